Source: an optimization exercise on an open RTL-to-GDS flow (aim: small area and few clock cycles per item). Production flows keep margins and buffers that such runs may drop.
In this exercise RTL edits were held to simulation tests only and were not proved equivalent to the original.
The runs stand in the order in which they began. Some may have run side by side, so a run need not build on the results above it, and the first need not be the original design.
The series may have gaps, and a smaller design here may also do less where the tests do not look.
Power figures rest on the tool's default switching activity, not on a simulated workload.

**design/flow/run.sh**
```bash
#!/bin/bash
# synth_recipe.tcl (not shown) runs the flow's synth.tcl, then flattens the netlist and writes it again
# the make line also repeats each setting of config.mk as NAME=value (left out here)
make -C /OpenROAD-flow-scripts/flow DESIGN_CONFIG=/design/flow/config.mk WORK_HOME=/design/flow/orfs CLKGATE_MAP_FILE= SYNTH_SCRIPT=/design/flow/synth_recipe.tcl finish
```
**design/flow/config.mk**
```make
export PLATFORM = sky130hd
export DESIGN_NAME = huffman_symbol_bit_packer
export DESIGN_NICKNAME = huffman_symbol_bit_packer
export VERILOG_FILES = /design/flow/design.v
export SDC_FILE = /design/flow/constraint.sdc
export NUM_CORES = 4
export LEC_CHECK = 0
export CAP_MARGIN = 20
export CORE_MARGIN = 2
export CORE_UTILIZATION = 40
export SLEW_MARGIN = 20
```
**design/flow/constraint.sdc**
```tcl
create_clock -name core_clock -period 6.0 [get_ports {i_clk}]
set_input_delay 1.2000 -clock core_clock [delete_from_list [all_inputs] [get_ports {i_clk}]]
set_output_delay 1.2000 -clock core_clock [all_outputs]
set_load 0.01 [all_outputs]
```
**design/flow/design.v**
```verilog
package hsbp_pkg;
    localparam int SYMBOL_COUNT_DEF  = 256;
    localparam int MAX_CODE_BITS_DEF = 8;
    localparam int SYM_W   = 8;
    localparam int CODE_W  = 8;
    localparam int LEN_W   = 4;
    localparam int ACC_N_W = 3;
    localparam int BYTE_W  = 8;
    localparam int QUEUE_DEPTH = 4;
    localparam int QPTR_W      = $clog2(QUEUE_DEPTH);
    localparam int QCNT_W      = $clog2(QUEUE_DEPTH + 1);
    typedef enum logic [1:0] {
        KIND_LOAD   = 2'd0,
        KIND_ENCODE = 2'd1,
        KIND_FLUSH  = 2'd2,
        KIND_NONE   = 2'd3
    } t_kind;
    typedef enum logic [1:0] {
        OP_ENCODE  = 2'd0,
        OP_UNKNOWN = 2'd1,
        OP_FLUSH   = 2'd2
    } t_op;
    typedef struct packed {
        logic [CODE_W-1:0] code;
        logic [LEN_W-1:0]  len;
    } t_entry;
    typedef struct packed {
        t_op    op;
        t_entry entry;
    } t_qent;
endpackage
module hsbp_front #(
    parameter int SYMBOL_COUNT  = hsbp_pkg::SYMBOL_COUNT_DEF,
    parameter int MAX_CODE_BITS = hsbp_pkg::MAX_CODE_BITS_DEF
) (
    input  logic                       i_clk,
    input  logic                       i_rst_n,
    input  logic                       i_valid,
    output logic                       o_stall,
    input  logic [1:0]                 i_kind,
    input  logic [hsbp_pkg::SYM_W-1:0] i_symbol,
    input  logic [hsbp_pkg::CODE_W-1:0] i_code_bits,
    input  logic [hsbp_pkg::LEN_W-1:0] i_code_length,
    input  logic [hsbp_pkg::QCNT_W-1:0] i_q_count,
    output logic                       o_push,
    output hsbp_pkg::t_qent            o_push_ent
);
    localparam int AW = (SYMBOL_COUNT > 1) ? $clog2(SYMBOL_COUNT) : 1;
    logic [hsbp_pkg::CODE_W+hsbp_pkg::LEN_W-1:0] r_mem [SYMBOL_COUNT];
    logic [SYMBOL_COUNT-1:0] r_tab_vld;
    hsbp_pkg::t_entry r_rd_entry;
    logic             r_rd_vld;
    logic             r_s1_valid;
    logic             r_s1_flush;
    logic             r_s1_oob;
    logic                          accept;
    logic                          oob;
    logic [AW-1:0]                 addr;
    logic [hsbp_pkg::LEN_W-1:0]    len_sat;
    logic [hsbp_pkg::CODE_W-1:0]   mask;
    hsbp_pkg::t_entry              wr_entry;
    logic                          is_load;
    logic                          is_work;
    assign o_stall = (i_q_count + hsbp_pkg::QCNT_W'(r_s1_valid))
                     >= hsbp_pkg::QCNT_W'(hsbp_pkg::QUEUE_DEPTH);
    assign accept  = i_valid && !o_stall;
    assign oob     = {1'b0, i_symbol} >= (hsbp_pkg::SYM_W + 1)'(SYMBOL_COUNT);
    assign addr    = i_symbol[AW-1:0];
    assign is_load = (i_kind == hsbp_pkg::KIND_LOAD);
    assign is_work = (i_kind == hsbp_pkg::KIND_ENCODE) || (i_kind == hsbp_pkg::KIND_FLUSH);
    always_comb begin
        if (i_code_length > hsbp_pkg::LEN_W'(MAX_CODE_BITS)) begin
            len_sat = hsbp_pkg::LEN_W'(MAX_CODE_BITS);
        end else begin
            len_sat = i_code_length;
        end
        mask           = hsbp_pkg::CODE_W'(16'hFF00 >> len_sat);
        wr_entry.code  = i_code_bits & mask;
        wr_entry.len   = len_sat;
    end
    always_ff @(posedge i_clk) begin
        if (accept && is_load && !oob) begin
            r_mem[addr] <= wr_entry;
        end
        r_rd_entry <= r_mem[addr];
    end
    always_ff @(posedge i_clk) begin
        if (!i_rst_n) begin
            r_tab_vld  <= '0;
            r_rd_vld   <= 1'b0;
            r_s1_valid <= 1'b0;
            r_s1_flush <= 1'b0;
            r_s1_oob   <= 1'b0;
        end else begin
            if (accept && is_load && !oob) begin
                r_tab_vld[addr] <= 1'b1;
            end
            r_rd_vld   <= r_tab_vld[addr];
            r_s1_valid <= accept && is_work;
            r_s1_flush <= (i_kind == hsbp_pkg::KIND_FLUSH);
            r_s1_oob   <= oob;
        end
    end
    always_comb begin
        o_push           = r_s1_valid;
        o_push_ent.entry = r_rd_entry;
        if (r_s1_flush) begin
            o_push_ent.op = hsbp_pkg::OP_FLUSH;
        end else if (r_s1_oob || !r_rd_vld || (r_rd_entry.len == '0)) begin
            o_push_ent.op = hsbp_pkg::OP_UNKNOWN;
        end else begin
            o_push_ent.op = hsbp_pkg::OP_ENCODE;
        end
    end
endmodule
module hsbp_queue (
    input  logic                         i_clk,
    input  logic                         i_rst_n,
    input  logic                         i_push,
    input  hsbp_pkg::t_qent              i_push_ent,
    input  logic                         i_pop,
    output logic                         o_head_valid,
    output hsbp_pkg::t_qent              o_head,
    output logic [hsbp_pkg::QCNT_W-1:0]  o_count
);
    logic [2+hsbp_pkg::CODE_W+hsbp_pkg::LEN_W-1:0] r_mem [hsbp_pkg::QUEUE_DEPTH];
    logic [hsbp_pkg::QPTR_W-1:0] r_wp;
    logic [hsbp_pkg::QPTR_W-1:0] r_rp;
    logic [hsbp_pkg::QCNT_W-1:0] r_count;
    assign o_head_valid = (r_count != '0);
    assign o_head       = r_mem[r_rp];
    assign o_count      = r_count;
    always_ff @(posedge i_clk) begin
        if (i_push) begin
            r_mem[r_wp] <= i_push_ent;
        end
    end
    always_ff @(posedge i_clk) begin
        if (!i_rst_n) begin
            r_wp    <= '0;
            r_rp    <= '0;
            r_count <= '0;
        end else begin
            if (i_push) begin
                r_wp <= r_wp + 1'b1;
            end
            if (i_pop) begin
                r_rp <= r_rp + 1'b1;
            end
            r_count <= r_count + hsbp_pkg::QCNT_W'(i_push) - hsbp_pkg::QCNT_W'(i_pop);
        end
    end
endmodule
module hsbp_back (
    input  logic                          i_clk,
    input  logic                          i_rst_n,
    input  logic                          i_head_valid,
    input  hsbp_pkg::t_qent               i_head,
    output logic                          o_pop,
    output logic                          o_valid,
    input  logic                          i_stall,
    output logic [hsbp_pkg::BYTE_W-1:0]   o_packed_byte,
    output logic [hsbp_pkg::LEN_W-1:0]    o_valid_bits,
    output logic                          o_is_last,
    output logic                          o_unknown_symbol
);
    logic [hsbp_pkg::BYTE_W-1:0]  r_acc;
    logic [hsbp_pkg::ACC_N_W-1:0] r_cnt;
    logic                         r_out_valid;
    logic [hsbp_pkg::BYTE_W-1:0]  r_out_byte;
    logic [hsbp_pkg::LEN_W-1:0]   r_out_bits;
    logic                         r_out_last;
    logic                         r_out_unk;
    logic [hsbp_pkg::BYTE_W-1:0]  n_acc;
    logic [hsbp_pkg::ACC_N_W-1:0] n_cnt;
    logic                         n_emit;
    logic [hsbp_pkg::BYTE_W-1:0]  n_byte;
    logic [hsbp_pkg::LEN_W-1:0]   n_bits;
    logic                         n_last;
    logic                         n_unk;
    logic [2*hsbp_pkg::BYTE_W-1:0] wide;
    logic [hsbp_pkg::LEN_W-1:0]    total;
    assign o_pop = i_head_valid && (!r_out_valid || !i_stall);
    always_comb begin
        wide  = {r_acc, hsbp_pkg::BYTE_W'(0)}
              | ({i_head.entry.code, hsbp_pkg::BYTE_W'(0)} >> r_cnt);
        total = hsbp_pkg::LEN_W'(r_cnt) + i_head.entry.len;
        n_acc  = r_acc;
        n_cnt  = r_cnt;
        n_emit = 1'b0;
        n_byte = '0;
        n_bits = '0;
        n_last = 1'b0;
        n_unk  = 1'b0;
        unique case (i_head.op)
            hsbp_pkg::OP_ENCODE: begin
                if (total >= hsbp_pkg::LEN_W'(hsbp_pkg::BYTE_W)) begin
                    n_emit = 1'b1;
                    n_byte = wide[2*hsbp_pkg::BYTE_W-1:hsbp_pkg::BYTE_W];
                    n_bits = hsbp_pkg::LEN_W'(hsbp_pkg::BYTE_W);
                    n_acc  = wide[hsbp_pkg::BYTE_W-1:0];
                    n_cnt  = hsbp_pkg::ACC_N_W'(total - hsbp_pkg::LEN_W'(hsbp_pkg::BYTE_W));
                end else begin
                    n_acc = wide[2*hsbp_pkg::BYTE_W-1:hsbp_pkg::BYTE_W];
                    n_cnt = hsbp_pkg::ACC_N_W'(total);
                end
            end
            hsbp_pkg::OP_UNKNOWN: begin
                n_emit = 1'b1;
                n_unk  = 1'b1;
            end
            hsbp_pkg::OP_FLUSH: begin
                n_emit = 1'b1;
                n_byte = r_acc;
                n_bits = hsbp_pkg::LEN_W'(r_cnt);
                n_last = 1'b1;
                n_acc  = '0;
                n_cnt  = '0;
            end
            default: begin
                n_acc = r_acc;
            end
        endcase
    end
    always_ff @(posedge i_clk) begin
        if (!i_rst_n) begin
            r_acc       <= '0;
            r_cnt       <= '0;
            r_out_valid <= 1'b0;
        end else begin
            if (o_pop) begin
                r_acc <= n_acc;
                r_cnt <= n_cnt;
            end
            if (o_pop && n_emit) begin
                r_out_valid <= 1'b1;
            end else if (!i_stall) begin
                r_out_valid <= 1'b0;
            end
        end
    end
    always_ff @(posedge i_clk) begin
        if (o_pop && n_emit) begin
            r_out_byte <= n_byte;
            r_out_bits <= n_bits;
            r_out_last <= n_last;
            r_out_unk  <= n_unk;
        end
    end
    assign o_valid          = r_out_valid;
    assign o_packed_byte    = r_out_byte;
    assign o_valid_bits     = r_out_bits;
    assign o_is_last        = r_out_last;
    assign o_unknown_symbol = r_out_unk;
endmodule
module huffman_symbol_bit_packer #(
    parameter int SYMBOL_COUNT  = hsbp_pkg::SYMBOL_COUNT_DEF,
    parameter int MAX_CODE_BITS = hsbp_pkg::MAX_CODE_BITS_DEF
) (
    input  logic                        i_clk,
    input  logic                        i_rst_n,
    input  logic                        i_valid,
    output logic                        o_stall,
    input  logic [1:0]                  i_kind,
    input  logic [hsbp_pkg::SYM_W-1:0]  i_symbol,
    input  logic [hsbp_pkg::CODE_W-1:0] i_code_bits,
    input  logic [hsbp_pkg::LEN_W-1:0]  i_code_length,
    output logic                        o_valid,
    input  logic                        i_stall,
    output logic [hsbp_pkg::BYTE_W-1:0] o_packed_byte,
    output logic [hsbp_pkg::LEN_W-1:0]  o_valid_bits,
    output logic                        o_is_last,
    output logic                        o_unknown_symbol
);
    logic                        push;
    hsbp_pkg::t_qent             push_ent;
    logic                        pop;
    logic                        head_valid;
    hsbp_pkg::t_qent             head;
    logic [hsbp_pkg::QCNT_W-1:0] q_count;
    hsbp_front #(
        .SYMBOL_COUNT  (SYMBOL_COUNT),
        .MAX_CODE_BITS (MAX_CODE_BITS)
    ) u_front (
        .i_clk         (i_clk),
        .i_rst_n       (i_rst_n),
        .i_valid       (i_valid),
        .o_stall       (o_stall),
        .i_kind        (i_kind),
        .i_symbol      (i_symbol),
        .i_code_bits   (i_code_bits),
        .i_code_length (i_code_length),
        .i_q_count     (q_count),
        .o_push        (push),
        .o_push_ent    (push_ent)
    );
    hsbp_queue u_queue (
        .i_clk        (i_clk),
        .i_rst_n      (i_rst_n),
        .i_push       (push),
        .i_push_ent   (push_ent),
        .i_pop        (pop),
        .o_head_valid (head_valid),
        .o_head       (head),
        .o_count      (q_count)
    );
    hsbp_back u_back (
        .i_clk            (i_clk),
        .i_rst_n          (i_rst_n),
        .i_head_valid     (head_valid),
        .i_head           (head),
        .o_pop            (pop),
        .o_valid          (o_valid),
        .i_stall          (i_stall),
        .o_packed_byte    (o_packed_byte),
        .o_valid_bits     (o_valid_bits),
        .o_is_last        (o_is_last),
        .o_unknown_symbol (o_unknown_symbol)
    );
endmodule
```
==> run summary, run 1 <==
status finished clean; final setup fails 0; post-synth top area share 0.707; Slew HR 0.175; Switch Pwr about 12 mW; via count around 68k; Crit path required time 6.52 ns; Netlist Area Pre-Place about 130000 sq um; synth unique cells 77; Synth area leaders edfxtp_1 (71%), mux4_2 (16%), dfxtp_1 (4.4%); max-cap violations 0; Area Overhead vs Synth 15.0%; CTS tree built; f_max 0.222 GHz; FFs w/ async S/R, synth 0; Starting Density 0.401; Syn Area/Cell 20.7 sq um; first-pass GRT wire length 519 mm; critical path class flip-flop to flip-flop; final wirelength 368 mm; H-tree Lvls 5; later-pin clock latency in the skew report 0.97 ns; worst min path class flip-flop to flip-flop; number of gates resized after cts 0; row cnt 212; clock transition at the registers of the reported paths 0.06 ns; Synth Instances 6431; CP Max Fanout 16; P_leak between 40 and 50 nW; drt pass-1 iters 8; Final period util 0.750; Root Buffer clkbuf_16; Yosys reg bits 3434; startpoint types flip-flop; Final Non-Filler Cells 11.6k; Min Hold Slack 0.461 ns; clk sink count 3434; Synthesis Warnings 3; Nets 6945; fraction of layout cells with a size suffix above 1 0.284; post-detail-place hpwl 227 mm; pin count of the biggest net entering global routing 193; CORE AREA 333000 sq um; RD Place Congestion 0.905; initial drt markers 8844; Post-CTS Hold Fix Bufs 0; initial antenna violation count 20; drt wl/cell approximately 32 um; VDD IR max 0.289 mV; RSZ-0062 raised after global routing false; EDFF count, synth 3142; vias in the first global route 67.7k; Die W 581 um; Synth area leader edfxtp_1; GRT overflow 0; sw frac 0.226; fillers about 28k; Die Y 581 um; worst-margin pin slew 1.24 ns; setup TNS 0 ns; Seq/Total Area, Yosys 0.751; drt via density roughly 5.9; Reg power frac 0.514; power per cell area around 340 nW/um^2; Arr. time, crit path approximately 5.0 ns; placed cells approximately 11k; Ports 42; FF+latch area 100000 sq um; crit path time final around 4.5 ns; critical path capture point type flip-flop; max-slew violations 0; Post-CTS Setup Repair Bufs 0; DIE AREA roughly 340000 sq um; Util after Layout 0.461; Synth Flop Type edfxtp_1; Final Total Pwr 51.4 mW; # port buffers 41; ANT nets after route 0; Comb pwr share 0.064; CTS max path bufs 4; GRT Total Usage 0.215; Multi-input gate area 31500 sq um; Clk network pwr share 0.422; Worst Clk Skew 0.0794 ns; Remaining DRCs 0; Int Pwr 39.8 mW; final hold vios 0; total CTS buffers approximately 360
==> logic make-up (layout without fill, tap and decap cells) <==
| kind of cell | after synthesis | in the layout | share of synthesized area |
|---|---|---|---|
| AOI/OAI and AO/OA | 542 | 542 | 0.0298 |
| xor gates and xnor gates | 11 | 11 | 0.000722 |
| adders and majority gates | 23 | 23 | 0.00221 |
| buffers and inverters | 422 | 1182 | 0.0149 |
| DFF | 3434 | 3434 | 0.751 |
| muxes | 1115 | 1115 | 0.172 |
| other | 0 | 6 | 0 |
| and+or+nand+nor | 884 | 884 | 0.0287 |
==> power by group through the flow <==
| stage | clock (mW) | sequential [mW] | combinational [mW] |
|---|---|---|---|
| after floorplan | 0 | 27.0 | 1.93 |
| after global placement | 0 | 27.0 | 3.21 |
| after detailed placement | 0 | 27.0 | 3.26 |
| after CTS | 22.0 | 26.5 | 3.27 |
| after global routing | 23.0 | 26.5 | 3.44 |
| final | 21.7 | 26.5 | 3.27 |
==> metrics by stage <==
step                      worst slack, ns  area [sq um]
after floorplan                     -3.06        133000
after global placement              0.965        142000
after detailed placement            0.914        142000
after CTS                            1.58        153000
after global routing                 1.38        153000
final                                1.50        153000
==> routing by layer <==
metal	share of wire	vias to the layer above	routed length, um	GRT usage
met5	0.00026	-	97	0
li1	-	27465	-	-
met3	0.099	659	36200	0.0480
met4	0.042	14	15500	0.0812
met2	0.46	3440	168000	0.326
met1	0.40	36803	148000	0.303
==> synth_stat cells (48+ instances only) <==
cell type and n:
nor2_1 541, nand3_1 59, a22oi_1 56, clkbuf_1 178, dfxtp_1 292, o21a_1 259, mux2i_1 158, mux4_2 944
o22ai_1 61, buf_1 51, edfxtp_1 3142, a21oi_1 48, buf_2 112, nand2_1 132
==> registers in the layout (all words and copies together) (netlist names), 4 cells and up, named ones only <==
register	count
u_front.r_tab_vld	256
u_queue.r_mem	56
u_front.r_rd_entry	12
u_back.r_out_bits	4
u_front.r_mem	3072
u_back.r_out_byte	8
u_back.r_acc	8
==> final cells by class <==
type	instances	share of cell area
sequential	3434	0.654
multi-input combinational	2575	0.205
clock buffer	447	0.0616
tap	4387	0.0358
timing repair buffer	504	0.0296
clock inverter	208	0.0135
inverter	23	0.000612
antenna	6	0.0000979
==> worst paths after layout <==
check                    startpoint                      to  slack (ns)  cells after the start
min reg2reg  u_front.r_tab_vld[253]  u_front.r_tab_vld[253]        0.46                      1
min          u_front.r_tab_vld[253]  u_front.r_tab_vld[253]        0.46                      1
max reg2reg      u_front.r_s1_valid   u_front.r_mem[245][9]        1.50                      6
max              u_front.r_s1_valid   u_front.r_mem[245][9]        1.50                      6
==> placed cells by master, fill, tap and decap left out, types with 17 or more instances in the layout <==
cell type,Yosys,routed
edfxtp_1,3142,3142
mux4_2,944,944
nor2_1,541,523
buf_4,45,415
clkbuf_16,0,360
dfxtp_1,292,292
o21a_1,259,258
mux2i_1,158,158
nand2_1,132,131
clkinv_2,0,83
clkbuf_1,178,76
o22ai_1,61,61
clkinv_1,4,59
a22oi_1,56,56
a21oi_1,48,48
buf_12,0,46
nand3_1,59,44
clkdlybuf4s50_1,0,31
bufinv_16,0,24
ha_1,22,22
nor3_1,20,20
inv_1,17,17
nor2_2,0,17
==> worst max-delay path, cell delays in order, from the launching register on <==
cell and delay (ns):
dfxtp_1 0.39, ha_1 0.23, ha_1 0.19, xnor2_1 0.32, and3_2 0.76, nand3_2 0.95
nor2_1 1.16
Testbench counts, summed over its fixed seeds: cycles 34,080, items 34,056.
==> inputs of run 2 (changes only) <==
==> design/flow/design.v (replaced) <==
package hsbp_pkg;
    localparam int SYMBOL_COUNT_DEF  = 256;
    localparam int MAX_CODE_BITS_DEF = 8;
    localparam int SYM_W  = 8;
    localparam int CODE_W = 8;
    localparam int LEN_W  = 4;
    localparam int BYTE_W = 8;
    localparam int ENT_W = 9;
endpackage
module huffman_symbol_bit_packer #(
    parameter int SYMBOL_COUNT  = hsbp_pkg::SYMBOL_COUNT_DEF,
    parameter int MAX_CODE_BITS = hsbp_pkg::MAX_CODE_BITS_DEF
) (
    input  logic                        i_clk,
    input  logic                        i_rst_n,
    input  logic                        i_valid,
    output logic                        o_stall,
    input  logic [1:0]                  i_kind,
    input  logic [hsbp_pkg::SYM_W-1:0]  i_symbol,
    input  logic [hsbp_pkg::CODE_W-1:0] i_code_bits,
    input  logic [hsbp_pkg::LEN_W-1:0]  i_code_length,
    output logic                        o_valid,
    input  logic                        i_stall,
    output logic [hsbp_pkg::BYTE_W-1:0] o_packed_byte,
    output logic [hsbp_pkg::LEN_W-1:0]  o_valid_bits,
    output logic                        o_is_last,
    output logic                        o_unknown_symbol
);
    logic [255:0][8:0] r_tab;
    logic       accept;
    logic       blocked;
    logic       r_s1_valid;
    logic       r_s1_flush;
    logic [8:0] r_s1_ent;
    logic [8:0] wr_ent;
    logic [8:0] rd_ent;
    assign blocked = o_valid && i_stall;
    assign o_stall = r_s1_valid && blocked;
    assign accept  = i_valid && !o_stall;
    always_comb begin
        logic [3:0] len;
        len = (i_code_length > 4'd8) ? 4'd8 : i_code_length;
        if (len == 4'd0) begin
            wr_ent = '0;
        end else begin
            wr_ent = ({i_code_bits, 1'b0} & (9'h1FF << (4'd9 - len)))
                   | (9'h100 >> len);
        end
    end
    logic [8:0] wr_col;
    logic       wr_load;
    assign wr_col  = wr_ent & {9{i_rst_n}};
    assign wr_load = accept && i_kind == 2'd0;
    for (genvar i = 0; i < 256; i++) begin : g_row
        always_ff @(posedge i_clk) begin
            if (!i_rst_n || (wr_load && i_symbol == 8'(i))) begin
                r_tab[i] <= wr_col;
            end
        end
    end
    assign rd_ent = r_tab[i_symbol];
    always_ff @(posedge i_clk) begin
        if (!o_stall) begin
            r_s1_ent   <= rd_ent;
            r_s1_flush <= i_kind[1];
        end
    end
    logic proc;
    assign proc = r_s1_valid && !blocked;
    always_ff @(posedge i_clk) begin
        if (!i_rst_n) begin
            r_s1_valid <= 1'b0;
        end else if (!o_stall) begin
            r_s1_valid <= accept && (i_kind == 2'd1 || i_kind == 2'd2);
        end
    end
    logic [7:0]  r_acc;        
    logic [7:0]  acc_bits;     
    logic [2:0]  acc_cnt;
    logic [15:0] wide;
    logic        n_emit;
    logic [7:0]  n_acc;
    logic [7:0]  n_byte;
    logic [2:0]  n_cnt;
    logic        n_last;
    logic        n_unk;
    always_comb begin
        acc_cnt = 3'd0;
        for (int j = 0; j < 8; j++) begin
            if (r_acc[j] && (r_acc & ((8'd1 << j) - 8'd1)) == 8'd0) acc_cnt = 3'(7 - j);
        end
        acc_bits = r_acc & (r_acc - 8'd1);
        wide     = {acc_bits, 8'd0} | ({r_s1_ent, 7'd0} >> acc_cnt);
        n_emit = 1'b0;
        n_acc  = r_acc;
        n_byte = '0;
        n_cnt  = '0;
        n_last = 1'b0;
        n_unk  = 1'b0;
        if (r_s1_flush) begin
            n_emit = 1'b1;
            n_byte = acc_bits;
            n_cnt  = acc_cnt;
            n_last = 1'b1;
            n_acc  = 8'h80;
        end else if (r_s1_ent == 9'd0) begin
            n_emit = 1'b1;
            n_unk  = 1'b1;
        end else if (wide[7:0] != 8'd0) begin
            n_emit = 1'b1;
            n_byte = wide[15:8];
            n_acc  = wide[7:0];
        end else begin
            n_acc  = wide[15:8];
        end
    end
    logic [7:0] r_out_byte;
    logic [2:0] r_out_cnt;
    logic       r_out_last;
    logic       r_out_unk;
    logic       r_out_valid;
    always_ff @(posedge i_clk) begin
        if (!i_rst_n) begin
            r_acc       <= 8'h80;
            r_out_valid <= 1'b0;
        end else begin
            if (proc) begin
                r_acc <= n_acc;
            end
            if (proc && n_emit) begin
                r_out_valid <= 1'b1;
            end else if (!i_stall) begin
                r_out_valid <= 1'b0;
            end
        end
    end
    always_ff @(posedge i_clk) begin
        if (proc && n_emit) begin
            r_out_byte <= n_byte;
            r_out_cnt  <= n_cnt;
            r_out_last <= n_last;
            r_out_unk  <= n_unk;
        end
    end
    assign o_valid          = r_out_valid;
    assign o_packed_byte    = r_out_byte;
    assign o_valid_bits     = {!r_out_last && !r_out_unk, r_out_cnt};
    assign o_is_last        = r_out_last;
    assign o_unknown_symbol = r_out_unk;
endmodule
==> run summary, run 2 <==
status finished clean; max-slew violations 0 (unchanged); Largest register FFs 2304 (-25%); VDD IR max 0.313 mV (+8.2%); CTS tree built; Die W 483 um (-17%); FFs w/ async S/R, synth 0 (unchanged); critical path capture point type flip-flop; initial drt markers 6159 (-30%); drt via density 5.88 (-0.46%); H-tree Lvls 4 (-1); number of gates resized after cts 0 (unchanged); Final Total Pwr 37.2 mW (-28%); FF-to-FF Start r_acc[0]; Starting Density 0.403 (+0.00186); CTS max path bufs 3 (-1); pin count of the biggest net entering global routing 225 (+17%); clk sink count 2337 (-32%); drt pass-1 iters 7 (-1); initial antenna violation count 7 (-65%); later-pin clock latency in the skew report 0.87 ns (-0.10 ns); GRT overflow 0 (unchanged); drt wl/cell 31.0 um (-2.3%); commonest non-fill, non-tap cell in the layout edfxtp_1; Synth Instances 4198 (-35%); via count 46.0k (-33%); Slew HR 0.171 (-0.00490); row cnt 175 (-17%); Root Buffer clkbuf_16; Seq/Total Area, Yosys 0.764 (+0.0127); hold path startpoint r_out_valid; Synth Flop Type edfxtp_1; total CTS buffers 228 (-36%); Nets 4643 (-33%); final hold vios 0 (unchanged); EDFF count, synth 2327 (-26%); Switch Pwr 8.50 mW (-27%); dominant cell by count in the synthesized netlist edfxtp_1; power per cell area 352 nW/um^2 (+4.9%); Crit path required time 6.61 ns (+0.09 ns); Int Pwr 28.7 mW (-28%); Placed Area 98300 sq um (-31%); Synth top cells by count edfxtp_1 (2327), mux4_2 (648), o21ai_0 (294), clkbuf_1 (133), nand2_1 (120); Synthesis Warnings 1 (-2); Post-CTS Setup Repair Bufs 0 (unchanged); CORE AREA 228000 sq um (-32%); RSZ-0062 raised after global routing false; Top reg by flops r_tab; most frequent cells in the layout edfxtp_1 (2327), mux4_2 (648), buf_4 (382); Arr. time, crit path 4.78 ns (-0.23 ns); Netlist Area Pre-Place 91700 sq um (-31%); vias in the first global route 46.0k (-32%); GRT Total Usage 0.208 (-0.00700); worst-margin pin slew 1.24 ns (+0.00735 ns); Worst Clk Skew 0.0495 ns (-0.0298 ns); Synth area leaders edfxtp_1 (76%), mux4_2 (16%), o21ai_0 (1.6%); max-cap violations 0 (unchanged); cell area after layout 106000 sq um (-31%); Area Overhead vs Synth 15.1%; CP Max Fanout 49 (+33); startpoint types input port; fillers 18.8k (-32%); fraction of layout cells with a size suffix above 1 0.298 (+0.0145); P_leak 34.4 nW (-29%); Clk network pwr share 0.374 (-0.048); Ports 42 (unchanged); Yosys reg bits 2337 (-32%); RD Place Congestion 0.886 (-2.2%); DIE AREA 233000 sq um (-31%); final wirelength 243 mm (-34%); ANT nets after route 0 (unchanged); post-synth top area share 0.762 (+0.0543); crit path time final 4.17 ns (-0.331 ns); f_max 0.240 GHz (+8.0%); clock transition at the registers of the reported paths 0.06 ns (about the same); Remaining DRCs 0 (unchanged); worst min path class flip-flop to flip-flop; Multi-input gate area 20400 sq um (-35%); final setup fails 0 (unchanged); Final period util 0.694 (-0.0552); biggest regs r_tab x2304, r_s1_ent x9; critical path class input port to flip-flop; synth unique cells 64 (-17%); sw frac 0.228 (+0.00261); post-detail-place hpwl 150 mm (-34%); Comb pwr share 0.091 (+0.027); Syn Area/Cell 21.8 sq um (+5.4%); Synth area leader edfxtp_1; # port buffers 41 (unchanged); FF+latch area 70100 sq um (-30%); Post-CTS Hold Fix Bufs 0 (unchanged); Reg power frac 0.535 (+0.021); CP startpoint i_symbol[0]; Die Y 483 um (-17%); first-pass GRT wire length 345 mm (-34%)
==> run 2: cell types whose count changed after synthesis, sizes merged, moves of 53 or more <==
| cell | change |
|---|---|
| dfxtp | -282 |
| buf | -78 |
| o21a | -258 |
| o22ai | -53 |
| o21ai | +283 |
| mux4 | -296 |
| edfxtp | -815 |
| nor2 | -479 |
==> run 2: power groups by stage <==
stage / registers, mW / logic [mW] / clock network, mW
floorplan: 20.1 / 1.97 / 0
global placement: 20.2 / 3.36 / 0
detailed placement: 20.2 / 3.39 / 0
CTS: 19.9 / 3.40 / 14.1
global route: 20.0 / 3.54 / 14.8
finish: 19.9 / 3.39 / 13.9
==> run 2: cell type report <==
cell class,count,share of cell area
diodes,11,0.000261
clock inverters,139,0.0120
well taps,3009,0.0356
flip-flops and latches,2337,0.664
inverters,13,0.000462
multi-input cells,1572,0.193
clock buffers,280,0.0565
repair buffers,462,0.0386
==> run 2: path summary, 6_finish.rpt <==
path / end / cells after the start / slack, ns
worst max register to register: r_out_byte[7] / 8 / 2.39
worst max-delay path: r_s1_ent[5] / 11 / 1.83
worst min register to register: r_out_valid / 2 / 0.55
worst min-delay path: r_out_valid / 2 / 0.55
==> run 2: kinds of logic (layout without fill, tap and decap cells) <==
group | after synthesis | after routing | synth area share
and+or+nand+nor | 305 | 305 | 0.0155
DFF | 2337 | 2337 | 0.764
adders and majority gates | 3 | 3 | 0.000409
muxes | 763 | 763 | 0.172
buffers and inverters | 289 | 894 | 0.0156
other | 0 | 11 | 0
AOI/OAI and AO/OA | 501 | 501 | 0.0328
==> run 2: routing by layer <==
layer / up-vias / wire length [um] / track usage
met1: 24724 / 100000 / 0.292
met3: 405 / 19600 / 0.0430
met4: 4 / 8940 / 0.0764
met5: - / 26 / 0
met2: 2119 / 114000 / 0.321
li1: 18715 / - / -
==> run 2: worst max-delay path, cell delays in order <==
cell and delay (ns):
buf_8 0.51, buf_12 0.32, buf_4 0.37, mux4_2 0.57
mux2i_1 0.46, a311o_1 0.33, a21oi_1 0.05, o21ai_0 0.27
nand4_1 0.15, a211oi_1 0.27, o21ai_1 0.11
==> run 2: stage by stage <==
step	hold WS [ns]	TNS, ns	utilization	cells	setup WS (ns)
6_report	0.549	0	0.464	7823	1.83
2_1_floorplan	0.489	-1232.98	-	4198	-0.839
3_5_place_dp	0.537	0	0.432	7391	1.02
3_3_place_gp	0.524	0	0.432	7391	0.957
4_1_cts	0.547	0	0.463	7810	1.96
5_1_grt	0.577	0	0.464	7812	1.75
Testbench counts for the RTL of run 2, summed over its fixed seeds: cycles 34,072, items 34,056.
==> inputs of run 3 (changes only) <==
--- a/design/flow/design.v
+++ b/design/flow/design.v
@@ -9,2 +9,45 @@
 endpackage
+module hsbp_dec4_n (
+    input  logic [3:0]  i_a,
+    input  logic        i_en,
+    output logic [15:0] o_n
+);
+    for (genvar x = 0; x < 16; x++) begin : g_x
+        assign o_n[x] = ~(i_en && i_a == 4'(x));
+    end
+endmodule
+module hsbp_rows (
+    input  logic [15:0]  i_hi_n,
+    input  logic [15:0]  i_lo_n,
+    output logic [255:0] o_row
+);
+    for (genvar i = 0; i < 256; i++) begin : g_row
+        assign o_row[i] = ~(i_hi_n[i/16] | i_lo_n[i%16]);
+    end
+endmodule
+module hsbp_aoi222 (
+    input  logic [2:0] i_s,
+    input  logic [2:0] i_d,
+    output logic       o_n
+);
+    assign o_n = ~|(i_s & i_d);
+endmodule
+module hsbp_nand_tree (
+    input  logic [85:0] i_n,
+    output logic        o_y
+);
+    assign o_y = ~&i_n;
+endmodule
+module hsbp_rdmux (
+    input  logic [255:0] i_sel,
+    input  logic [255:0] i_d,
+    output logic         o_y
+);
+    logic [85:0] n;
+    for (genvar t = 0; t < 85; t++) begin : g_t
+        hsbp_aoi222 u_aoi (.i_s(i_sel[3*t +: 3]), .i_d(i_d[3*t +: 3]), .o_n(n[t]));
+    end
+    assign n[85] = ~(i_sel[255] & i_d[255]);
+    hsbp_nand_tree u_or (.i_n(n), .o_y(o_y));
+endmodule
 module huffman_symbol_bit_packer #(
@@ -49,9 +92,17 @@
     end
-    logic [8:0] wr_col;
-    logic       wr_load;
+    logic [8:0]   wr_col;
+    logic         wr_load;
+    logic [15:0]  rd_hi_n, rd_lo_n, wr_hi_n, wr_lo_n;
+    logic [255:0] rd_sel, wr_en;
     assign wr_col  = wr_ent & {9{i_rst_n}};
     assign wr_load = accept && i_kind == 2'd0;
+    hsbp_dec4_n u_rd_hi (.i_a(i_symbol[7:4]), .i_en(1'b1), .o_n(rd_hi_n));
+    hsbp_dec4_n u_rd_lo (.i_a(i_symbol[3:0]), .i_en(1'b1), .o_n(rd_lo_n));
+    hsbp_rows   u_rd    (.i_hi_n(rd_hi_n), .i_lo_n(rd_lo_n), .o_row(rd_sel));
+    hsbp_rows   u_wr    (.i_hi_n(wr_hi_n), .i_lo_n(wr_lo_n), .o_row(wr_en));
+    assign wr_hi_n = rd_hi_n & {16{i_rst_n}};
+    assign wr_lo_n = rd_lo_n & {16{i_rst_n}} | {16{i_rst_n && !wr_load}};
     for (genvar i = 0; i < 256; i++) begin : g_row
         always_ff @(posedge i_clk) begin
-            if (!i_rst_n || (wr_load && i_symbol == 8'(i))) begin
+            if (wr_en[i]) begin
                 r_tab[i] <= wr_col;
@@ -60,3 +111,9 @@
     end
-    assign rd_ent = r_tab[i_symbol];
+    for (genvar b = 0; b < 9; b++) begin : g_bit
+        logic [255:0] col;
+        for (genvar i = 0; i < 256; i++) begin : g_c
+            assign col[i] = r_tab[i][b];
+        end
+        hsbp_rdmux u_mux (.i_sel(rd_sel), .i_d(col), .o_y(rd_ent[b]));
+    end
     always_ff @(posedge i_clk) begin
--- a/design/flow/config.mk
+++ b/design/flow/config.mk
@@ -10,2 +10,6 @@
 export CORE_UTILIZATION = 40
+export CTS_BUF_LIST = sky130_fd_sc_hd__clkbuf_16
+export CTS_CLUSTER_DIAMETER = 60
+export CTS_CLUSTER_SIZE = 25
 export SLEW_MARGIN = 20
+export SYNTH_HIERARCHICAL = 1
==> run summary, run 3 <==
status finished clean; Nets 4612 (-0.67%); Starting Density 0.403 (about the same); Synth area leaders edfxtp_1 (83%), a222oi_1 (9.0%), nor2_1 (2.4%); pin count of the biggest net entering global routing 175 (-22%); Syn Area/Cell 19.5 sq um (-11%); Crit path required time 6.60 ns (about the same); most frequent cells in the layout edfxtp_1 (2327), a222oi_1 (765), nor2_1 (519); later-pin clock latency in the skew report 0.85 ns (-0.02 ns); EDFF count, synth 2327 (unchanged); CTS tree built; f_max 0.189 GHz (-21%); FFs w/ async S/R, synth 0 (unchanged); Int Pwr 24.8 mW (-14%); first-pass GRT wire length 345 mm (about the same); Seq/Total Area, Yosys 0.828 (+0.0638); Util after Layout 0.449 (-0.0146); Ports 42 (unchanged); final hold vios 0 (unchanged); Post-Place Worst Slack -0.0620 ns (-1.08 ns); worst-margin pin slew 1.22 ns (-0.0260 ns); GRT Total Usage 0.221 (+0.0136); crit path time final 5.30 ns (+1.13 ns); Yosys reg bits 2337 (unchanged); Clk network pwr share 0.340 (-0.034); Min Hold Slack 0.533 ns (-0.0157 ns); final worst slack 0.704 ns (-1.13 ns); max-slew violations 0 (unchanged); Reg power frac 0.617 (+0.082); synth unique cells 69 (+7.8%); drt wl/cell 32.6 um (+5.2%); Synth Instances 4344 (+3.5%); Root Buffer clkbuf_16; post-synth top area share 0.825 (+0.0637); Post-CTS Setup Repair Bufs 0 (unchanged); # port buffers 41 (unchanged); Die W 464 um (-3.9%); Slew HR 0.188 (+0.0173); Synth Flop Type edfxtp_1; Post-CTS Hold Fix Bufs 0 (unchanged); RD Place Congestion 0.933 (+5.3%); critical path class input port to flip-flop; cell area after layout 94300 sq um (-11%); startpoint types input port; H-tree Lvls 4 (unchanged); drt pass-1 iters 12 (+5); GRT overflow 0 (unchanged); initial drt markers 10.8k (+75%); Largest register FFs 2304 (unchanged); final setup fails 0 (unchanged); Die Y 464 um (-3.9%); vias in the first global route 45.9k (-0.21%); P_leak 27.4 nW (-20%); commonest non-fill, non-tap cell in the layout edfxtp_1; Worst Clk Skew 0.0525 ns (+0.00293 ns); drt via density 6.47 (+10%); Netlist Area Pre-Place 84600 sq um (-7.7%); number of gates resized after cts 0 (unchanged); via count 48.5k (+5.6%); fraction of layout cells with a size suffix above 1 0.113 (-0.185); total CTS buffers 140 (-39%); clock transition at the registers of the reported paths 0.10 ns (+0.04 ns); sw frac 0.226 (-0.00273); Comb pwr share 0.043 (-0.048); clk sink count 2337 (unchanged); Synth top cells by count edfxtp_1 (2327), a222oi_1 (765), nor2_1 (540), nand4_1 (198), buf_6 (104); initial antenna violation count 10 (+3); critical path capture point type flip-flop; Switch Pwr 7.22 mW (-15%); VDD IR max 0.320 mV (+2.4%); Area Overhead vs Synth 11.4%; worst min path class flip-flop to flip-flop; Final Total Pwr 32.0 mW (-14%); ANT nets after route 0 (unchanged); CP Max Fanout 11 (-78%); DIE AREA 215000 sq um (-7.7%); max-cap violations 0 (unchanged); Arr. time, crit path 5.89 ns (+1.11 ns); power per cell area 339 nW/um^2 (-3.7%); row cnt 168 (-4.0%); Final period util 0.883 (+0.188); dominant cell by count in the synthesized netlist edfxtp_1; post-detail-place hpwl 154 mm (+3.0%); biggest regs r_tab x2304, r_s1_ent x9; final wirelength 245 mm (+0.88%); Synthesis Warnings 7 (+6); CTS max path bufs 3 (unchanged); Synth area leader edfxtp_1; Top reg by flops r_tab; RSZ-0062 raised after global routing false; Placed Area 89400 sq um (-9.1%); CORE AREA 210000 sq um (-7.8%); Remaining DRCs 0 (unchanged)
==> run 3: metal layers <==
layer | global-route usage | vias to the layer above | part of all wire | routed length, um
met5 | 0 | - | 0.00020 | 48
li1 | - | 19755 | - | -
met2 | 0.340 | 3361 | 0.46 | 114000
met1 | 0.315 | 24986 | 0.38 | 94000
met3 | 0.0454 | 436 | 0.12 | 28700
met4 | 0.0739 | 8 | 0.034 | 8430
==> run 3: logic make-up (layout without fill, tap and decap cells) <==
group | Yosys count | after routing | synth area share
flip-flops | 2337 | 2337 | 0.828
AND/OR/NAND/NOR | 973 | 973 | 0.0547
AO/OA/AOI/OAI | 861 | 861 | 0.0981
buffers and inverters | 161 | 502 | 0.0179
multiplexers | 8 | 8 | 0.00103
adder cells (fa/ha/maj) | 3 | 3 | 0.000443
other | 1 | 15 | 0.0000443
==> run 3: modules after synthesis (local to each module, per instance) <==
module,cells,copies in the design,flops+latches,cell area [sq um]
hsbp_aoi222,1,765,0,10.0
hsbp_rdmux,1,9,0,3.75
huffman_symbol_bit_packer,2623,1,2337,71700
hsbp_nand_tree,29,9,0,181
hsbp_dec4_n,23,2,0,123
hsbp_rows,320,2,0,1690
==> run 3: final timing paths <==
path	cells past startpoint	start	end	slack [ns]
setup / recovery	10	i_symbol[2]	r_s1_ent[5]	0.70
hold / removal	2	r_out_valid	r_out_valid	0.53
setup reg to reg	8	r_acc[1]	r_out_byte[6]	2.46
hold reg to reg	2	r_out_valid	r_out_valid	0.53
==> run 3: worst max-delay path, cell delays in order <==
cell	delay [ns]
clkdlybuf4s50_1	0.51
and3b_1	0.28
nand3_2	0.48
buf_4	0.44
nor2_1	0.25
a222oi_1	0.52
nand4_1	0.24
nor4_1	0.99
nand4_1	0.36
or4_1	0.60
==> run 3: cell type report <==
| class | count | area, sq um |
|---|---|---|
| diodes | 7 | 17.5 |
| clock buffers | 143 | 3580 |
| clock inverters | 108 | 1340 |
| fillers | 17725 | 116000 |
| inverters | 13 | 48.8 |
| multi-input cells | 1853 | 13400 |
| flip-flops and latches | 2337 | 70100 |
| well taps | 2805 | 3510 |
| repair buffers | 238 | 2380 |
==> run 3: power by group through the flow <==
stage	combinational (mW)	clock [mW]	sequential, mW
after CTS	1.37	11.0	19.7
final	1.37	10.9	19.7
after global routing	1.44	11.6	19.8
after floorplan	0.697	0	20.0
after detailed placement	1.37	0	20.1
after global placement	1.34	0	20.1
==> run 3: through the flow <==
step / setup TNS [ns] / std cells
finish: 0 / 7504
global route: 0 / 7498
CTS: 0 / 7497
detailed placement: -0.0667 / 7246
global placement: -0.251 / 7243
floorplan: -1026.41 / 4351
Testbench counts for the RTL of run 3, summed over its fixed seeds: cycles 34,072, items 34,056.
==> inputs of run 4 (changes only) <==
--- a/design/flow/config.mk
+++ b/design/flow/config.mk
@@ -11,4 +11,4 @@
 export CTS_BUF_LIST = sky130_fd_sc_hd__clkbuf_16
-export CTS_CLUSTER_DIAMETER = 60
-export CTS_CLUSTER_SIZE = 25
+export CTS_CLUSTER_DIAMETER = 80
+export CTS_CLUSTER_SIZE = 30
 export SLEW_MARGIN = 20
==> run summary, run 4 <==
status finished clean; Synth area leaders edfxtp_1 (83%), a222oi_1 (9.0%), nor2_1 (2.4%); Largest register FFs 2304 (unchanged); final setup fails 0 (unchanged); Die W 464 um (unchanged); clock transition at the registers of the reported paths 0.11 ns (about the same); H-tree Lvls 3 (-1); placed cells 7246 (unchanged); final wirelength 244 mm (-0.37%); Arr. time, crit path 5.90 ns (about the same); Final Non-Filler Cells 7424 (-1.1%); Final period util 0.887 (+0.00457); P_leak 26.7 nW (-2.6%); Top reg by flops r_tab; EDFF count, synth 2327 (unchanged); biggest regs r_tab x2304, r_s1_ent x9; drt wl/cell 32.9 um (+0.71%); DIE AREA 215000 sq um (unchanged); Starting Density 0.403 (unchanged); Reg power frac 0.660 (+0.043); Root Buffer clkbuf_16; initial drt markers 10.9k (+1.5%); crit path time final 5.32 ns (+0.0274 ns); met2 wire len 112 mm (-1.3%); fraction of layout cells with a size suffix above 1 0.0997 (-0.0137); # port buffers 41 (unchanged); number of gates resized after cts 0 (unchanged); max-slew violations 0 (unchanged); ANT nets after route 0 (unchanged); VDD IR max 0.288 mV (-9.9%); Yosys reg bits 2337 (unchanged); max-cap violations 0 (unchanged); RD Place Congestion 0.933 (unchanged); drt via density 6.53 (+0.99%); drt pass-1 iters 13 (+1); total CTS buffers 102 (-27%); critical path class input port to flip-flop; metal3 WL 29.2 mm (+1.6%); commonest non-fill, non-tap cell in the layout edfxtp_1; via count 48.5k (-0.082%); Final Total Pwr 29.9 mW (-6.5%); Post-CTS Setup Repair Bufs 0 (unchanged); FFs w/ async S/R, synth 0 (unchanged); Synth area leader edfxtp_1; worst-margin pin slew 1.22 ns (+0.00438 ns); Crit path required time 6.57 ns (-0.03 ns); dominant cell by count in the synthesized netlist edfxtp_1; clk sink count 2337 (unchanged); Placed Area 89400 sq um (unchanged); Worst Clk Skew 0.0711 ns (+0.0187 ns); Synth top cells by count edfxtp_1 (2327), a222oi_1 (765), nor2_1 (540), nand4_1 (198), buf_6 (104); CTS max path bufs 3 (unchanged); pin count of the biggest net entering global routing 175 (unchanged); Comb pwr share 0.046 (+0.003); post-route met1 wirelength 92.9 mm (-1.1%); Synthesis Warnings 7 (unchanged); power per cell area 322 nW/um^2 (-5.0%); CP Max Fanout 10 (-1); Synth Flop Type edfxtp_1; synth unique cells 69 (unchanged); Remaining DRCs 0 (unchanged); CORE AREA 210000 sq um (unchanged); post-synth top area share 0.825 (unchanged); GRT Total Usage 0.220 (-0.00167); Synth Instances 4344 (unchanged); post-detail-place hpwl 154 mm (unchanged); RSZ-0062 raised after global routing false; Int Pwr 23.2 mW (-6.3%); Clk network pwr share 0.294 (-0.046); cell area after layout 92800 sq um (-1.6%); Seq/Total Area, Yosys 0.828 (unchanged); initial antenna violation count 13 (+3); Nets 4574 (-0.82%); GRT overflow 0 (unchanged); Slew HR 0.185 (-0.00292); row cnt 168 (unchanged); Die Y 464 um (unchanged); Syn Area/Cell 19.5 sq um (unchanged); Ports 42 (unchanged); worst min path class flip-flop to flip-flop; vias in the first global route 45.7k (-0.35%); Netlist Area Pre-Place 84600 sq um (unchanged); Area Overhead vs Synth 9.67%; later-pin clock latency in the skew report 0.82 ns (-0.03 ns); critical path capture point type flip-flop; sw frac 0.224 (-0.00131); highest metal used met5; Post-CTS Hold Fix Bufs 0 (unchanged); Switch Pwr 6.71 mW (-7.0%); most frequent cells in the layout edfxtp_1 (2327), a222oi_1 (765), nor2_1 (519); CTS tree built; startpoint types input port; final hold vios 0 (unchanged); f_max 0.188 GHz (-0.51%); first-pass GRT wire length 342 mm (-0.70%)
==> run 4: cell counts after synthesis <==
No cell type changed its count.
==> run 4: logic make-up (layout without fill, tap and decap cells) <==
| logic type | Yosys count | in the layout | share of synthesized area |
|---|---|---|---|
| buf+inv | 161 | 425 | 0.0179 |
| simple gates | 973 | 973 | 0.0547 |
| other cells | 1 | 12 | 0.0000443 |
| compound gates | 861 | 861 | 0.0981 |
| mux | 8 | 8 | 0.00103 |
| flops | 2337 | 2337 | 0.828 |
| fa+ha+maj | 3 | 3 | 0.000443 |
==> run 4: path summary, 6_finish.rpt <==
kind | from | to | slack (ns) | cells after the start
max | i_symbol[6] | r_s1_ent[4] | 0.68 | 11
min | r_out_valid | r_out_valid | 0.54 | 2
max reg2reg | r_acc[1] | r_out_byte[2] | 2.49 | 8
min reg2reg | r_out_valid | r_out_valid | 0.54 | 2
==> run 4: area by class of cell <==
| cell class | count | area (sq um) |
|---|---|---|
| Fill cell | 17886 | 117000 |
| Clock inverter | 72 | 892 |
| Tap cell | 2805 | 3510 |
| Sequential cell | 2337 | 70100 |
| Clock buffer | 102 | 2550 |
| Antenna cell | 4 | 10.0 |
| Inverter | 13 | 48.8 |
| Timing Repair Buffer | 238 | 2380 |
| Multi-Input combinational cell | 1853 | 13400 |
==> run 4: Yosys stat by module, one instance, submodules excluded <==
module                     times used  cell area, sq um  cells
hsbp_rdmux                          9              3.75      1
huffman_symbol_bit_packer           1             71700   2623
hsbp_aoi222                       765              10.0      1
hsbp_nand_tree                      9               181     29
hsbp_rows                           2              1690    320
hsbp_dec4_n                         2               123     23
==> run 4: worst max-delay path: stages <==
cell,delay (ns)
clkdlybuf4s50_1,0.65
and3b_1,0.26
nand2_1,0.53
buf_4,0.31
nor2_1,0.19
a222oi_1,0.74
nand4_1,0.16
nor4_1,0.90
buf_4,0.24
nand4_1,0.13
or4_1,0.55
==> run 4: power by group through the flow <==
stage	registers [mW]	clock network [mW]	logic [mW]
after CTS	19.7	8.91	1.37
after global placement	20.1	0	1.34
after detailed placement	20.1	0	1.37
after floorplan	20.0	0	0.697
after global routing	19.8	9.45	1.44
final	19.7	8.80	1.37
==> run 4: stage by stage <==
stage	hold WS, ns	setup TNS, ns	util	setup slack (ns)
floorplan	0.485	-1026.41	-	-0.764
global placement	0.518	-0.251	0.425	-0.122
detailed placement	0.525	-0.0667	0.426	-0.0620
CTS	0.543	0	0.442	0.837
global route	0.588	0	0.442	0.777
finish	0.539	0	0.442	0.677
==> run 4: metal layers <==
| layer | track usage | vias up |
|---|---|---|
| met5 | 0 | - |
| met4 | 0.0794 | 12 |
| met3 | 0.0414 | 432 |
| met2 | 0.337 | 3426 |
| met1 | 0.312 | 25010 |
| li1 | - | 19626 |
==> inputs of run 5 (changes only) <==
==> design/flow/flow/run.sh (new file) <==
#!/bin/bash
set -euo pipefail
export CTS_ARGS="-sink_clustering_enable -repair_clock_nets -sink_clustering_size 30 -sink_clustering_max_diameter 80 -buf_list sky130_fd_sc_hd__clkbuf_16 -dont_use_dummy_load"
bash standard.sh > standard.log 2>&1
==> design/flow/standard.sh (new file) <==
#!/bin/bash
# synth_recipe.tcl (not shown) runs the flow's synth.tcl, then flattens the netlist and writes it again
# the make line also repeats each setting of config.mk as NAME=value (left out here)
make -C /OpenROAD-flow-scripts/flow DESIGN_CONFIG=/design/flow/config.mk WORK_HOME=/design/flow/orfs CLKGATE_MAP_FILE= SYNTH_SCRIPT=/design/flow/synth_recipe.tcl "${@:-finish}"
removed: design/flow/run.sh
==> run summary, run 5 <==
fraction of layout cells with a size suffix above 1 0.0880 (-0.0116); Final period util 0.890 (+0.00282); CTS tree built; placed cells 7246 (unchanged); CP Max Fanout 10 (unchanged); Remaining DRCs 0 (unchanged); final wirelength 244 mm (-0.16%); final worst slack 0.660 ns (-0.0169 ns); Final Non-Filler Cells 7354 (-0.94%); Int Pwr 22.6 mW (-2.3%); FF-to-FF Start r_acc[1]; vias in the first global route 45.6k (-0.24%); ANT nets after route 0 (unchanged); Largest register FFs 2304 (unchanged); Arr. time, crit path 5.90 ns (about the same); Syn Area/Cell 19.5 sq um (unchanged); power per cell area 313 nW/um^2 (-2.8%); cell area after layout 91900 sq um (-0.95%); worst reg2reg path depth 8 (unchanged); Ports 42 (unchanged); biggest regs r_tab x2304, r_s1_ent x9; Reg2Reg Setup Slack 2.46 ns (-0.03 ns); Crit path required time 6.56 ns (about the same); f_max 0.187 GHz (-0.32%); GRT Total Usage 0.219 (-0.000550); post-synth top area share 0.825 (unchanged); row cnt 168 (unchanged); most frequent cells in the layout edfxtp_1 (2327), a222oi_1 (765), nor2_1 (519); worst r2r dst r_out_byte[6]; Area Overhead vs Synth 8.62%; P_leak 26.3 nW (-1.6%); Root Buffer clkbuf_16; H-tree Lvls 3 (unchanged); Netlist Area Pre-Place 84600 sq um (unchanged); Reg power frac 0.685 (+0.025); drt wl/cell 33.1 um (+0.79%); VDD IR max 0.246 mV (-15%); first-pass GRT wire length 342 mm (-0.10%); # port buffers 41 (unchanged); Synthesis Warnings 7 (unchanged); hold path startpoint r_out_valid; Synth top cells by count edfxtp_1 (2327), a222oi_1 (765), nor2_1 (540), nand4_1 (198), buf_6 (104); setup TNS 0 ns (unchanged); Switch Pwr 6.14 mW (-8.6%); synth unique cells 69 (unchanged); CP startpoint i_symbol[6]; drt via density 6.56 (+0.36%); Die Y 464 um (unchanged); Min Hold Slack 0.535 ns (-0.00413 ns); max-slew violations 0 (unchanged); initial drt markers 11.0k (+0.94%); clock transition at the registers of the reported paths 0.09 ns (-0.02 ns); final hold vios 0 (unchanged); Clk network pwr share 0.267 (-0.027); initial antenna violation count 10 (-3); total CTS buffers 102 (unchanged); Synth area leaders edfxtp_1 (83%), a222oi_1 (9.0%), nor2_1 (2.4%); hold worst-path end r_out_valid; final setup fails 0 (unchanged); Final Total Pwr 28.8 mW (-3.7%); Starting Density 0.403 (unchanged); Slew HR 0.168 (-0.0169); Worst Hold Depth 2 (unchanged); status finished clean; clk sink count 2337 (unchanged); commonest non-fill, non-tap cell in the layout edfxtp_1; worst min path class flip-flop to flip-flop; drt pass-1 iters 13 (unchanged); Synth Flop Type edfxtp_1; Synth Instances 4344 (unchanged); FFs w/ async S/R, synth 0 (unchanged); later-pin clock latency in the skew report 0.82 ns (about the same); RSZ-0062 raised after global routing false; EDFF count, synth 2327 (unchanged); DIE AREA 215000 sq um (unchanged); Placed Area 89400 sq um (unchanged); GRT overflow 0 (unchanged); worst-margin pin slew 1.25 ns (+0.0254 ns); Nets 4575 (+0.022%); Die W 464 um (unchanged); Post-Place Worst Slack -0.0620 ns (unchanged); Yosys reg bits 2337 (unchanged); crit path time final 5.34 ns (+0.0169 ns); Seq/Total Area, Yosys 0.828 (unchanged); Synth area leader edfxtp_1; number of gates resized after cts 0 (unchanged); critical path capture point type flip-flop; Post-CTS Hold Fix Bufs 0 (unchanged); Post-CTS Setup Repair Bufs 0 (unchanged); Comb pwr share 0.048 (+0.002); via count 48.2k (-0.59%); RD Place Congestion 0.933 (unchanged); Top reg by flops r_tab; dominant cell by count in the synthesized netlist edfxtp_1; pin count of the biggest net entering global routing 175 (unchanged); max-cap violations 0 (unchanged); critical path class input port to flip-flop; startpoint types input port; Worst Clk Skew 0.129 ns (+0.0574 ns); sw frac 0.213 (-0.0113); Util after Layout 0.438 (-0.00421); CTS max path bufs 3 (unchanged); post-detail-place hpwl 154 mm (unchanged); CORE AREA 210000 sq um (unchanged)
==> run 5: kinds of logic (layout without fill, tap and decap cells) <==
| kind of cell | count (synthesis) | count (layout) | share of synthesized area |
|---|---|---|---|
| other | 1 | 13 | 0.0000443 |
| AND/OR/NAND/NOR | 973 | 973 | 0.0547 |
| buffers and inverters | 161 | 354 | 0.0179 |
| adder cells (fa/ha/maj) | 3 | 3 | 0.000443 |
| AO/OA/AOI/OAI | 861 | 861 | 0.0981 |
| multiplexers | 8 | 8 | 0.00103 |
| flip-flops | 2337 | 2337 | 0.828 |
==> run 5: cell type report <==
type	instances	area, sq um
inverter	13	48.8
fill	17952	118000
tap	2805	3510
clock buffer	102	2550
sequential	2337	70100
timing repair buffer	239	2390
antenna	5	12.5
multi-input combinational	1853	13400
==> run 5: Yosys stat by module (local to each module, per instance) <==
module                     cells  copies in the design  flip-flops and latches
hsbp_rows                    320                     2                       0
hsbp_aoi222                    1                   765                       0
hsbp_nand_tree                29                     9                       0
huffman_symbol_bit_packer   2623                     1                    2337
hsbp_dec4_n                   23                     2                       0
hsbp_rdmux                     1                     9                       0
==> run 5: how the worst max path moves through the flow <==
stage,slack (ns),endpoint,cells past startpoint
detailed placement,-0.06,r_s1_ent[2],10
CTS,0.82,r_s1_ent[2],10
global route,0.77,r_s1_ent[1],11
finish,0.66,r_s1_ent[4],11
floorplan,-0.76,r_tab[1005],3
global placement,-0.12,r_s1_ent[1],11
==> run 5: power groups by stage <==
| stage | registers, mW | logic [mW] | clock network [mW] |
|---|---|---|---|
| 2_1_floorplan | 20.0 | 0.697 | 0 |
| 3_3_place_gp | 20.1 | 1.34 | 0 |
| 3_5_place_dp | 20.1 | 1.37 | 0 |
| 4_1_cts | 19.7 | 1.37 | 7.77 |
| 5_1_grt | 19.8 | 1.44 | 8.28 |
| 6_report | 19.7 | 1.37 | 7.69 |
==> run 5: worst max-delay path: stages <==
cell	delay, ns
clkdlybuf4s50_1	0.62
and3b_1	0.26
nand2_1	0.52
buf_4	0.31
nor2_1	0.19
a222oi_1	0.77
nand4_1	0.16
nor4_1	0.91
buf_4	0.24
nand4_1	0.13
or4_1	0.56
==> run 5: routing by layer <==
layer	global-route usage	up-vias	share of wire
met1	0.313	24929	0.38
met2	0.339	3356	0.46
met5	0	-	0.00011
met4	0.0775	4	0.037
met3	0.0378	406	0.12
li1	-	19526	-
==> inputs of run 6 (changes only) <==
--- a/design/flow/design.v
+++ b/design/flow/design.v
@@ -11,3 +11,2 @@
     input  logic [3:0]  i_a,
-    input  logic        i_en,
     output logic [15:0] o_n
@@ -15,3 +14,3 @@
     for (genvar x = 0; x < 16; x++) begin : g_x
-        assign o_n[x] = ~(i_en && i_a == 4'(x));
+        assign o_n[x] = i_a != 4'(x);
     end
@@ -98,4 +97,4 @@
     assign wr_load = accept && i_kind == 2'd0;
-    hsbp_dec4_n u_rd_hi (.i_a(i_symbol[7:4]), .i_en(1'b1), .o_n(rd_hi_n));
-    hsbp_dec4_n u_rd_lo (.i_a(i_symbol[3:0]), .i_en(1'b1), .o_n(rd_lo_n));
+    hsbp_dec4_n u_rd_hi (.i_a(i_symbol[7:4]), .o_n(rd_hi_n));
+    hsbp_dec4_n u_rd_lo (.i_a(i_symbol[3:0]), .o_n(rd_lo_n));
     hsbp_rows   u_rd    (.i_hi_n(rd_hi_n), .i_lo_n(rd_lo_n), .o_row(rd_sel));
==> design/flow/flow/run.sh (replaced) <==
#!/bin/bash
set -euo pipefail
export CTS_ARGS="-sink_clustering_enable -repair_clock_nets -sink_clustering_size 30 -sink_clustering_max_diameter 80 -buf_list sky130_fd_sc_hd__clkbuf_16 -dont_use_dummy_load"
export BUFFER_PORTS_ARGS="-buffer_cell sky130_fd_sc_hd__buf_1"
bash standard.sh > standard.log 2>&1
==> run summary, run 6 <==
CP max stage delay 0.78 ns (-0.13 ns); worst-margin pin slew 1.27 ns (+0.0228 ns); Clk network pwr share 0.269 (+0.002); Nets 4498 (-1.7%); RSZ-0062 raised after global routing false; pin count of the biggest net entering global routing 188 (+7.4%); FF-to-FF Start r_acc[1]; worst r2r dst r_out_byte[3]; clk sink count 2337 (unchanged); final hold vios 0 (unchanged); CTS max path bufs 3 (unchanged); Reg2Reg Setup Slack 2.53 ns (+0.07 ns); Area Overhead vs Synth 7.76%; Util after Layout 0.435 (-0.00328); Final period util 0.852 (-0.0380); # port buffers 41 (unchanged); max-slew violations 0 (unchanged); Synth Flop Type edfxtp_1; sw frac 0.219 (+0.00597); power per cell area 323 nW/um^2 (+3.3%); initial antenna violation count 16 (+6); Yosys reg bits 2337 (unchanged); drt pass-1 iters 10 (-3); GRT overflow 0 (unchanged); post-detail-place hpwl 149 mm (-3.3%); f_max 0.196 GHz (+4.5%); max-cap violations 0 (unchanged); Starting Density 0.403 (about the same); number of gates resized after cts 0 (unchanged); Int Pwr 23.1 mW (+1.8%); fillers 18.1k (+0.70%); final worst slack 0.888 ns (+0.228 ns); Syn Area/Cell 19.5 sq um (+0.31%); CP endpoint r_s1_ent[1]; CP Max Fanout 16 (+6); Slew HR 0.153 (-0.0152); FFs w/ async S/R, synth 0 (unchanged); dominant cell by count in the synthesized netlist edfxtp_1; later-pin clock latency in the skew report 0.82 ns (about the same); worst min path class flip-flop to flip-flop; critical path class input port to flip-flop; row cnt 168 (unchanged); Remaining DRCs 0 (unchanged); Largest register FFs 2304 (unchanged); Synth area leaders edfxtp_1 (82%), a222oi_1 (9.0%), nor2_1 (2.4%); Arr. time, crit path 5.62 ns (-0.28 ns); most frequent cells in the layout edfxtp_1 (2327), a222oi_1 (765), nor2_1 (516); CORE AREA 210000 sq um (+0.10%); Crit path required time 6.50 ns (-0.06 ns); first-pass GRT wire length 336 mm (-1.9%); via count 47.7k (-1.0%); Synth area leader edfxtp_1; CP startpoint i_symbol[3]; Final Total Pwr 29.5 mW (+2.6%); critical path capture point type flip-flop; Final Non-Filler Cells 7276 (-1.1%); CTS tree built; startpoint types input port; final setup fails 0 (unchanged); VDD IR max 0.292 mV (+19%); setup TNS 0 ns (unchanged); drt via density 6.56 (about the same); Ports 42 (unchanged); vias in the first global route 45.1k (-1.2%); biggest regs r_tab x2304, r_s1_ent x9; P_leak 26.0 nW (-1.1%); Seq/Total Area, Yosys 0.827 (-0.00121); fraction of layout cells with a size suffix above 1 0.0757 (-0.0124); Netlist Area Pre-Place 84800 sq um (+0.15%); Placed Area 88600 sq um (-0.89%); Switch Pwr 6.47 mW (+5.5%); placed cells 7161 (-1.2%); initial drt markers 10.7k (-3.0%); Synth Instances 4337 (-0.16%); worst reg2reg path depth 7 (-1); CP max-delay cell nor4_1; Post-Place Worst Slack 0.108 ns (+0.170 ns); Die Y 464 um (about the same); EDFF count, synth 2327 (unchanged); Synthesis Warnings 7 (unchanged); Post-CTS Hold Fix Bufs 0 (unchanged); status finished clean; FF+latch area 70100 sq um (unchanged); H-tree Lvls 3 (unchanged); RD Place Congestion 0.883 (-5.3%); commonest non-fill, non-tap cell in the layout edfxtp_1; total CTS buffers 110 (+7.8%); GRT Total Usage 0.214 (-0.00469); Worst Clk Skew 0.0993 ns (-0.0293 ns); Top reg by flops r_tab; clock transition at the registers of the reported paths 0.08 ns (about the same); Post-CTS Setup Repair Bufs 0 (unchanged); Synth top cells by count edfxtp_1 (2327), a222oi_1 (765), nor2_1 (538), nand4_1 (200), buf_6 (106); DIE AREA 216000 sq um (+0.15%); Reg power frac 0.672 (-0.013); Die W 464 um (about the same); Comb pwr share 0.058 (+0.010); Multi-input gate area 13400 sq um (+0.22%); final wirelength 238 mm (-2.1%); crit path time final 5.11 ns (-0.228 ns); cell area after layout 91400 sq um (-0.65%); drt wl/cell 32.8 um (-1.0%); worst path cell trace buf_1 -> or4b_2 -> buf_4 -> nor2_1 -> a222oi_1 -> nand4_1 -> nor4_1 -> buf_4 -> nand4_1 -> or4_1; synth unique cells 70 (+1.4%); ANT nets after route 0 (unchanged); post-synth top area share 0.824 (-0.00121); Min Hold Slack 0.540 ns (+0.00515 ns); Root Buffer clkbuf_16
[run 6: changes by cell type in the layout (fill, tap and decap cells not counted), moves of 6 or more]
| cell | change |
|---|---|
| buf_4 | -53 |
| buf_1 | +40 |
| clkdlybuf4s50_1 | -40 |
| nand2_1 | -16 |
| clkbuf_16 | +8 |
| conb_1 | -8 |
| nand2_2 | -8 |
| nand4b_1 | +8 |
| buf_12 | -7 |
| nand4bb_1 | +6 |
| nand4bb_2 | +6 |
[run 6: how the worst min path moves through the flow]
stage	start	endpoint	slack [ns]	cells past startpoint
after floorplan	r_acc[5]	r_acc[5]	0.49	2
after global placement	r_acc[5]	r_acc[5]	0.52	2
after detailed placement	r_out_valid	r_out_valid	0.53	2
after CTS	r_out_valid	r_out_valid	0.54	2
after global routing	r_acc[5]	r_acc[5]	0.60	2
final	r_out_valid	r_out_valid	0.54	2
[run 6: modules after synthesis (local to each module, per instance)]
module                     flops+latches  cells  copies in the design
huffman_symbol_bit_packer           2337   2622                     1
hsbp_rows                              0    320                     2
hsbp_dec4_n                            0     20                     2
hsbp_nand_tree                         0     29                     9
hsbp_aoi222                            0      1                   765
hsbp_rdmux                             0      1                     9
[run 6: power by group through the flow]
stage                     sequential (mW)  clock, mW  combinational (mW)
after global routing                 20.0       8.57                1.82
after detailed placement             20.2          0                1.71
final                                19.9       7.95                1.73
after global placement               20.2          0                1.68
after floorplan                      20.1          0               0.942
after CTS                            19.9       8.06                1.71
[run 6: critical path: cells and delay by family]
| kind | cells | cell delay (ns) |
|---|---|---|
| AND/OR/NAND/NOR | 6 | 2.72 |
| buffers and inverters | 3 | 1.17 |
| AO/OA/AOI/OAI | 1 | 0.50 |
[run 6: area by class of cell]
cell class                 count  share of cell area
antenna                        4            0.000110
clock buffer                 110              0.0301
inverter                      13            0.000534
multi-input combinational   1831               0.147
sequential                  2337               0.767
tap                         2805              0.0384
timing repair buffer         176              0.0171
[run 6: routing by layer]
layer / global-route usage / vias up / share of wire
li1: - / 19398 / -
met1: 0.309 / 24798 / 0.39
met2: 0.336 / 3150 / 0.47
met3: 0.0350 / 381 / 0.11
met4: 0.0620 / 10 / 0.031
met5: 0 / - / 0.00029
[run 6: cells by family (layout without fill, tap and decap cells)]
| family | after synthesis | in the layout | share of synthesized area |
|---|---|---|---|
| AOI/OAI and AO/OA | 861 | 861 | 0.0979 |
| DFF | 2337 | 2337 | 0.827 |
| buffers and inverters | 169 | 299 | 0.0184 |
| and+or+nand+nor | 959 | 959 | 0.0556 |
| muxes | 8 | 8 | 0.00103 |
| adders and majority gates | 3 | 3 | 0.000443 |
| other | 0 | 4 | 0 |
Testbench counts for the RTL of run 6, summed over its fixed seeds: cycles 34,072, items 34,056.
==> inputs of run 7 (changes only) <==
--- a/design/flow/config.mk
+++ b/design/flow/config.mk
@@ -9,3 +9,3 @@
 export CORE_MARGIN = 2
-export CORE_UTILIZATION = 40
+export CORE_UTILIZATION = 50
 export CTS_BUF_LIST = sky130_fd_sc_hd__clkbuf_16
@@ -13,2 +13,3 @@
 export CTS_CLUSTER_SIZE = 30
+export PLACE_DENSITY = 0.65
 export SLEW_MARGIN = 20
==> run summary, run 7 <==
status finished clean; max-cap violations 0 (unchanged); worst path cell trace buf_1 -> nand4bb_2 -> buf_4 -> nor2_1 -> a222oi_1 -> nand4_1 -> nor4_1 -> nand4_1 -> or4_1; Remaining DRCs 0 (unchanged); CP delay by family, top simple AND/OR/NAND/NOR gates; Synth area leader edfxtp_1; Post-Place Worst Slack 0.198 ns (+0.0900 ns); later-pin clock latency in the skew report 0.76 ns (-0.06 ns); Comb pwr share 0.059 (about the same); CP endpoint r_s1_ent[6]; Reg power frac 0.686 (+0.014); Top reg by flops r_tab; Clk network pwr share 0.255 (-0.014); most frequent cells in the layout edfxtp_1 (2327), a222oi_1 (765), nor2_1 (516); final wirelength 232 mm (-2.9%); Slew HR 0.163 (+0.00983); via count 47.8k (+0.11%); CTS tree built; power per cell area 321 nW/um^2 (-0.71%); RD Place Congestion 0.920 (+4.2%); post-route met1 wirelength 85.5 mm (-8.5%); drt via density 7.17 (+9.3%); final worst slack 0.882 ns (-0.00669 ns); Root Buffer clkbuf_16; worst min path class flip-flop to flip-flop; biggest regs r_tab x2304, r_s1_ent x9; Synthesis Warnings 7 (unchanged); drt pass-1 iters 11 (+1); clock transition at the registers of the reported paths 0.08 ns (about the same); Switch Pwr 6.32 mW (-2.4%); crit path time final 5.12 ns (+0.00670 ns); most used cell, CP nand4_1; worst reg2reg path depth 8 (+1); Worst Clk Skew 0.0878 ns (-0.0114 ns); CP max-delay cell nor4_1; CORE AREA 169000 sq um (-20%); Arr. time, crit path 5.59 ns (-0.03 ns); Netlist Area Pre-Place 84800 sq um (unchanged); Syn Area/Cell 19.5 sq um (unchanged); Worst Path Buf+Inv 2 (-1); VDD IR max 0.225 mV (-23%); worst-margin pin slew 1.24 ns (-0.0262 ns); Nets 4474 (-0.53%); Largest register FFs 2304 (unchanged); initial drt markers 11.6k (+8.7%); worst r2r dst r_out_byte[3]; synth unique cells 70 (unchanged); FFs w/ async S/R, synth 0 (unchanged); CP startpoint i_symbol[3]; met2 wire len 108 mm (-3.7%); Ports 42 (unchanged); number of gates resized after cts 0 (unchanged); total CTS buffers 96 (-13%); Synth area leaders edfxtp_1 (82%), a222oi_1 (9.0%), nor2_1 (2.4%); highest metal used met5; RSZ-0062 raised after global routing false; GRT Total Usage 0.262 (+0.0479); DIE AREA 173000 sq um (-20%); vias in the first global route 44.9k (-0.40%); pin count of the biggest net entering global routing 188 (unchanged); Synth Flop Type edfxtp_1; post-detail-place hpwl 144 mm (-3.3%); Seq/Total Area, Yosys 0.827 (unchanged); first-pass GRT wire length 326 mm (-2.8%); Post-CTS Hold Fix Bufs 0 (unchanged); H-tree Lvls 3 (unchanged); sw frac 0.218 (-0.00120); fraction of layout cells with a size suffix above 1 0.0707 (-0.00499); Die W 416 um (-10%); Area Overhead vs Synth 6.55%; Starting Density 0.502 (+0.0986); clk sink count 2337 (unchanged); P_leak 25.8 nW (-0.66%); row cnt 151 (-10%); f_max 0.195 GHz (-0.13%); dominant cell by count in the synthesized netlist edfxtp_1; Synth Instances 4337 (unchanged); CP Max Fanout 17 (+1); max-slew violations 0 (unchanged); setup TNS 0 ns (unchanged); FF-to-FF Start r_acc[0]; critical path capture point type flip-flop; Die Y 416 um (-10%); critical path class input port to flip-flop; Int Pwr 22.7 mW (-1.7%); initial antenna violation count 10 (-6); final setup fails 0 (unchanged); Final period util 0.853 (+0.00112); Post-CTS Setup Repair Bufs 0 (unchanged); Crit path required time 6.47 ns (-0.03 ns); Synth top cells by count edfxtp_1 (2327), a222oi_1 (765), nor2_1 (538), nand4_1 (200), buf_6 (106); ANT nets after route 0 (unchanged); commonest non-fill, non-tap cell in the layout edfxtp_1; Critical Path Stages 9 (-1); Reg2Reg Setup Slack 2.52 ns (about the same); drt wl/cell 34.8 um (+6.1%); # port buffers 41 (unchanged); EDFF count, synth 2327 (unchanged); CP max stage delay 0.84 ns (+0.06 ns); metal3 WL 27.3 mm (+6.8%); Util after Layout 0.535 (+0.100); GRT overflow 0 (unchanged); Min Hold Slack 0.537 ns (-0.00280 ns); Yosys reg bits 2337 (unchanged); CTS max path bufs 3 (unchanged); startpoint types input port; final hold vios 0 (unchanged); post-synth top area share 0.824 (unchanged)
==> run 7: cell counts after synthesis <==
Identical to the previous run, type by type.
==> run 7: worst register-to-register path: cells and delay by family, from the launching register on <==
family	cells	cell delay, ns
AOI/OAI and AO/OA	4	1.86
and+or+nand+nor	3	0.61
DFF	1	0.49
buffers and inverters	1	0.22
==> run 7: worst min path at each step <==
| stage | startpoint | endpoint | slack (ns) | depth (start not counted) |
|---|---|---|---|---|
| 2_1_floorplan | r_acc[5] | r_acc[5] | 0.49 | 2 |
| 5_1_grt | r_out_valid | r_out_valid | 0.59 | 2 |
| 4_1_cts | r_out_valid | r_out_valid | 0.54 | 2 |
| 3_3_place_gp | r_out_valid | r_out_valid | 0.52 | 2 |
| 6_report | r_out_valid | r_out_valid | 0.54 | 2 |
| 3_5_place_dp | r_out_valid | r_out_valid | 0.53 | 2 |
==> run 7: stage by stage <==
step	cells	power, mW	instance area [sq um]
finish	6663	29.0	90300
global placement	6563	21.8	87900
global route	6662	29.7	90300
floorplan	4337	21.0	84800
CTS	6661	29.0	90300
detailed placement	6565	21.9	87900
==> run 7: per-module statistics from Yosys, one instance, submodules excluded <==
module / flip-flops and latches / cells inside / copies in the design
huffman_symbol_bit_packer: 2337 / 2622 / 1
hsbp_rows: 0 / 320 / 2
hsbp_dec4_n: 0 / 20 / 2
hsbp_nand_tree: 0 / 29 / 9
hsbp_aoi222: 0 / 1 / 765
hsbp_rdmux: 0 / 1 / 9
==> run 7: area by class of cell <==
| cell class | instances | area (sq um) |
|---|---|---|
| Antenna cell | 2 | 5.00 |
| Clock buffer | 96 | 2400 |
| Fill cell | 13068 | 78600 |
| Inverter | 13 | 48.8 |
| Multi-Input combinational cell | 1831 | 13400 |
| Sequential cell | 2337 | 70100 |
| Tap cell | 2218 | 2780 |
| Timing Repair Buffer | 166 | 1610 |
==> run 7: cell families (layout without fill, tap and decap cells) <==
family / count (synthesis) / in the layout / synth area share
compound gates: 861 / 861 / 0.0979
fa+ha+maj: 3 / 3 / 0.000443
flops: 2337 / 2337 / 0.827
simple gates: 959 / 959 / 0.0556
other cells: 0 / 2 / 0
mux: 8 / 8 / 0.00103
buf+inv: 169 / 275 / 0.0184
==> run 7: power groups by stage <==
stage | Combinational (mW) | Clock (mW) | Sequential, mW
2_1_floorplan | 0.942 | 0 | 20.1
3_3_place_gp | 1.65 | 0 | 20.2
3_5_place_dp | 1.69 | 0 | 20.2
4_1_cts | 1.69 | 7.47 | 19.9
5_1_grt | 1.80 | 7.96 | 20.0
6_report | 1.72 | 7.40 | 19.9
==> run 7: per-layer routing <==
| layer | vias to the layer above | global-route usage |
|---|---|---|
| met5 | - | 0 |
| met3 | 478 | 0.0455 |
| met4 | 6 | 0.107 |
| li1 | 19369 | - |
| met2 | 3432 | 0.407 |
| met1 | 24505 | 0.370 |
==> inputs of run 8 (changes only) <==
--- a/design/flow/config.mk
+++ b/design/flow/config.mk
@@ -9,3 +9,3 @@
 export CORE_MARGIN = 2
-export CORE_UTILIZATION = 50
+export CORE_UTILIZATION = 55
 export CTS_BUF_LIST = sky130_fd_sc_hd__clkbuf_16
@@ -13,3 +13,3 @@
 export CTS_CLUSTER_SIZE = 30
-export PLACE_DENSITY = 0.65
+export PLACE_DENSITY = 0.68
 export SLEW_MARGIN = 20
==> run summary, run 8 <==
post-synth top area share 0.824 (unchanged); # port buffers 41 (unchanged); most used cell, CP nand4_1; Synth Instances 4337 (unchanged); Comb pwr share 0.059 (about the same); Final period util 0.879 (+0.0261); Post-CTS Setup Repair Bufs 0 (unchanged); Root Buffer clkbuf_16; Largest register FFs 2304 (unchanged); critical path class input port to flip-flop; final wirelength 228 mm (-1.5%); Worst Clk Skew 0.0985 ns (+0.0107 ns); status finished clean; Nets 4477 (+0.067%); Syn Area/Cell 19.5 sq um (unchanged); Clk network pwr share 0.257 (+0.002); Critical Path Stages 8 (-1); row cnt 144 (-4.6%); CP max stage delay 0.99 ns (+0.15 ns); CORE AREA 154000 sq um (-9.1%); FF-to-FF Start r_tab[460]; Remaining DRCs 0 (unchanged); EDFF count, synth 2327 (unchanged); Top reg by flops r_tab; GRT Total Usage 0.286 (+0.0240); Yosys reg bits 2337 (unchanged); first-pass GRT wire length 324 mm (-0.78%); fillers 11.1k (-15%); clock transition at the registers of the reported paths 0.11 ns (+0.03 ns); RD Place Congestion 0.949 (+3.2%); later-pin clock latency in the skew report 0.78 ns (+0.02 ns); Synth area leaders edfxtp_1 (82%), a222oi_1 (9.0%), nor2_1 (2.4%); RSZ-0062 raised after global routing false; final hold vios 0 (unchanged); clk sink count 2337 (unchanged); worst reg2reg path depth 5 (-3); commonest non-fill, non-tap cell in the layout edfxtp_1; Placed Area 87600 sq um (-0.36%); dominant cell by count in the synthesized netlist edfxtp_1; Synth area leader edfxtp_1; hold path startpoint r_out_valid; CP Max Fanout 16 (-1); worst min path class flip-flop to flip-flop; critical path capture point type flip-flop; drt pass-1 iters 10 (-1); pin count of the biggest net entering global routing 196 (+4.3%); P_leak 25.8 nW (about the same); drt via density 7.34 (+2.3%); worst r2r dst r_s1_ent[1]; Int Pwr 22.7 mW (+0.26%); CTS tree built; max-slew violations 0 (unchanged); Worst Path Buf+Inv 1 (-1); cell area after layout 90100 sq um (-0.26%); total CTS buffers 98 (+2.1%); Area Overhead vs Synth 6.27%; Crit path required time 6.51 ns (+0.04 ns); Seq/Total Area, Yosys 0.827 (unchanged); Arr. time, crit path 5.79 ns (+0.20 ns); Switch Pwr 6.30 mW (-0.35%); H-tree Lvls 3 (unchanged); sw frac 0.217 (-0.00104); Synth top cells by count edfxtp_1 (2327), a222oi_1 (765), nor2_1 (538), nand4_1 (200), buf_6 (106); Netlist Area Pre-Place 84800 sq um (unchanged); CP delay by family, top simple AND/OR/NAND/NOR gates; Final Total Pwr 29.0 mW (+0.12%); synth unique cells 70 (unchanged); Reg power frac 0.685 (about the same); Ports 42 (unchanged); ANT nets after route 0 (unchanged); DIE AREA 157000 sq um (-9.0%); post-detail-place hpwl 144 mm (about the same); Starting Density 0.552 (+0.0503); Post-Place Worst Slack 0.000925 ns (-0.197 ns); Die Y 397 um (-4.6%); CP max-delay cell or4b_1; initial drt markers 11.6k (-0.47%); crit path time final 5.27 ns (+0.156 ns); Slew HR 0.176 (+0.0132); Synthesis Warnings 7 (unchanged); hold worst-path end r_out_valid; Reg2Reg Setup Slack 2.44 ns (-0.08 ns); Synth Flop Type edfxtp_1; vias in the first global route 45.0k (+0.17%); most frequent cells in the layout edfxtp_1 (2327), a222oi_1 (765), nor2_1 (518); final setup fails 0 (unchanged); final worst slack 0.725 ns (-0.156 ns); biggest regs r_tab x2304, r_s1_ent x9; CP startpoint i_symbol[4]; CTS max path bufs 3 (unchanged); max-cap violations 0 (unchanged); Post-CTS Hold Fix Bufs 0 (unchanged); fraction of layout cells with a size suffix above 1 0.0706 (about the same); worst path cell trace buf_1 -> or4b_1 -> nor2_1 -> a222oi_1 -> nand4_1 -> nor4_1 -> nand4_1 -> or4_1; Worst Hold Depth 2 (unchanged); VDD IR max 0.254 mV (+13%); initial antenna violation count 8 (-2); GRT overflow 0 (unchanged); startpoint types input port; number of gates resized after cts 0 (unchanged); Die W 397 um (-4.6%); f_max 0.190 GHz (-3.0%); drt wl/cell 35.1 um (+1.0%); via count 47.6k (-0.30%); power per cell area 322 nW/um^2 (+0.38%); FFs w/ async S/R, synth 0 (unchanged); worst-margin pin slew 1.24 ns (-0.00839 ns)
-- run 8: cell counts after synthesis --
Identical to the previous run, type by type.
-- run 8: how the worst max path moves through the flow --
stage	slack (ns)	end
global route	0.67	r_s1_ent[1]
floorplan	-0.76	r_tab[1005]
global placement	0.08	r_s1_ent[0]
CTS	0.82	r_s1_ent[0]
detailed placement	0.0009	r_s1_ent[0]
finish	0.73	r_s1_ent[1]
-- run 8: worst min-delay path, delay by kind of cell, from the launching register on --
| family | cells | cell delay (ns) |
|---|---|---|
| AND/OR/NAND/NOR | 1 | 0.08 |
| AO/OA/AOI/OAI | 1 | 0.08 |
| flip-flops | 1 | 0.34 |
-- run 8: per-layer routing --
layer  routed length (um)  GRT usage
met1                84400      0.415
met2               105000      0.434
met3                29700     0.0580
met4                 9030      0.106
met5                   41          0
-- run 8: per-module statistics from Yosys, one instance, submodules excluded --
| module | times used | area, sq um |
|---|---|---|
| hsbp_nand_tree | 9 | 181 |
| hsbp_rdmux | 9 | 3.75 |
| huffman_symbol_bit_packer | 1 | 71700 |
| hsbp_dec4_n | 2 | 186 |
| hsbp_rows | 2 | 1690 |
| hsbp_aoi222 | 765 | 10.0 |
-- run 8: power by group through the flow --
stage               sequential, mW  combinational (mW)  clock [mW]
finish                        19.9                1.70        7.46
global route                  20.0                1.79        8.05
CTS                           19.9                1.67        7.52
detailed placement            20.2                1.67           0
global placement              20.2                1.64           0
floorplan                     20.1               0.942           0
-- run 8: logic make-up (layout without fill, tap and decap cells) --
| logic type | after synthesis | count (layout) | share of synthesized area |
|---|---|---|---|
| mux | 8 | 8 | 0.00103 |
| compound gates | 861 | 861 | 0.0979 |
| buf+inv | 169 | 278 | 0.0184 |
| other cells | 0 | 4 | 0 |
| flops | 2337 | 2337 | 0.827 |
| simple gates | 959 | 959 | 0.0556 |
| fa+ha+maj | 3 | 3 | 0.000443 |
-- run 8: layout make-up --
class | count | area (sq um) | share of cell area
repair buffers | 167 | 1560 | 0.0173
well taps | 2044 | 2560 | 0.0284
clock buffers | 98 | 2450 | 0.0272
diodes | 4 | 10.0 | 0.000111
flip-flops and latches | 2337 | 70100 | 0.778
multi-input cells | 1831 | 13400 | 0.149
inverters | 13 | 48.8 | 0.000542
-- run 8: stage by stage --
| stage | TNS, ns | hold slack (ns) | util | cells |
|---|---|---|---|---|
| 6_report | 0 | 0.539 | 0.587 | 6494 |
| 5_1_grt | 0 | 0.569 | 0.587 | 6490 |
| 4_1_cts | 0 | 0.545 | 0.587 | 6489 |
| 3_5_place_dp | 0 | 0.529 | 0.571 | 6391 |
| 3_3_place_gp | 0 | 0.518 | 0.571 | 6391 |
| 2_1_floorplan | -1026.41 | 0.485 | - | 4337 |
==> inputs of run 9 (changes only) <==
--- a/design/flow/config.mk
+++ b/design/flow/config.mk
@@ -9,3 +9,3 @@
 export CORE_MARGIN = 2
-export CORE_UTILIZATION = 55
+export CORE_UTILIZATION = 60
 export CTS_BUF_LIST = sky130_fd_sc_hd__clkbuf_16
@@ -13,3 +13,3 @@
 export CTS_CLUSTER_SIZE = 30
-export PLACE_DENSITY = 0.68
+export PLACE_DENSITY = 0.72
 export SLEW_MARGIN = 20
==> run summary, run 9 <==
Final Non-Filler Cells 6352 (-2.2%); Area Overhead vs Synth 6.15%; total CTS buffers 98 (unchanged); commonest non-fill, non-tap cell in the layout edfxtp_1; CORE AREA 140000 sq um (-8.9%); worst-margin pin slew 1.23 ns (-0.00226 ns); GRT overflow 0 (unchanged); placed cells 6249 (-2.2%); # port buffers 41 (unchanged); P_leak 25.9 nW (+0.37%); Root Buffer clkbuf_16; Synth area leaders edfxtp_1 (82%), a222oi_1 (9.0%), nor2_1 (2.4%); final setup fails 0 (unchanged); GRT Total Usage 0.306 (+0.0202); Post-Place Worst Slack 0.176 ns (+0.175 ns); fillers 9374 (-15%); biggest regs r_tab x2304, r_s1_ent x9; power per cell area 322 nW/um^2 (about the same); RD Place Congestion 0.940 (-0.98%); final hold vios 0 (unchanged); H-tree Lvls 3 (unchanged); Util after Layout 0.643 (+0.0565); Starting Density 0.606 (+0.0538); Die Y 380 um (-4.2%); Top reg by flops r_tab; drt via density 7.57 (+3.1%); critical path class input port to flip-flop; Synth Instances 4337 (unchanged); vias in the first global route 45.2k (+0.59%); worst min path class flip-flop to flip-flop; startpoint types input port; drt wl/cell 35.4 um (+0.75%); FF+latch area 70100 sq um (unchanged); row cnt 137 (-4.9%); f_max 0.184 GHz (-3.1%); max-cap violations 0 (unchanged); Reg2Reg Setup Slack 2.41 ns (-0.03 ns); CTS max path bufs 3 (unchanged); ANT nets after route 0 (unchanged); Synth Flop Type edfxtp_1; CTS tree built; clk sink count 2337 (unchanged); Synthesis Warnings 7 (unchanged); Syn Area/Cell 19.5 sq um (unchanged); later-pin clock latency in the skew report 0.77 ns (about the same); Die W 380 um (-4.2%); Seq/Total Area, Yosys 0.827 (unchanged); Final period util 0.907 (+0.0281); post-synth top area share 0.824 (unchanged); pin count of the biggest net entering global routing 155 (-21%); number of gates resized after cts 0 (unchanged); fraction of layout cells with a size suffix above 1 0.0774 (+0.00673); final wirelength 225 mm (-1.4%); Ports 42 (unchanged); Nets 4504 (+0.60%); status finished clean; cell area after layout 90000 sq um (-0.12%); Post-CTS Setup Repair Bufs 0 (unchanged); Netlist Area Pre-Place 84800 sq um (unchanged); RSZ-0062 raised after global routing false; most frequent cells in the layout edfxtp_1 (2327), a222oi_1 (765), nor2_1 (518); clock transition at the registers of the reported paths 0.09 ns (-0.02 ns); Crit path required time 6.46 ns (-0.05 ns); FFs w/ async S/R, synth 0 (unchanged); DIE AREA 144000 sq um (-8.3%); Remaining DRCs 0 (unchanged); crit path time final 5.44 ns (+0.168 ns); Largest register FFs 2304 (unchanged); initial antenna violation count 10 (+2); Arr. time, crit path 5.91 ns (+0.12 ns); drt pass-1 iters 13 (+3); Multi-input gate area 13400 sq um (+0.23%); EDFF count, synth 2327 (unchanged); Placed Area 87500 sq um (-0.12%); max-slew violations 0 (unchanged); initial drt markers 11.8k (+1.9%); final worst slack 0.557 ns (-0.168 ns); via count 48.1k (+0.88%); post-detail-place hpwl 143 mm (-1.0%); Worst Clk Skew 0.0994 ns (+0.000909 ns); Synth area leader edfxtp_1; synth unique cells 70 (unchanged); critical path capture point type flip-flop; Post-CTS Hold Fix Bufs 0 (unchanged); Final Total Pwr 29.0 mW (-0.19%); Synth top cells by count edfxtp_1 (2327), a222oi_1 (765), nor2_1 (538), nand4_1 (200), buf_6 (106); Slew HR 0.177 (+0.00151); VDD IR max 0.310 mV (+22%); CP Max Fanout 16 (unchanged); first-pass GRT wire length 320 mm (-1.3%); dominant cell by count in the synthesized netlist edfxtp_1; Yosys reg bits 2337 (unchanged)
## run 9: cell types whose count changed in the layout (fill, tap and decap cells not counted)
cell and delta:
buf_12 -9, buf_16 -1, buf_4 +36, buf_8 +1
diode_2 -1, nor4_1 -5, nor4_2 +5
## run 9: logic make-up after synthesis
kind of cell | Yosys count | synth area share
adders and majority gates | 3 | 0.000443
DFF | 2337 | 0.827
and+or+nand+nor | 959 | 0.0556
buffers and inverters | 169 | 0.0184
AOI/OAI and AO/OA | 861 | 0.0979
muxes | 8 | 0.00103
## run 9: layer usage
metal	global-route usage	up-vias	wire [um]
met2	0.468	3914	104000
li1	-	19410	-
met1	0.441	24247	79200
met5	0	-	103
met3	0.0684	479	32100
met4	0.110	16	9480
## run 9: worst paths after layout
path / startpoint / endpoint / cells after the start
max: i_symbol[3] / r_s1_ent[7] / 9
min: r_out_valid / r_out_valid / 2
max reg2reg: r_tab[1492] / r_s1_ent[7] / 5
min reg2reg: r_out_valid / r_out_valid / 2
## run 9: final cells by class
cell class | instances | share of cell area
inverters | 13 | 0.000542
flip-flops and latches | 2337 | 0.779
multi-input cells | 1831 | 0.149
diodes | 3 | 0.0000834
well taps | 1876 | 0.0261
clock buffers | 98 | 0.0273
repair buffers | 194 | 0.0182
## run 9: worst max-delay path, stage by stage
cell and delay [ns]:
buf_1 0.52, nand4b_1 0.76, buf_4 0.27, nor2_1 0.17, a222oi_1 0.74, nand4_1 0.30
nor4_1 0.83, nand4_1 0.49, or4_1 0.62
## run 9: power breakdown
group / switching, mW / internal, mW
clock: 4.48 / 2.93
combinational: 1.34 / 0.353
sequential: 0.417 / 19.4
total: 6.24 / 22.7
## run 9: metrics by stage
step	TNS (ns)	hold slack, ns
after global routing	0	0.606
after CTS	0	0.557
final	0	0.560
after floorplan	-1026.41	0.485
after global placement	0	0.516
after detailed placement	0	0.532
## run 9: Yosys stat by module (local to each module, per instance)
module | cells | cell area (sq um)
hsbp_nand_tree | 29 | 181
huffman_symbol_bit_packer | 2622 | 71700
hsbp_rows | 320 | 1690
hsbp_dec4_n | 20 | 186
hsbp_aoi222 | 1 | 10.0
hsbp_rdmux | 1 | 3.75

-- separate check: timing with driven ports --
How much do the figures lean on ideal ports? The routed layouts below were timed once more, with nothing changed but the port constraints.
Step 1, drivers: a clkbuf_16 drives i_clk and a buf_2 each remaining input, both assumed.
Step 2 times the ports against the registers' clock, not the clock port: input delays grow and output delays shrink by t, the midpoint of the rising clock arrivals with the driver on.
Three values: ideal ports, drivers, drivers and shift; two values: the first two.
run | shift t [ns] | slack for setup (ns) | hold WS [ns] | worst setup path at the end | clock arrival spread, ns
run 1 | 1.022 | 1.502 / 1.502 / 0.777 | 0.461 / 0.461 / 0.461 | input to register | 0.085 / 0.085
run 2 | 0.948 | 1.833 / 1.879 / 0.931 | 0.549 / 0.549 / 0.549 | input to register | 0.060 / 0.060
run 3 | 0.912 | 0.704 / 0.764 / -0.148 | 0.533 / 0.533 / 0.533 | input to register | 0.058 / 0.058
run 4 | 0.879 | 0.677 / 0.740 / -0.139 | 0.539 / 0.539 / 0.539 | input to register | 0.076 / 0.076
run 5 | 0.849 | 0.660 / 0.724 / -0.125 | 0.535 / 0.535 / 0.535 | input to register | 0.142 / 0.142
run 6 | 0.859 | 0.888 / 0.946 / 0.088 | 0.540 / 0.540 / 0.540 | input to register | 0.104 / 0.103
run 7 | 0.803 | 0.882 / 0.944 / 0.141 | 0.537 / 0.537 / 0.537 | input to register | 0.098 / 0.098
run 8 | 0.813 | 0.725 / 0.772 / -0.041 | 0.539 / 0.539 / 0.539 | input to register | 0.099 / 0.100
run 9 | 0.812 | 0.557 / 0.540 / -0.272 | 0.560 / 0.560 / 0.560 | input to register | 0.111 / 0.110
With both steps, setup timing fails in 5 of these runs, where it was met with ideal ports. For run 2, which loses most, drivers alone change the setup slack by +0.046 ns; drivers and shift together by -0.902 ns.
